Source: an optimization exercise on an open RTL-to-GDS flow (aim: small area). Production flows keep margins and buffers that such runs may drop.
Function was checked by simulation only, so behaviour that the tests miss may differ from the original.
The runs stand in the order in which they began. Some may have run side by side, so a run need not build on the results above it, and the first need not be the original design.
Not every run is shown, and edits may drop behaviour that the tests do not exercise.
Power figures rest on the tool's default switching activity, not on a simulated workload.

File: flow/config.mk
export PLATFORM = sky130hd
export DESIGN_NAME = key_sched
export DESIGN_NICKNAME = key_sched
export VERILOG_FILES = /design/flow/design.v
export SDC_FILE = /design/flow/constraint.sdc
export NUM_CORES = 4
export LEC_CHECK = 0
export CAP_MARGIN = 20
export CORE_MARGIN = 2
export CORE_UTILIZATION = 40
export SETUP_SLACK_MARGIN = 0.5
export SLEW_MARGIN = 20
File: flow/constraint.sdc
create_clock -name core_clock -period 10.0 [get_ports {clk}]
set_input_delay 2.0000 -clock core_clock [delete_from_list [all_inputs] [get_ports {clk}]]
set_output_delay 2.0000 -clock core_clock [all_outputs]
set_load 0.01 [all_outputs]
File: flow/design.v
`default_nettype none
package cipher_pkg;
   localparam int NW          = 9;
   localparam int NROUNDS     = 31;
   localparam int ROUND_FIRST = 92;
   localparam int ROUND_LAST  = 2;
   localparam int ROUND_STEP  = 3;
   localparam int KEY_W       = 144;
   localparam int NKW         = KEY_W / NW;      
   localparam int NWORDS      = 3 * NROUNDS;     
   typedef enum logic [1:0] {
      ST_IDLE   = 2'd0,
      ST_LOAD   = 2'd1,
      ST_EXPAND = 2'd2,
      ST_DONE   = 2'd3
   } state_t;
   function automatic logic [NW-1:0] rotl9(input logic [NW-1:0] x, input integer n);
      logic [2*NW-1:0] d;
      begin
         d = {x, x} << (n % NW);
         rotl9 = d[2*NW-1 -: NW];
      end
   endfunction
endpackage
`default_nettype wire
`default_nettype none
import cipher_pkg::*;
module key_buf
(
   input  logic          clk,
   input  logic          rst_n,
   input  logic          we,
   input  logic [4:0]    wr_slot,
   input  logic [1:0]    wr_lane,
   input  logic [NW-1:0] wr_word,
   input  logic [4:0]    rd_idx,
   output logic [NW-1:0] rd_key_1,
   output logic [NW-1:0] rd_key_2,
   output logic [NW-1:0] rd_key_3
);
   logic [3*NW-1:0] slots [NROUNDS];
   logic [3*NW-1:0] rd_data;
   genvar s;
   generate
      for (s = 0; s < NROUNDS; s++) begin : g_slot
         logic [3*NW-1:0] q;
         always_ff @(posedge clk or negedge rst_n) begin
            if (!rst_n) begin
               q <= '0;
            end else if (we && (wr_slot == 5'(s))) begin
               case (wr_lane)
                  2'd0:    q[NW-1:0]      <= wr_word;
                  2'd1:    q[2*NW-1:NW]   <= wr_word;
                  2'd2:    q[3*NW-1:2*NW] <= wr_word;
                  default: ;
               endcase
            end
         end
         assign slots[s] = q;
      end
   endgenerate
   always_comb begin
      rd_data = '0;
      if (rd_idx < 5'(NROUNDS))
         rd_data = slots[rd_idx];
   end
   assign rd_key_1 = rd_data[NW-1:0];
   assign rd_key_2 = rd_data[2*NW-1:NW];
   assign rd_key_3 = rd_data[3*NW-1:2*NW];
endmodule
`default_nettype wire
`default_nettype none
import cipher_pkg::*;
module key_sched
(
   input  logic             clk,
   input  logic             rst_n,
   input  logic             key_load,
   input  logic [KEY_W-1:0] key_in,
   input  logic [6:0]       round_no,
   output logic [NW-1:0]    round_key_1,
   output logic [NW-1:0]    round_key_2,
   output logic [NW-1:0]    round_key_3,
   output logic             busy,
   output logic             ready,
   output logic             key_err
);
   cipher_pkg::state_t state;
   cipher_pkg::state_t state_nx;
   logic [NW-1:0] w [NKW];
   logic [6:0]    t;
   logic [4:0]    r;
   logic [1:0]    l;
   logic          step;
   logic [4:0]    rd_idx;
   logic [NW-1:0] buf_k1;
   logic [NW-1:0] buf_k2;
   logic [NW-1:0] buf_k3;
   always_ff @(posedge clk or negedge rst_n) begin
      if (!rst_n)
         state <= ST_IDLE;
      else
         state <= state_nx;
   end
   always_comb begin
      state_nx = state;
      if (key_load) begin
         state_nx = ST_LOAD;
      end else begin
         case (state)
            ST_IDLE:   state_nx = ST_IDLE;
            ST_LOAD:   state_nx = ST_EXPAND;
            ST_EXPAND: if (t == 7'(NWORDS - 1)) state_nx = ST_DONE;
            ST_DONE:   state_nx = ST_DONE;
            default:   state_nx = ST_IDLE;
         endcase
      end
   end
   always_comb begin
      busy  = (state == ST_LOAD) || (state == ST_EXPAND);
      ready = (state == ST_DONE);
      step  = busy && !key_load;
   end
   always_ff @(posedge clk or negedge rst_n) begin
      if (!rst_n) begin
         for (int i = 0; i < NKW; i++)
            w[i] <= '0;
         t <= '0;
         r <= '0;
         l <= '0;
      end else if (key_load) begin
         for (int i = 0; i < NKW; i++)
            w[i] <= key_in[KEY_W-1-NW*i -: NW];
         t <= '0;
         r <= '0;
         l <= '0;
      end else if (step) begin
         for (int i = 0; i < NKW - 1; i++)
            w[i] <= w[i+1];
         w[NKW-1] <= w[0] ^ {w[9][NW-4:0], w[9][NW-1:NW-3]} ^ {2'b00, t};   
         t <= t + 7'd1;
         if (l == 2'd2) begin
            l <= 2'd0;
            r <= r + 5'd1;
         end else begin
            l <= l + 2'd1;
         end
      end
   end
   key_buf u_key_buf (
      .clk      (clk),
      .rst_n    (rst_n),
      .we       (step),
      .wr_slot  (r),
      .wr_lane  (l),
      .wr_word  (w[0]),
      .rd_idx   (rd_idx),
      .rd_key_1 (buf_k1),
      .rd_key_2 (buf_k2),
      .rd_key_3 (buf_k3)
   );
   always_comb begin
      rd_idx  = '0;
      key_err = 1'b0;
      case (round_no)
         7'd2:    rd_idx = 5'd0;
         7'd5:    rd_idx = 5'd1;
         7'd8:    rd_idx = 5'd2;
         7'd11:   rd_idx = 5'd3;
         7'd14:   rd_idx = 5'd4;
         7'd17:   rd_idx = 5'd5;
         7'd20:   rd_idx = 5'd6;
         7'd23:   rd_idx = 5'd7;
         7'd26:   rd_idx = 5'd8;
         7'd29:   rd_idx = 5'd9;
         7'd32:   rd_idx = 5'd10;
         7'd35:   rd_idx = 5'd11;
         7'd38:   rd_idx = 5'd12;
         7'd41:   rd_idx = 5'd13;
         7'd44:   rd_idx = 5'd14;
         7'd47:   rd_idx = 5'd15;
         7'd50:   rd_idx = 5'd16;
         7'd53:   rd_idx = 5'd17;
         7'd56:   rd_idx = 5'd18;
         7'd59:   rd_idx = 5'd19;
         7'd62:   rd_idx = 5'd20;
         7'd65:   rd_idx = 5'd21;
         7'd68:   rd_idx = 5'd22;
         7'd71:   rd_idx = 5'd23;
         7'd74:   rd_idx = 5'd24;
         7'd77:   rd_idx = 5'd25;
         7'd80:   rd_idx = 5'd26;
         7'd83:   rd_idx = 5'd27;
         7'd86:   rd_idx = 5'd28;
         7'd89:   rd_idx = 5'd29;
         7'd92:   rd_idx = 5'd30;
         default: key_err = 1'b1;
      endcase
   end
   always_comb begin
      round_key_1 = key_err ? '0 : buf_k1;
      round_key_2 = key_err ? '0 : buf_k2;
      round_key_3 = key_err ? '0 : buf_k3;
   end
endmodule
`default_nettype wire
File: flow/run.sh
#!/bin/bash
# synth_recipe.tcl (not shown) runs the flow's synth.tcl, then flattens the netlist and writes it again
# the make line also repeats each setting of config.mk as NAME=value (left out here)
make -C /OpenROAD-flow-scripts/flow DESIGN_CONFIG=/design/flow/config.mk WORK_HOME=/design/flow/orfs CLKGATE_MAP_FILE= SYNTH_SCRIPT=/design/flow/synth_recipe.tcl finish
==> results.json, run 1 <==
{
  "skew_ns": 0.0485,
  "path_class": "in -> out",
  "grt_pass1_vias": 33958,
  "p_per_area_mw_per_mm2": 180,
  "port_buffers": 183,
  "drc": 0,
  "worst_slack_ns": 0.582,
  "coreArea_mm2": 0.116,
  "globalplace.congestion": 1.00,
  "placed_cells": 5376,
  "grt_use_total_pct": 28.9,
  "r2r_slack_ns": 6.14,
  "synth_area_leaders": "dfrtp_1 54%, mux2_2 21%, mux2i_1 4.0%, nand2_1 2.7%, o21ai_0 2.1%",
  "start_util_pct": 40.2,
  "die_x_um": 345,
  "finalInstanceArea_mm2": 0.0547,
  "critPathLaunchType": "primary input",
  "topRoutingLayerUsed": "met5",
  "fp-row-count": 125,
  "setup_viol": 0,
  "dr_wl_met3_um": 16600,
  "syn_area_per_cell_um2": 12.4,
  "drv_slew": 0,
  "synth_top_area_share_pct": 53.6,
  "rsz0062_at_grt": "no",
  "yosysWarnings": 5,
  "yosys.cell_count.top_type": "dfrtp_1",
  "p_leak_nw": 25.7,
  "num_vias": 34397,
  "synthDistinctLibCells": 99,
  "wl_met1_um": 72400,
  "total_power_mw": 9.83,
  "required_ns": 8.00,
  "wl_um": 176000,
  "yosys.area.top_type": "dfrtp_1",
  "synth_async_sr_flop_share_pct": 100,
  "min_period_ns": 9.42,
  "yosysSeqAreaShare_pct": 53.6,
  "hold_violations": 0,
  "status": "timing/DRC/antenna clean",
  "ys_top_cells_by_count": "997 x dfrtp_1, 856 x mux2_2, 339 x nand2_1",
  "cts_max_level": 3,
  "clk_pin_slew_worst_paths_ns": 0.06,
  "drt_first_iter_violations": 3917,
  "drive_above_1_share_pct": 32.8,
  "clkLatencyLatePin_ns": 0.73,
  "tightest_slew_ns": 1.19,
  "syn-num-nets": 3918,
  "dpl_cell_area_mm2": 0.0508,
  "grt_max_degree": 184,
  "area_growth_pct": 17.4,
  "synth_enable_flop_cells": 0,
  "nNetsFinal": 4145,
  "vdd_ir_drop_max_uv": 143,
  "cp_max_fo": 16,
  "dp_worst_setup_slack_ns": 0.603,
  "cp.arrival_ns": 7.42,
  "timing.hold.ws_ns": 0.499,
  "cts_made_buffers": 109,
  "io_pins": 184,
  "die_h_um": 345,
  "clock-sinks": 997,
  "cap_viol_max_count": 0,
  "synth_seq_cells": 997,
  "finalCoreUtilization_pct": 47.2,
  "holdCritPathClass": "reg -> reg",
  "clockBufferDepth": 3,
  "hold_depth": 1,
  "vias_per_cell": 6.15,
  "slew_headroom_pct": 20.3,
  "post_drt_wl_per_cell_um": 31.5,
  "cts_tree": "built",
  "root_buffer": "clkbuf_16",
  "antenna_found_initial": 9,
  "final_cells": 5595,
  "firstDrtPassIters": 6,
  "die-area_mm2": 0.119,
  "finalCritPeriodShare_pct": 94.2,
  "synth_flop_cell": "dfrtp_1",
  "synthCells": 3748,
  "grt_pass1_wl_um": 251000,
  "reg2reg_depth": 7,
  "synth_area_mm2": 0.0466,
  "wl_met2_um": 77700,
  "drtAntennaViolNets": 0,
  "hpwl_um": 118000,
  "tns_ns": 0,
  "cp-end-kind": "output pin",
  "timing.fmax_mhz": 106,
  "gr-total-overflow": 0
}
power by group:
| part | total (mW) | switching (mW) | internal, mW | leakage (nW) |
|---|---|---|---|---|
| clock network | 4.16 | 1.72 | 2.45 | 1.80 |
| logic | 1.25 | 0.803 | 0.449 | 10.3 |
| registers | 4.41 | 0.188 | 4.22 | 13.6 |
state kept, by name (all words and copies together) (netlist names):
name                flops
u_key_buf.g_slot.q    837
w                     144
t                       7
r                       5
l                       2
state                   2
layer usage:
| layer | vias to the layer above | global-route usage [%] |
|---|---|---|
| met2 | 1846 | 43.6 |
| met1 | 17810 | 39.5 |
| met4 | 4 | 13.8 |
| met3 | 459 | 6.46 |
| met5 | - | 0 |
| li1 | 14278 | - |
critical path: stages:
cell,delay (ns)
clkdlybuf4s50_1,0.55
inv_1,0.11
ha_1,0.34
nor4b_1,0.21
o2bb2ai_1,0.21
a211oi_4,0.65
nand2_2,0.46
buf_4,0.39
nor3_2,0.84
and3_1,0.27
o21ai_0,0.09
nand4b_1,0.27
o221a_2,0.39
clkdlybuf4s50_1,0.59
layout make-up:
type                    count  area (um^2)
flip-flops and latches    997        25000
clock inverters            42          539
diodes                      4         10.0
well taps                1524         1910
clock buffers             161         3130
repair buffers            382         3520
inverters                  17         63.8
multi-input cells        2468        20500
fillers                 10393        61200
layout by cell type, fill, tap and decap left out, types with 18 or more instances in the layout:
cell type        synthesis  layout
xnor2_1                 21      21
a222oi_1                18      18
mux2_2                 856     856
a22o_1                  47      47
buf_4                   11     184
nor2_1                  95      80
nor3_1                  32      29
a32oi_1                 21      21
a221oi_1                34      34
nand2_1                339     337
clkbuf_16                0     109
clkbuf_1               176      31
nand3_1                 86      86
clkdlybuf4s50_1          0     181
clkinv_2                 0      23
a31oi_1                 25      25
a22oi_1                126     126
mux2i_1                188     188
clkbuf_8                 0      22
a21oi_1                 69      69
dfrtp_1                997     988
and3_1                  28      28
o21ai_0                195     195
worst paths after layout:
kind | to | from
worst max register to register | w[0][7] | state[1]
worst min register to register | u_key_buf.g_slot[3].q[24] | u_key_buf.g_slot[3].q[24]
worst min-delay path | u_key_buf.g_slot[3].q[24] | u_key_buf.g_slot[3].q[24]
worst max-delay path | round_key_1[8] | round_no[1]
min in group asynchronous | u_key_buf.g_slot[25].q[2] | rst_n
max in group asynchronous | u_key_buf.g_slot[6].q[0] | rst_n
cell families after synthesis:
| group | Yosys count | share of synthesized area [%] |
|---|---|---|
| mux | 1045 | 24.8 |
| flops | 997 | 53.6 |
| simple gates | 714 | 7.78 |
| compound gates | 665 | 10.2 |
| buf+inv | 284 | 2.77 |
| xor+xnor | 27 | 0.508 |
| fa+ha+maj | 16 | 0.430 |
what timing repair did:
action                                 4_1_cts  5_1_grt
setup buffers                                0        8
setup endpoints to repair                    0        6
endpoints found under the hold margin        0        0
hold buffers                                 0        0
gates resized for setup                      0        3
==> run 2, diff against run 1 <==
==> flow/design.v (replaced) <==
`default_nettype none
package cipher_pkg;
   localparam int NW          = 9;
   localparam int NROUNDS     = 31;
   localparam int KEY_W       = 144;
   localparam int NKW         = KEY_W / NW;      
   localparam int NWORDS      = 3 * NROUNDS;     
endpackage
`default_nettype wire
`default_nettype none
import cipher_pkg::*;
module key_buf
(
   input  logic               clk,
   input  logic               we,
   input  logic [KEY_W-1:0]   wr_key,
   input  logic [NROUNDS-1:0] rd_sel,
   output logic [NW-1:0]      rd_key_1,
   output logic [NW-1:0]      rd_key_2,
   output logic [NW-1:0]      rd_key_3
);
   logic [KEY_W-1:0] key_q;
   logic [NW-1:0]    w [NWORDS];
   always_ff @(posedge clk) begin
      if (we)
         key_q <= wr_key;
   end
   genvar n;
   generate
      for (n = 0; n < NKW; n++) begin : g_key
         assign w[n] = key_q[KEY_W-1-NW*n -: NW];
      end
      for (n = NKW; n < NWORDS; n++) begin : g_ext
         assign w[n] = w[n-16] ^ {w[n-7][NW-4:0], w[n-7][NW-1:NW-3]} ^ NW'(n - 16);
      end
   endgenerate
   always_comb begin
      rd_key_1 = '0;
      rd_key_2 = '0;
      rd_key_3 = '0;
      for (int k = 0; k < NROUNDS; k++) begin
         rd_key_1 = rd_key_1 | ({NW{rd_sel[k]}} & w[3*k]);
         rd_key_2 = rd_key_2 | ({NW{rd_sel[k]}} & w[3*k+1]);
         rd_key_3 = rd_key_3 | ({NW{rd_sel[k]}} & w[3*k+2]);
      end
   end
endmodule
`default_nettype wire
`default_nettype none
import cipher_pkg::*;
module key_sched
(
   input  logic             clk,
   input  logic             rst_n,
   input  logic             key_load,
   input  logic [KEY_W-1:0] key_in,
   input  logic [6:0]       round_no,
   output logic [NW-1:0]    round_key_1,
   output logic [NW-1:0]    round_key_2,
   output logic [NW-1:0]    round_key_3,
   output logic             busy,
   output logic             ready,
   output logic             key_err
);
   logic [NROUNDS-1:0] sel;
   always_ff @(posedge clk or negedge rst_n) begin
      if (!rst_n) begin
         busy  <= 1'b0;
         ready <= 1'b0;
      end else begin
         busy  <= key_load;
         ready <= !key_load && (busy || ready);
      end
   end
   key_buf u_key_buf (
      .clk      (clk),
      .we       (key_load),
      .wr_key   (key_in),
      .rd_sel   (sel),
      .rd_key_1 (round_key_1),
      .rd_key_2 (round_key_2),
      .rd_key_3 (round_key_3)
   );
   always_comb begin
      for (int k = 0; k < NROUNDS; k++)
         sel[k] = (round_no == 7'(2 + 3 * k));
      key_err = ~|sel;
   end
endmodule
`default_nettype wire
==> results.json, run 2 <==
{
  "clockBufferDepth": 2,
  "gr-total-overflow": 0,
  "firstDrtPassIters": 8,
  "required_ns": 8.00,
  "die_x_um": 221,
  "drive_above_1_share_pct": 7.57,
  "post_cts.repair.setup_buffers": 0,
  "largest_reg_flops": 144,
  "cts_tree": "built",
  "cp_max_fo": 16,
  "holdBufCountCts": 0,
  "cap_viol_max_count": 0,
  "final_cell_mix": "473 x xnor2_1, 238 x xor2_1, 182 x clkdlybuf4s50_1",
  "holdCritPathClass": "reg -> reg",
  "synth_seq_cells": 146,
  "start_util_pct": 40.5,
  "synth_top_area_share_pct": 22.9,
  "io_pins": 184,
  "die_h_um": 221,
  "worstPathCellList": "clkdlybuf4s50_1 > nand2_1 > nor3_1 > buf_4 > a22oi_1 > nand4_1 > a2111oi_1 > o2111a_1 > o211ai_1 > clkdlybuf4s50_1",
  "hpwl_um": 83800,
  "skew_ns": 0.0000396,
  "crit_path_top_delay_cell": "a2111oi_1",
  "final_cells": 2698,
  "synthCells": 2005,
  "ys_top_cells_by_count": "473 x xnor2_1, 238 x xor2_1, 165 x clkbuf_1",
  "largestRegisters": "u_key_buf.key_q (144), busy (1), ready (1)",
  "die-area_mm2": 0.0489,
  "final_common_cell": "xnor2_1",
  "port_buffers": 183,
  "synth_area_leaders": "edfxtp_1 23%, xnor2_1 22%, xor2_1 11%, xnor3_1 7.5%, o22ai_1 3.8%",
  "nNetsFinal": 2228,
  "fillers": 4421,
  "coreArea_mm2": 0.0466,
  "drtAntennaViolNets": 0,
  "synth_async_sr_flop_share_pct": 1.37,
  "hold_violations": 0,
  "cts_made_buffers": 17,
  "fp-row-count": 79,
  "drc": 0,
  "p_per_area_mw_per_mm2": 191,
  "vdd_ir_drop_max_uv": 127,
  "tightest_slew_ns": 1.26,
  "grt_pass1_wl_um": 156000,
  "timing.fmax_mhz": 118,
  "syn_area_per_cell_um2": 9.41,
  "grt_max_degree": 82,
  "path_class": "in -> out",
  "timing.hold.ws_ns": 0.499,
  "area_growth_pct": 16.1,
  "synth_flop_cell": "edfxtp_1",
  "syn-num-nets": 2159,
  "vias_per_cell": 7.27,
  "antenna_found_initial": 9,
  "status": "timing/DRC/antenna clean",
  "rsz0062_at_grt": "no",
  "synthDistinctLibCells": 71,
  "drv_slew": 0,
  "min_period_ns": 8.50,
  "yosysSeqAreaShare_pct": 23.2,
  "slew_headroom_pct": 13.5,
  "drt_first_iter_violations": 3979,
  "wl_um": 115000,
  "grt_use_total_pct": 45.9,
  "finalCoreUtilization_pct": 47.0,
  "finalCritPeriodShare_pct": 85.0,
  "clk_pin_slew_worst_paths_ns": 0.06,
  "clkLatencyLatePin_ns": 0.49,
  "multi_input_area_mm2": 0.0137,
  "cpMostUsedCell": "clkdlybuf4s50_1",
  "num_vias": 19611,
  "yosys.area.top_type": "edfxtp_1",
  "critPathLaunchType": "primary input",
  "placed_cells": 2662,
  "clock-sinks": 146,
  "cp.arrival_ns": 6.50,
  "synth_enable_flop_cells": 144,
  "seq_area_mm2": 0.00437,
  "synth_area_mm2": 0.0189,
  "regMostFlops": "u_key_buf.key_q",
  "slowest_delay_ns": 1.00,
  "tns_ns": 0,
  "yosysWarnings": 3,
  "p_leak_nw": 7.69,
  "cts_max_level": 4,
  "root_buffer": "clkbuf_16",
  "cts_resized": 0,
  "cp-end-kind": "output pin",
  "globalplace.congestion": 1.18,
  "worst-path-buf-inv": 3,
  "cpLargestDelayFamily": "compound AO/OA/AOI/OAI gates",
  "grt_pass1_vias": 19014,
  "yosys.cell_count.top_type": "xnor2_1",
  "post_drt_wl_per_cell_um": 42.6,
  "setup_viol": 0,
  "total_power_mw": 4.18
}
[run 2: cell count changes after synthesis, sizes merged, moves of 45 or more]
cell and change:
dfrtp -995, mux2 -857, xnor2 +463, nand2 -249
xor2 +237, mux2i -187, o21ai -161, edfxtp +144
o22ai +107, xnor3 +63, a22oi -56, buf -46
nand3 -45
[run 2: routing by layer]
metal | GRT usage (%) | wire [um]
met1 | 55.1 | 40500
met2 | 63.9 | 45700
met3 | 22.0 | 18500
met4 | 32.5 | 10100
met5 | 0 | 126
[run 2: kinds of logic (layout without fill, tap and decap cells)]
logic type	Yosys count	count (layout)	synth area share, %
XOR/XNOR	809	809	44.5
AO/OA/AOI/OAI	468	468	18.1
buffers and inverters	220	302	4.72
other	0	4	0
multiplexers	1	1	0.0530
flip-flops	146	146	23.2
AND/OR/NAND/NOR	361	361	9.53
[run 2: metrics by stage]
step                area (um^2)  setup slack [ns]
floorplan                 18900              3.91
global placement          21300              1.50
detailed placement        21300              1.83
CTS                       21900              1.83
global route              21900              1.45
finish                    21900              1.50
[run 2: worst reg2reg max path, stage by stage, from the launching register on]
cell and delay, ns:
dfrtp_1 0.38, nor2_1 0.10, nor2_1 0.04
[run 2: final cells by class]
cell class	instances	area share [%]
inverters	10	0.171
clock inverters	12	0.617
clock buffers	20	1.99
flip-flops and latches	146	20.0
multi-input cells	1639	62.7
diodes	4	0.0457
well taps	607	3.47
repair buffers	260	11.0
[run 2: where the power goes]
part	internal [mW]	leakage (nW)	switching (mW)	total, mW
logic	1.03	5.99	1.59	2.62
registers	0.731	1.43	0.180	0.911
clock network	0.366	0.268	0.282	0.648
[run 2: final timing paths]
| kind | from | to | slack (ns) | cells past startpoint |
|---|---|---|---|---|
| max | round_no[3] | round_key_3[8] | 1.50 | 10 |
| min | busy | ready | 0.50 | 2 |
| max reg2reg | ready | ready | 9.34 | 2 |
| min reg2reg | busy | ready | 0.50 | 2 |
| max in group asynchronous | rst_n | ready | 8.21 | 1 |
| min in group asynchronous | rst_n | busy | 1.67 | 1 |
==> run 3, diff against run 2 <==
--- a/flow/design.v
+++ b/flow/design.v
@@ -11,7 +11,27 @@
 import cipher_pkg::*;
+module key_word #(parameter int N = 16)
+(
+   input  logic [NW-1:0] w16,
+   input  logic [NW-1:0] w7,
+   output logic [NW-1:0] w
+);
+   assign w = w16 ^ {w7[NW-4:0], w7[NW-1:NW-3]} ^ NW'(N - 16);
+endmodule
+module aoi222
+(
+   input  logic a1, a2, b1, b2, c1, c2,
+   output logic y
+);
+   assign y = ~((a1 & a2) | (b1 & b2) | (c1 & c2));
+endmodule
+module aoi22
+(
+   input  logic a1, a2, b1, b2,
+   output logic y
+);
+   assign y = ~((a1 & a2) | (b1 & b2));
+endmodule
 module key_buf
 (
-   input  logic               clk,
-   input  logic               we,
-   input  logic [KEY_W-1:0]   wr_key,
+   input  logic [KEY_W-1:0]   key,
    input  logic [NROUNDS-1:0] rd_sel,
@@ -21,8 +41,3 @@
 );
-   logic [KEY_W-1:0] key_q;
-   logic [NW-1:0]    w [NWORDS];
-   always_ff @(posedge clk) begin
-      if (we)
-         key_q <= wr_key;
-   end
+   logic [NW-1:0] w [NWORDS];
    genvar n;
@@ -30,18 +45,40 @@
       for (n = 0; n < NKW; n++) begin : g_key
-         assign w[n] = key_q[KEY_W-1-NW*n -: NW];
+         assign w[n] = key[KEY_W-1-NW*n -: NW];
       end
       for (n = NKW; n < NWORDS; n++) begin : g_ext
-         assign w[n] = w[n-16] ^ {w[n-7][NW-4:0], w[n-7][NW-1:NW-3]} ^ NW'(n - 16);
+         key_word #(.N(n)) u_word (.w16(w[n-16]), .w7(w[n-7]), .w(w[n]));
       end
    endgenerate
-   always_comb begin
-      rd_key_1 = '0;
-      rd_key_2 = '0;
-      rd_key_3 = '0;
-      for (int k = 0; k < NROUNDS; k++) begin
-         rd_key_1 = rd_key_1 | ({NW{rd_sel[k]}} & w[3*k]);
-         rd_key_2 = rd_key_2 | ({NW{rd_sel[k]}} & w[3*k+1]);
-         rd_key_3 = rd_key_3 | ({NW{rd_sel[k]}} & w[3*k+2]);
+   localparam int NG = (NROUNDS + 2) / 3;    
+   logic [3*NW-1:0] col [NROUNDS];
+   logic [3*NW-1:0] rd;
+   generate
+      for (n = 0; n < NROUNDS; n++) begin : g_col
+         assign col[n] = {w[3*n+2], w[3*n+1], w[3*n]};
       end
-   end
+      for (n = 0; n < 3*NW; n++) begin : g_bit
+         logic [NG-1:0] g;
+         genvar j;
+         for (j = 0; j < NG; j++) begin : g_grp
+            if (3*j + 2 < NROUNDS) begin : g3
+               aoi222 u_aoi (
+                  .a1(rd_sel[3*j]),   .a2(col[3*j][n]),
+                  .b1(rd_sel[3*j+1]), .b2(col[3*j+1][n]),
+                  .c1(rd_sel[3*j+2]), .c2(col[3*j+2][n]),
+                  .y (g[j]));
+            end else if (3*j + 1 < NROUNDS) begin : g2
+               aoi22 u_aoi (
+                  .a1(rd_sel[3*j]),   .a2(col[3*j][n]),
+                  .b1(rd_sel[3*j+1]), .b2(col[3*j+1][n]),
+                  .y (g[j]));
+            end else begin : g1
+               assign g[j] = ~(rd_sel[3*j] & col[3*j][n]);
+            end
+         end
+         assign rd[n] = ~&g;
+      end
+   endgenerate
+   assign rd_key_1 = rd[NW-1:0];
+   assign rd_key_2 = rd[2*NW-1:NW];
+   assign rd_key_3 = rd[3*NW-1:2*NW];
 endmodule
@@ -50,2 +87,12 @@
 import cipher_pkg::*;
+module key_hold
+(
+   input  logic load,
+   input  logic load_n,
+   input  logic key_in,
+   input  logic key_q,
+   output logic key_d
+);
+   assign key_d = (load & key_in) | (load_n & key_q);
+endmodule
 module key_sched
@@ -64,2 +111,3 @@
 );
+   logic [KEY_W-1:0]   key_q;
    logic [NROUNDS-1:0] sel;
@@ -74,6 +122,15 @@
    end
+   logic [KEY_W-1:0]   key_d;
+   genvar i;
+   generate
+      for (i = 0; i < KEY_W; i++) begin : g_hold
+         key_hold u_key_hold (.load(key_load), .load_n(!key_load), .key_in(key_in[i]),
+                              .key_q(key_q[i]), .key_d(key_d[i]));
+      end
+   endgenerate
+   always_ff @(posedge clk) begin
+      key_q <= key_d;
+   end
    key_buf u_key_buf (
-      .clk      (clk),
-      .we       (key_load),
-      .wr_key   (key_in),
+      .key      (key_q),
       .rd_sel   (sel),
--- a/flow/config.mk
+++ b/flow/config.mk
@@ -12 +12,3 @@
 export SLEW_MARGIN = 20
+export SYNTH_HIERARCHICAL = 1
+export SYNTH_MINIMUM_KEEP_SIZE = 0
==> results.json, run 3 <==
{
  "status": "timing/DRC/antenna clean",
  "final_cell_mix": "467 x xor2_1, 270 x a222oi_1, 229 x xnor2_1",
  "hpwl_um": 52200,
  "drtAntennaViolNets": 0,
  "num_vias": 15804,
  "clockBufferDepth": 2,
  "die_x_um": 194,
  "cp.arrival_ns": 6.53,
  "muxShareOfSynthArea_pct": 0.138,
  "drc": 0,
  "synth_flop_cell": "dfxtp_1",
  "gr-total-overflow": 0,
  "largest_reg_flops": 144,
  "globalplace.congestion": 1.06,
  "synthAdderAreaFrac_pct": 0,
  "synthCells": 1480,
  "vias_per_cell": 7.26,
  "synth-simple-area-share_pct": 6.02,
  "holdBufCountCts": 0,
  "yosysSeqAreaShare_pct": 20.2,
  "synthDistinctLibCells": 42,
  "cpLargestDelayFamily": "XOR/XNOR gates",
  "seq_area_mm2": 0.00293,
  "timing.fmax_mhz": 117,
  "syn_area_per_cell_um2": 9.79,
  "synth_area_leaders": "xor2_1 28%, dfxtp_1 20%, a222oi_1 19%, xnor2_1 14%, a22o_1 8.7%",
  "tightest_slew_ns": 1.19,
  "coreArea_mm2": 0.0357,
  "n_antenna_cell": 0,
  "largestRegisters": "key_q (144), busy (1), ready (1)",
  "yosys.cell_count.top_type": "xor2_1",
  "synth_xor_area_share_pct": 42.2,
  "fp-row-count": 69,
  "cts_resized": 0,
  "cts_made_buffers": 17,
  "r2r_slack_ns": 9.20,
  "cp_max_fo": 4,
  "syn-num-nets": 1634,
  "post_cts.repair.setup_buffers": 0,
  "grt_pass1_wl_um": 102000,
  "tns_ns": 0,
  "finalCritPeriodShare_pct": 85.3,
  "r2r_start": "key_q[54]",
  "skew_ns": 0.000110,
  "port_buffers": 183,
  "wl_um": 69600,
  "final_common_cell": "xor2_1",
  "yosysWarnings": 12,
  "grt_pass1_vias": 15388,
  "path_class": "reg -> out",
  "min_period_ns": 8.53,
  "cap_viol_max_count": 0,
  "slowest_delay_ns": 0.54,
  "die-area_mm2": 0.0378,
  "drive_above_1_share_pct": 6.41,
  "placed_cells": 2146,
  "required_ns": 8.00,
  "synth_seq_cells": 146,
  "critPathLaunchType": "flop",
  "cts_tree": "built",
  "io_pins": 184,
  "root_buffer": "clkbuf_16",
  "synth_area_mm2": 0.0145,
  "final_cells": 2178,
  "yosys.area.top_type": "xor2_1",
  "die_h_um": 194,
  "reg2reg_depth": 1,
  "synth-compound-area-share_pct": 30.1,
  "slew_headroom_pct": 20.1,
  "ys_top_cells_by_count": "467 x xor2_1, 270 x a222oi_1, 229 x xnor2_1",
  "hp-start": "busy",
  "drt_first_iter_violations": 4306,
  "clock-sinks": 146,
  "nNetsFinal": 1858,
  "worst-path-buf-inv": 1,
  "synth_enable_flop_cells": 0,
  "synth_top_area_share_pct": 28.2,
  "clkLatencyLatePin_ns": 0.46,
  "cp-end-kind": "output pin",
  "regMostFlops": "key_q",
  "drv_slew": 0,
  "grt_max_degree": 93,
  "firstDrtPassIters": 27,
  "rsz0062_at_grt": "no",
  "multi_input_area_mm2": 0.0115,
  "holdCritPathClass": "reg -> reg",
  "setup_viol": 0,
  "synth_async_sr_flop_share_pct": 1.37,
  "start_util_pct": 40.6,
  "min_to": "ready",
  "cpMostUsedCell": "xor2_1",
  "grt_use_total_pct": 35.5,
  "cts_max_level": 4,
  "r2r-end": "key_q[54]",
  "clk_pin_slew_worst_paths_ns": 0.07,
  "worstPathCellList": "xor2_1 > xor2_1 > xor2_1 > xor2_1 > xor2_1 > xor2_1 > xor2_1 > xnor2_1 > xnor2_1 > xor2_1 > xnor2_1 > a222oi_1 > nand4_1 > a2111o_1 > clkdlybuf4s50_1",
  "area_growth_pct": 22.6,
  "hold_violations": 0,
  "crit_path_top_delay_cell": "xor2_1",
  "synth_comb_area_leader": "XOR/XNOR gates",
  "post_drt_wl_per_cell_um": 32.0,
  "hold_depth": 2,
  "antenna_found_initial": 2,
  "fillers": 3375
}
[run 3: cell types whose count changed in the layout (fill, tap and decap cells not counted), sizes merged, moves of 71 or more]
cell    delta
xnor2    -255
edfxtp   -144
a22oi     -71
a222oi   +262
a22o     +129
xor2     +225
o22ai    -115
dfxtp    +144
nor2      -82
[run 3: kinds of logic after synthesis]
group,Yosys count
multiplexers,2
AND/OR/NAND/NOR,158
flip-flops,146
XOR/XNOR,697
AO/OA/AOI/OAI,454
buffers and inverters,23
[run 3: worst max path at each step]
stage | end | slack (ns) | from | cells past startpoint
after CTS | round_key_1[1] | 1.75 | key_q[49] | 15
final | round_key_1[1] | 1.47 | key_q[49] | 15
after floorplan | round_key_1[0] | 3.39 | round_no[4] | 7
after detailed placement | round_key_3[3] | 2.13 | round_no[4] | 9
after global routing | round_key_1[1] | 1.33 | key_q[133] | 15
after global placement | round_key_2[2] | 2.15 | round_no[3] | 8
[run 3: per-stage QoR]
step / util, % / instance area (um^2) / setup slack [ns] / hold slack (ns)
6_report: 49.8 / 17800 / 1.47 / 0.506
5_1_grt: 49.8 / 17800 / 1.33 / 0.537
4_1_cts: 49.8 / 17700 / 1.75 / 0.513
3_5_place_dp: 48.2 / 17200 / 2.13 / 0.488
3_3_place_gp: 48.2 / 17200 / 2.15 / 0.478
2_1_floorplan: - / 14500 / 3.39 / 0.481
[run 3: area by class of cell]
cell class,instances,area share (%)
multi-input combinational,1311,64.9
sequential,146,16.5
timing repair buffer,224,12.0
tap,461,3.25
clock buffer,19,2.44
clock inverter,13,0.719
inverter,4,0.0987
[run 3: tightest hold or removal path: stages (launching register included)]
cell     delay, ns
dfrtp_1       0.35
nor2_1        0.04
nor2_1        0.07
[run 3: per-module statistics from Yosys (local to each module, per instance), a selection]
module / area (um^2) / copies in the design / flops+latches / cells
key_buf: 777 / 1 / 0 / 111
key_hold: 8.76 / 144 / 0 / 1
key_sched: 3670 / 1 / 146 / 262
aoi222: 10.0 / 270 / 0 / 1
[run 3: routing by layer]
| metal | up-vias | global-route usage [%] | share of wire (%) |
|---|---|---|---|
| met3 | 198 | 11.0 | 13 |
| met5 | - | 0 | 0.034 |
| met2 | 1281 | 53.5 | 43 |
| met1 | 7743 | 47.1 | 40 |
| li1 | 6578 | - | - |
| met4 | 4 | 14.4 | 4.6 |
Power of run 3 is not shown: default switching activity piles up to over one toggle a cycle in this logic, so the estimate is an artifact.
==> run 4, diff against run 3 <==
--- a/flow/config.mk
+++ b/flow/config.mk
@@ -10,3 +10,4 @@
 export CORE_UTILIZATION = 40
-export SETUP_SLACK_MARGIN = 0.5
+export CTS_BUF_LIST = sky130_fd_sc_hd__clkbuf_4 sky130_fd_sc_hd__clkbuf_8
+export SETUP_SLACK_MARGIN = 0.1
 export SLEW_MARGIN = 20
==> results.json, run 4 <==
{
  "status": "timing/DRC/antenna clean",
  "largestRegisters": "key_q (144), busy (1), ready (1)",
  "timing.fmax_mhz": 118,
  "holdBufCountCts": 0,
  "cts_resized": 0,
  "tightest_slew_ns": 1.11,
  "synthCells": 1480,
  "syn_area_per_cell_um2": 9.79,
  "yosys.area.top_type": "xor2_1",
  "min_to": "ready",
  "finalCoreUtilization_pct": 49.3,
  "synth_async_sr_flop_share_pct": 1.37,
  "ys_top_cells_by_count": "467 x xor2_1, 270 x a222oi_1, 229 x xnor2_1",
  "setup_viol": 0,
  "final_common_cell": "xor2_1",
  "die_x_um": 194,
  "cpMostUsedCell": "xor2_1",
  "cp_max_fo": 4,
  "worstPathCellList": "xor2_1 > xor2_1 > xor2_1 > xor2_1 > xor2_1 > xnor2_1 > xnor2_1 > xor2_1 > xor2_1 > xnor2_1 > xnor2_1 > a222oi_1 > nand4_1 > a2111o_1 > clkdlybuf4s50_1",
  "drc": 0,
  "slew_headroom_pct": 26.2,
  "clockBufferDepth": 2,
  "seq_area_mm2": 0.00293,
  "drtAntennaViolNets": 0,
  "regMostFlops": "key_q",
  "cap_viol_max_count": 0,
  "hold_violations": 0,
  "synth_enable_flop_cells": 0,
  "worst-path-buf-inv": 1,
  "grt_use_total_pct": 35.5,
  "r2r-end": "key_q[27]",
  "coreArea_mm2": 0.0357,
  "syn-num-nets": 1634,
  "multi_input_area_mm2": 0.0115,
  "n_antenna_cell": 0,
  "drive_above_1_share_pct": 6.63,
  "root_buffer": "clkbuf_8",
  "wl_um": 69500,
  "final_cell_mix": "467 x xor2_1, 270 x a222oi_1, 229 x xnor2_1",
  "drv_slew": 0,
  "synth_seq_cells": 146,
  "synth_area_leaders": "xor2_1 28%, dfxtp_1 20%, a222oi_1 19%, xnor2_1 14%, a22o_1 8.7%",
  "synth_area_mm2": 0.0145,
  "hpwl_um": 52200,
  "drt_first_iter_violations": 4000,
  "hold_depth": 2,
  "vias_per_cell": 7.25,
  "die-area_mm2": 0.0378,
  "yosys.cell_count.top_type": "xor2_1",
  "die_h_um": 194,
  "path_class": "reg -> out",
  "finalCritPeriodShare_pct": 85.0,
  "timing.hold.ws_ns": 0.509,
  "firstDrtPassIters": 25,
  "yosysWarnings": 12,
  "post_cts.repair.setup_buffers": 0,
  "fp-row-count": 69,
  "nNetsFinal": 1860,
  "r2r_slack_ns": 9.17,
  "grt_pass1_vias": 15354,
  "cts_made_buffers": 17,
  "critPathLaunchType": "flop",
  "critical_path_depth": 15,
  "fillers": 3399,
  "cpLargestDelayFamily": "XOR/XNOR gates",
  "io_pins": 184,
  "min_period_ns": 8.50,
  "cp-end-kind": "output pin",
  "synth_top_area_share_pct": 28.2,
  "area_growth_pct": 21.3,
  "required_ns": 8.00,
  "cts_tree": "built",
  "yosysSeqAreaShare_pct": 20.2,
  "cp-startpoint": "key_q[54]",
  "slowest_delay_ns": 0.56,
  "port_buffers": 183,
  "synth_flop_cell": "dfxtp_1",
  "rsz0062_at_grt": "no",
  "clk_pin_slew_worst_paths_ns": 0.09,
  "reg2reg_depth": 1,
  "start_util_pct": 40.6,
  "antenna_found_initial": 0,
  "num_vias": 15802,
  "post_drt_wl_per_cell_um": 31.9,
  "cts_max_level": 4,
  "grt_pass1_wl_um": 102000,
  "largest_reg_flops": 144,
  "holdCritPathClass": "reg -> reg",
  "clock-sinks": 146,
  "globalplace.congestion": 1.06,
  "hp-start": "busy",
  "tns_ns": 0,
  "grt_max_degree": 93,
  "gr-total-overflow": 0,
  "crit_path_top_delay_cell": "dfxtp_1",
  "clkLatencyLatePin_ns": 0.52,
  "synthDistinctLibCells": 42,
  "r2r_start": "key_q[27]",
  "skew_ns": 0.000144,
  "cp.arrival_ns": 6.50
}
==> run 4: cell counts after synthesis <==
Identical to the previous run, type by type.
==> run 4: stage by stage <==
step           cells  area [um^2]  worst slack (ns)
2_1_floorplan   1480        14500              3.39
3_3_place_gp    2146        17200              2.15
3_5_place_dp    2146        17200              2.13
4_1_cts         2178        17600              1.74
5_1_grt         2180        17600              1.31
6_report        2180        17600              1.50
==> run 4: cell families after synthesis <==
| kind of cell | Yosys count | share of synthesized area, % |
|---|---|---|
| XOR/XNOR | 697 | 42.2 |
| AO/OA/AOI/OAI | 454 | 30.1 |
| AND/OR/NAND/NOR | 158 | 6.02 |
| flip-flops | 146 | 20.2 |
| buffers and inverters | 23 | 1.33 |
| multiplexers | 2 | 0.138 |
==> run 4: final cells by class <==
cell class / count / area share [%]
tap: 461 / 3.28
timing repair buffer: 226 / 12.2
sequential: 146 / 16.7
clock buffer: 19 / 1.42
clock inverter: 13 / 0.726
multi-input combinational: 1311 / 65.5
inverter: 4 / 0.0997
==> run 4: Yosys stat by module, one instance, submodules excluded, a selection <==
module / flops+latches / copies in the design / area (um^2)
aoi222: 0 / 270 / 10.0
key_sched: 146 / 1 / 3670
key_hold: 0 / 144 / 8.76
key_buf: 0 / 1 / 777
==> run 4: worst max-delay path by stage <==
stage,endpoint,slack (ns)
after floorplan,round_key_1[0],3.39
after global placement,round_key_2[2],2.15
after detailed placement,round_key_3[3],2.13
after CTS,round_key_1[1],1.74
after global routing,round_key_1[1],1.31
final,round_key_3[6],1.50
==> run 4: metal layers <==
metal  global-route usage (%)  vias up  wire length (um)
li1                         -     6582                 -
met1                     47.0     7726             27300
met2                     53.3     1296             29900
met3                     10.8      198              9170
met4                     15.4        0              3070
met5                        0        -                 0
==> run 4: tightest hold or removal path, stage by stage, from the launching register on <==
cell     delay (ns)
dfrtp_1        0.36
nor2_1         0.04
nor2_1         0.07
Power of run 4 is left out for the same reason.
==> run 5, diff against run 4 <==
==> flow/flow/run.sh (new file) <==
#!/bin/bash
# The standard layout, with the port buffers made of the smallest buffer cell.
set -euo pipefail
bash standard.sh "BUFFER_PORTS_ARGS=-buffer_cell sky130_fd_sc_hd__buf_1" finish > standard.log 2>&1
==> flow/standard.sh (new file) <==
#!/bin/bash
# synth_recipe.tcl (not shown) runs the flow's synth.tcl, then flattens the netlist and writes it again
# the make line also repeats each setting of config.mk as NAME=value (left out here)
make -C /OpenROAD-flow-scripts/flow DESIGN_CONFIG=/design/flow/config.mk WORK_HOME=/design/flow/orfs CLKGATE_MAP_FILE= SYNTH_SCRIPT=/design/flow/synth_recipe.tcl "${@:-finish}"
removed: flow/run.sh
==> results.json, run 5 <==
{
  "fp-row-count": 69,
  "timing.hold.ws_ns": 0.496,
  "setup_viol": 0,
  "grt_pass1_vias": 14812,
  "globalplace.congestion": 1.08,
  "finalCoreUtilization_pct": 46.0,
  "syn_area_per_cell_um2": 9.79,
  "largestRegisters": "key_q (144), busy (1), ready (1)",
  "clkLatencyLatePin_ns": 0.46,
  "gr-total-overflow": 0,
  "clk_pin_slew_worst_paths_ns": 0.08,
  "critPathLaunchType": "flop",
  "drt_first_iter_violations": 4331,
  "n_antenna_cell": 0,
  "skew_ns": 0.0000457,
  "yosys.area.top_type": "xor2_1",
  "cap_viol_max_count": 0,
  "holdCritPathClass": "reg -> reg",
  "die_x_um": 194,
  "regMostFlops": "key_q",
  "synth_enable_flop_cells": 0,
  "vias_per_cell": 7.12,
  "port_buffers": 183,
  "grt_pass1_wl_um": 92200,
  "cp-end-kind": "output pin",
  "path_class": "reg -> out",
  "synth_seq_cells": 146,
  "final_common_cell": "xor2_1",
  "synthCells": 1480,
  "drc": 0,
  "largest_reg_flops": 144,
  "min_period_ns": 8.06,
  "rsz0062_at_grt": "no",
  "yosys.cell_count.top_type": "xor2_1",
  "synthDistinctLibCells": 42,
  "die_h_um": 194,
  "cp.arrival_ns": 6.06,
  "yosysWarnings": 12,
  "synth_flop_cell": "dfxtp_1",
  "cts_max_level": 4,
  "post_drt_wl_per_cell_um": 28.5,
  "required_ns": 8.00,
  "synth_async_sr_flop_share_pct": 1.37,
  "cts_resized": 0,
  "syn-num-nets": 1634,
  "synth_area_mm2": 0.0145,
  "synth_top_area_share_pct": 28.2,
  "grt_use_total_pct": 31.1,
  "drv_slew": 0,
  "tns_ns": 0,
  "status": "timing/DRC/antenna clean",
  "num_vias": 15464,
  "start_util_pct": 40.6,
  "clock-sinks": 146,
  "ys_top_cells_by_count": "467 x xor2_1, 270 x a222oi_1, 229 x xnor2_1",
  "die-area_mm2": 0.0378,
  "nNetsFinal": 1851,
  "cts_tree": "built",
  "hold_violations": 0,
  "area_growth_pct": 13.3,
  "io_pins": 184,
  "hpwl_um": 44700,
  "synth_area_leaders": "xor2_1 28%, dfxtp_1 20%, a222oi_1 19%, xnor2_1 14%, a22o_1 8.7%",
  "yosysSeqAreaShare_pct": 20.2,
  "tightest_slew_ns": 0.928,
  "final_cell_mix": "467 x xor2_1, 270 x a222oi_1, 229 x xnor2_1",
  "grt_max_degree": 91,
  "root_buffer": "clkbuf_8",
  "timing.fmax_mhz": 124,
  "post_cts.repair.setup_buffers": 0,
  "cp_max_fo": 4,
  "clockBufferDepth": 2,
  "wl_um": 61800,
  "slew_headroom_pct": 38.1,
  "drtAntennaViolNets": 0,
  "holdBufCountCts": 0,
  "finalCritPeriodShare_pct": 80.6,
  "antenna_found_initial": 0,
  "coreArea_mm2": 0.0357,
  "drive_above_1_share_pct": 6.14,
  "firstDrtPassIters": 26,
  "cts_made_buffers": 17
}
## run 5: changes by cell type in the layout (fill, tap and decap cells not counted), moves of 2 or more
cell and change:
buf_1 +182, buf_4 -10, bufinv_16 +2, clkdlybuf4s50_1 -182, clkinv_4 -2
## run 5: metrics by stage
step | worst slack [ns] | std cells | area, um^2
4_1_cts | 2.24 | 2171 | 16400
5_1_grt | 1.90 | 2171 | 16400
6_report | 1.94 | 2171 | 16400
3_3_place_gp | 2.66 | 2139 | 16000
2_1_floorplan | 3.39 | 1480 | 14500
3_5_place_dp | 2.76 | 2139 | 16000
## run 5: final timing paths
check | from | to | slack, ns | depth (start not counted)
worst max register to register | key_q[5] | key_q[5] | 9.29 | 1
min in group asynchronous | rst_n | ready | 1.30 | 1
worst max-delay path | key_q[54] | round_key_3[6] | 1.94 | 15
worst min register to register | busy | ready | 0.50 | 2
worst min-delay path | busy | ready | 0.50 | 2
max in group asynchronous | rst_n | busy | 8.58 | 1
## run 5: logic make-up (layout without fill, tap and decap cells)
group | after synthesis | after routing | share of synthesized area, %
xor gates and xnor gates | 697 | 697 | 42.2
buffers and inverters | 23 | 253 | 1.33
muxes | 2 | 2 | 0.138
and+or+nand+nor | 158 | 158 | 6.02
DFF | 146 | 146 | 20.2
AOI/OAI and AO/OA | 454 | 454 | 30.1
## run 5: routing by layer
| metal | vias up | wire, um | global-route usage, % |
|---|---|---|---|
| li1 | 6549 | - | - |
| met1 | 7362 | 24100 | 41.0 |
| met2 | 1291 | 26500 | 47.6 |
| met3 | 262 | 7900 | 7.84 |
| met4 | 0 | 3390 | 14.8 |
| met5 | - | 0 | 0 |
## run 5: final cells by class
type | count | area [um^2]
tap | 461 | 577
sequential | 146 | 2930
fill | 3483 | 19200
timing repair buffer | 217 | 946
multi-input combinational | 1311 | 11500
clock inverter | 12 | 155
clock buffer | 20 | 263
inverter | 4 | 17.5
## run 5: critical path, cell delays in order, from the launching register on
cell and delay (ns):
dfxtp_1 0.44, xor2_1 0.42, xor2_1 0.40, xor2_1 0.41
xor2_1 0.41, xor2_1 0.53, xnor2_1 0.28, xnor2_1 0.46
xor2_1 0.43, xor2_1 0.39, xnor2_1 0.18, xnor2_1 0.15
a222oi_1 0.33, nand4_1 0.22, a2111o_1 0.42, buf_1 0.14
## run 5: modules after synthesis, one instance, submodules excluded, a selection
module	cells	cell area, um^2	times used	flops+latches
aoi222	1	10.0	270	0
key_buf	111	777	1	0
key_hold	1	8.76	144	0
key_sched	262	3670	1	146
Power of run 5 is left out for the same reason.
==> run 6, diff against run 5 <==
--- a/flow/config.mk
+++ b/flow/config.mk
@@ -7,8 +7,10 @@
 export LEC_CHECK = 0
-export CAP_MARGIN = 20
+export CAP_MARGIN = 5
 export CORE_MARGIN = 2
-export CORE_UTILIZATION = 40
+export CORE_UTILIZATION = 50
 export CTS_BUF_LIST = sky130_fd_sc_hd__clkbuf_4 sky130_fd_sc_hd__clkbuf_8
+export CTS_CLUSTER_DIAMETER = 100
+export CTS_CLUSTER_SIZE = 30
 export SETUP_SLACK_MARGIN = 0.1
-export SLEW_MARGIN = 20
+export SLEW_MARGIN = 5
 export SYNTH_HIERARCHICAL = 1
==> results.json, run 6 <==
{
  "clk_pin_slew_worst_paths_ns": 0.08,
  "nNetsFinal": 1853,
  "globalRouteMet3Util_pct": 12.1,
  "grt_max_degree": 91,
  "grt_pass1_wl_um": 93000,
  "start_util_pct": 50.6,
  "drv_slew": 0,
  "final_cell_mix": "467 x xor2_1, 270 x a222oi_1, 229 x xnor2_1",
  "port_buffers": 183,
  "r2r-end": "key_q[47]",
  "yosysWarnings": 12,
  "antenna_found_initial": 0,
  "hold_violations": 0,
  "clkLatencyLatePin_ns": 0.48,
  "slew_headroom_pct": 7.08,
  "post_drt_wl_per_cell_um": 29.7,
  "wl_um": 62100,
  "path_class": "reg -> out",
  "vias_per_cell": 7.55,
  "cts_resized": 0,
  "required_ns": 8.00,
  "cts_max_level": 4,
  "die-area_mm2": 0.0303,
  "cp-end-kind": "output pin",
  "synth_async_sr_flop_share_pct": 1.37,
  "drt_first_iter_violations": 3963,
  "finalInstanceArea_mm2": 0.0163,
  "hold_depth": 2,
  "cap_viol_max_count": 0,
  "cts_made_buffers": 17,
  "rsz0062_at_grt": "no",
  "met2_usage_pct": 57.9,
  "post_cts.repair.setup_buffers": 0,
  "clockBufferDepth": 2,
  "ys_top_cells_by_count": "467 x xor2_1, 270 x a222oi_1, 229 x xnor2_1",
  "regMostFlops": "key_q",
  "cts_tree": "built",
  "syn-num-nets": 1634,
  "synth_area_leaders": "xor2_1 28%, dfxtp_1 20%, a222oi_1 19%, xnor2_1 14%, a22o_1 8.7%",
  "num_vias": 15802,
  "skew_ns": 0.0000244,
  "hp-start": "busy",
  "coreArea_mm2": 0.0286,
  "area_growth_pct": 12.6,
  "synth_seq_cells": 146,
  "dpl_cell_area_mm2": 0.0159,
  "finalCritPeriodShare_pct": 79.4,
  "hpwl_um": 45200,
  "synth_top_area_share_pct": 28.2,
  "timing.fmax_mhz": 126,
  "gr-total-overflow": 0,
  "largestRegisters": "key_q (144), busy (1), ready (1)",
  "synth_enable_flop_cells": 0,
  "die_x_um": 174,
  "final_common_cell": "xor2_1",
  "holdBufCountCts": 0,
  "setup_viol": 0,
  "timing.hold.ws_ns": 0.495,
  "io_pins": 184,
  "drive_above_1_share_pct": 6.14,
  "grt-busiest-layer": "met2",
  "drc": 0,
  "use_met1_pct": 51.9,
  "min_period_ns": 7.94,
  "syn_area_per_cell_um2": 9.79,
  "cp.arrival_ns": 5.94,
  "yosys.cell_count.top_type": "xor2_1",
  "grt_use_total_pct": 39.5,
  "synth_area_mm2": 0.0145,
  "tightest_slew_ns": 1.39,
  "tns_ns": 0,
  "holdCritPathClass": "reg -> reg",
  "yosysSeqAreaShare_pct": 20.2,
  "synth_flop_cell": "dfxtp_1",
  "reg2reg_depth": 1,
  "min_to": "ready",
  "yosys.area.top_type": "xor2_1",
  "firstDrtPassIters": 12,
  "synthDistinctLibCells": 42,
  "drtAntennaViolNets": 0,
  "critPathLaunchType": "flop",
  "globalplace.congestion": 1.16,
  "fp-row-count": 62,
  "root_buffer": "clkbuf_8",
  "r2r_slack_ns": 9.28,
  "grt_pass1_vias": 15157,
  "clock-sinks": 146,
  "die_h_um": 174,
  "cp_max_fo": 4,
  "n_antenna_cell": 0,
  "r2r_start": "key_q[47]",
  "status": "timing/DRC/antenna clean",
  "largest_reg_flops": 144,
  "synthCells": 1480
}
==> run 6: cell counts after synthesis <==
Identical to the previous run, type by type.
==> run 6: kinds of logic after synthesis <==
logic type             count (synthesis)  share of synthesized area (%)
multiplexers                           2                          0.138
AO/OA/AOI/OAI                        454                           30.1
XOR/XNOR                             697                           42.2
buffers and inverters                 23                           1.33
flip-flops                           146                           20.2
AND/OR/NAND/NOR                      158                           6.02
==> run 6: worst max-delay path by stage <==
stage	from	end	cells past startpoint
finish	key_q[52]	round_key_1[4]	15
global route	key_q[52]	round_key_1[4]	15
CTS	key_q[52]	round_key_1[4]	15
detailed placement	round_no[2]	round_key_3[6]	8
global placement	key_q[29]	round_key_3[8]	15
floorplan	round_no[4]	round_key_1[0]	7
==> run 6: worst max-delay path, cell delays in order (launching register included) <==
cell and delay [ns]:
dfxtp_1 0.43, xor2_1 0.57, xor2_1 0.37, xor2_1 0.35, xnor2_1 0.24, xnor2_1 0.41, xor2_1 0.42, xnor2_1 0.23
xnor2_1 0.46, xor2_1 0.41, xor2_1 0.36, xor2_1 0.11, a222oi_1 0.39, nand4_1 0.14, a2111o_1 0.40, buf_1 0.15
==> run 6: modules after synthesis (local to each module, per instance), a selection <==
module	copies in the design	cell area, um^2	cells
aoi222	270	10.0	1
key_hold	144	8.76	1
key_buf	1	777	111
key_sched	1	3670	262
==> run 6: layout make-up <==
class	instances	area, um^2
Fill cell	2679	12300
Multi-Input combinational cell	1311	11500
Sequential cell	146	2930
Timing Repair Buffer	219	961
Tap cell	384	480
Clock buffer	21	277
Clock inverter	9	134
Inverter	4	17.5
==> run 6: stage by stage <==
stage                     instances  util [%]  worst slack [ns]
after global placement         2064      55.6              2.80
final                          2094      57.0              2.06
after detailed placement       2064      55.6              2.76
after CTS                      2094      57.0              2.31
after floorplan                1480         -              3.39
after global routing           2094      57.0              1.85
==> run 6: per-layer routing <==
layer	vias to the layer above	part of all wire (%)
li1	6549	-
met4	0	5.5
met5	-	0
met3	292	14
met1	7502	39
met2	1459	42
Power of run 6 is left out for the same reason.
==> run 7, diff against run 6 <==
==> flow/flow/run.sh (replaced) <==
#!/bin/bash
# The standard layout, with the port buffers made of the smallest buffer cell
# and a clock tree built without dummy loads.
set -euo pipefail
bash standard.sh \
  "BUFFER_PORTS_ARGS=-buffer_cell sky130_fd_sc_hd__buf_1" \
  "CTS_ARGS=-sink_clustering_enable -repair_clock_nets -dont_use_dummy_load -buf_list {sky130_fd_sc_hd__clkbuf_4 sky130_fd_sc_hd__clkbuf_8}" \
  finish > standard.log 2>&1
--- a/flow/config.mk
+++ b/flow/config.mk
@@ -7,10 +7,8 @@
 export LEC_CHECK = 0
-export CAP_MARGIN = 5
+export CAP_MARGIN = 20
 export CORE_MARGIN = 2
-export CORE_UTILIZATION = 50
+export CORE_UTILIZATION = 40
 export CTS_BUF_LIST = sky130_fd_sc_hd__clkbuf_4 sky130_fd_sc_hd__clkbuf_8
-export CTS_CLUSTER_DIAMETER = 100
-export CTS_CLUSTER_SIZE = 30
 export SETUP_SLACK_MARGIN = 0.1
-export SLEW_MARGIN = 5
+export SLEW_MARGIN = 20
 export SYNTH_HIERARCHICAL = 1
==> results.json, run 7 <==
{
  "firstDrtPassIters": 28,
  "die_x_um": 194,
  "drtAntennaViolNets": 0,
  "clock-sinks": 146,
  "rsz0062_at_grt": "no",
  "start_util_pct": 40.6,
  "syn_area_per_cell_um2": 9.79,
  "die-area_mm2": 0.0378,
  "area_growth_pct": 12.0,
  "synth_flop_cell": "dfxtp_1",
  "largest_reg_flops": 144,
  "synth_area_mm2": 0.0145,
  "cap_viol_max_count": 0,
  "globalplace.congestion": 1.08,
  "grt_use_total_pct": 31.1,
  "skew_ns": 0.0000457,
  "nNetsFinal": 1851,
  "cp.arrival_ns": 6.01,
  "critPathLaunchType": "flop",
  "final_cells": 2156,
  "yosys.cell_count.top_type": "xor2_1",
  "grt_max_degree": 91,
  "regMostFlops": "key_q",
  "yosysWarnings": 12,
  "cts_tree": "built",
  "hpwl_um": 44700,
  "clockBufferDepth": 2,
  "fp-row-count": 69,
  "holdCritPathClass": "reg -> reg",
  "yosys.area.top_type": "xor2_1",
  "synthDistinctLibCells": 42,
  "final_cell_mix": "467 x xor2_1, 270 x a222oi_1, 229 x xnor2_1",
  "min_period_ns": 8.01,
  "root_buffer": "clkbuf_8",
  "cts_max_level": 4,
  "largestRegisters": "key_q (144), busy (1), ready (1)",
  "holdBufCountCts": 0,
  "io_pins": 184,
  "hold_violations": 0,
  "cts_made_buffers": 17,
  "drv_slew": 0,
  "post_drt_wl_per_cell_um": 28.6,
  "synth_top_area_share_pct": 28.2,
  "synth_seq_cells": 146,
  "synthCells": 1480,
  "slew_headroom_pct": 39.3,
  "cts_resized": 0,
  "grt_pass1_wl_um": 92200,
  "die_h_um": 194,
  "coreArea_mm2": 0.0357,
  "cp-end-kind": "output pin",
  "num_vias": 15462,
  "vias_per_cell": 7.17,
  "synth_enable_flop_cells": 0,
  "status": "timing/DRC/antenna clean",
  "placed_cells": 2139,
  "grt_pass1_vias": 14776,
  "synth_area_leaders": "xor2_1 28%, dfxtp_1 20%, a222oi_1 19%, xnor2_1 14%, a22o_1 8.7%",
  "finalCritPeriodShare_pct": 80.1,
  "syn-num-nets": 1634,
  "antenna_found_initial": 0,
  "ys_top_cells_by_count": "467 x xor2_1, 270 x a222oi_1, 229 x xnor2_1",
  "tightest_slew_ns": 0.911,
  "timing.fmax_mhz": 125,
  "synth_async_sr_flop_share_pct": 1.37,
  "drc": 0,
  "setup_viol": 0,
  "path_class": "reg -> out",
  "yosysSeqAreaShare_pct": 20.2,
  "cp_max_fo": 4,
  "clk_pin_slew_worst_paths_ns": 0.08,
  "n_antenna_cell": 0,
  "wl_um": 61700,
  "final_common_cell": "xor2_1",
  "post_cts.repair.setup_buffers": 0,
  "port_buffers": 183,
  "clkLatencyLatePin_ns": 0.46,
  "tns_ns": 0,
  "drt_first_iter_violations": 4083,
  "fillers": 3496,
  "drive_above_1_share_pct": 5.31,
  "gr-total-overflow": 0,
  "required_ns": 8.00
}
==> run 7: cell counts after synthesis <==
Identical to the previous run, type by type.
==> run 7: worst paths after layout <==
check	startpoint	to	slack, ns	cells after the start
min	busy	ready	0.50	2
max reg2reg	key_q[5]	key_q[5]	9.30	1
min in group asynchronous	rst_n	ready	1.31	1
min reg2reg	busy	ready	0.50	2
max in group asynchronous	rst_n	busy	8.57	1
max	key_q[54]	round_key_3[6]	1.99	15
==> run 7: logic make-up after synthesis <==
| logic type | count (synthesis) | synth area share (%) |
|---|---|---|
| buf+inv | 23 | 1.33 |
| compound gates | 454 | 30.1 |
| simple gates | 158 | 6.02 |
| flops | 146 | 20.2 |
| mux | 2 | 0.138 |
| xor+xnor | 697 | 42.2 |
==> run 7: final cells by class <==
cell class | count | area [um^2] | area share (%)
Multi-Input combinational cell | 1311 | 11500 | 71.0
Tap cell | 461 | 577 | 3.56
Sequential cell | 146 | 2930 | 18.1
Clock buffer | 17 | 234 | 1.44
Timing Repair Buffer | 217 | 946 | 5.83
Inverter | 4 | 17.5 | 0.108
==> run 7: layer usage <==
layer / vias to the layer above / share of wire [%] / track usage, %
met2: 1298 / 43 / 47.5
met4: 0 / 5.0 / 14.6
met1: 7403 / 39 / 40.8
li1: 6528 / - / -
met5: - / 0 / 0
met3: 233 / 13 / 8.50
==> run 7: per-stage QoR <==
| step | setup slack, ns | hold WS [ns] | area, um^2 | util (%) |
|---|---|---|---|---|
| global route | 1.88 | 0.538 | 16200 | 45.5 |
| floorplan | 3.39 | 0.481 | 14500 | - |
| finish | 1.99 | 0.495 | 16200 | 45.5 |
| global placement | 2.66 | 0.472 | 16000 | 44.8 |
| detailed placement | 2.76 | 0.484 | 16000 | 44.8 |
| CTS | 2.25 | 0.503 | 16200 | 45.5 |
==> run 7: worst max-delay path: stages, from the launching register on <==
cell and delay (ns):
dfxtp_1 0.43, xor2_1 0.41, xor2_1 0.42, xor2_1 0.43, xor2_1 0.40, xor2_1 0.53
xnor2_1 0.28, xnor2_1 0.44, xor2_1 0.40, xor2_1 0.38, xnor2_1 0.19, xnor2_1 0.15
a222oi_1 0.34, nand4_1 0.21, a2111o_1 0.42, buf_1 0.14
==> run 7: modules after synthesis, one instance, submodules excluded, a selection <==
module	area, um^2	times used
key_buf	777	1
key_sched	3670	1
key_hold	8.76	144
aoi222	10.0	270
Power of run 7 is left out for the same reason.
==> run 8, diff against run 7 <==
--- a/flow/design.v
+++ b/flow/design.v
@@ -36,3 +36,3 @@
    input  logic [KEY_W-1:0]   key,
-   input  logic [NROUNDS-1:0] rd_sel,
+   input  logic [3*NROUNDS-1:0] rd_sel,    
    output logic [NW-1:0]      rd_key_1,
@@ -64,5 +64,5 @@
                aoi222 u_aoi (
-                  .a1(rd_sel[3*j]),   .a2(col[3*j][n]),
-                  .b1(rd_sel[3*j+1]), .b2(col[3*j+1][n]),
-                  .c1(rd_sel[3*j+2]), .c2(col[3*j+2][n]),
+                  .a1(rd_sel[(n/NW)*NROUNDS+3*j]),   .a2(col[3*j][n]),
+                  .b1(rd_sel[(n/NW)*NROUNDS+3*j+1]), .b2(col[3*j+1][n]),
+                  .c1(rd_sel[(n/NW)*NROUNDS+3*j+2]), .c2(col[3*j+2][n]),
                   .y (g[j]));
@@ -70,7 +70,7 @@
                aoi22 u_aoi (
-                  .a1(rd_sel[3*j]),   .a2(col[3*j][n]),
-                  .b1(rd_sel[3*j+1]), .b2(col[3*j+1][n]),
+                  .a1(rd_sel[(n/NW)*NROUNDS+3*j]),   .a2(col[3*j][n]),
+                  .b1(rd_sel[(n/NW)*NROUNDS+3*j+1]), .b2(col[3*j+1][n]),
                   .y (g[j]));
             end else begin : g1
-               assign g[j] = ~(rd_sel[3*j] & col[3*j][n]);
+               assign g[j] = ~(rd_sel[(n/NW)*NROUNDS+3*j] & col[3*j][n]);
             end
@@ -97,2 +97,26 @@
 endmodule
+module round_predec
+(
+   input  logic [6:0]  round_no,
+   output logic [5:0]  hi_n,
+   output logic [15:0] lo_n
+);
+   always_comb begin
+      for (int h = 0; h < 6; h++)
+         hi_n[h] = !(round_no[6:4] == 3'(h));
+      for (int l = 0; l < 16; l++)
+         lo_n[l] = !(round_no[3:0] == 4'(l));
+   end
+endmodule
+module round_sel
+(
+   input  logic [5:0]         hi_n,
+   input  logic [15:0]        lo_n,
+   output logic [NROUNDS-1:0] sel
+);
+   always_comb begin
+      for (int k = 0; k < NROUNDS; k++)
+         sel[k] = !(hi_n[(2 + 3 * k) / 16] || lo_n[(2 + 3 * k) % 16]);
+   end
+endmodule
 module key_sched
@@ -112,3 +136,5 @@
    logic [KEY_W-1:0]   key_q;
-   logic [NROUNDS-1:0] sel;
+   logic [3*NROUNDS-1:0] sel;
+   logic [5:0]         hi_n;
+   logic [15:0]        lo_n;
    always_ff @(posedge clk or negedge rst_n) begin
@@ -140,6 +166,13 @@
    );
+   round_predec u_predec (.round_no(round_no), .hi_n(hi_n), .lo_n(lo_n));
+   generate
+      for (i = 0; i < 3; i++) begin : g_sel
+         round_sel u_sel (.hi_n(hi_n), .lo_n(lo_n), .sel(sel[NROUNDS*i +: NROUNDS]));
+      end
+   endgenerate
    always_comb begin
+      key_err = 1'b1;
       for (int k = 0; k < NROUNDS; k++)
-         sel[k] = (round_no == 7'(2 + 3 * k));
-      key_err = ~|sel;
+         if (round_no == 7'(2 + 3 * k))
+            key_err = 1'b0;
    end
==> flow/flow/run.sh (replaced) <==
#!/bin/bash
# The standard layout, with the port buffers made of the smallest buffer cell.
set -euo pipefail
bash standard.sh "BUFFER_PORTS_ARGS=-buffer_cell sky130_fd_sc_hd__buf_1" finish > standard.log 2>&1
==> results.json, run 8 <==
{
  "yosysSeqAreaShare_pct": 20.1,
  "synth_seq_cells": 146,
  "rsz0062_at_grt": "no",
  "final_cell_mix": "468 x xor2_1, 270 x a222oi_1, 228 x xnor2_1",
  "wl_um": 93300,
  "slew_headroom_pct": 10.6,
  "post_cts.repair.setup_buffers": 0,
  "yosys.area.top_type": "xor2_1",
  "critPathLaunchType": "flop",
  "n_antenna_cell": 0,
  "syn_area_per_cell_um2": 9.62,
  "hpwl_um": 65400,
  "cts_tree": "built",
  "die_h_um": 195,
  "drc": 0,
  "holdCritPathClass": "reg -> reg",
  "firstDrtPassIters": 14,
  "grt_pass1_wl_um": 127000,
  "clockBufferDepth": 2,
  "synthDistinctLibCells": 36,
  "drv_slew": 0,
  "dpl_cell_area_mm2": 0.0163,
  "cp_max_fo": 4,
  "post_drt_wl_per_cell_um": 41.8,
  "tns_ns": 0,
  "synth_area_mm2": 0.0146,
  "synth_area_leaders": "xor2_1 28%, dfxtp_1 20%, a222oi_1 19%, xnor2_1 14%, a22o_1 8.6%",
  "finalInstanceArea_mm2": 0.0167,
  "min_period_ns": 8.39,
  "clock-sinks": 146,
  "clkLatencyLatePin_ns": 0.49,
  "finalCritPeriodShare_pct": 83.9,
  "finalCoreUtilization_pct": 46.8,
  "grt_use_total_pct": 47.4,
  "cp-end-kind": "output pin",
  "regMostFlops": "key_q",
  "path_class": "reg -> out",
  "tightest_slew_ns": 1.34,
  "gr-total-overflow": 0,
  "clk_pin_slew_worst_paths_ns": 0.09,
  "cts_made_buffers": 17,
  "drive_above_1_share_pct": 8.09,
  "nNetsFinal": 1910,
  "ys_top_cells_by_count": "468 x xor2_1, 270 x a222oi_1, 228 x xnor2_1",
  "die_x_um": 195,
  "synth_top_area_share_pct": 28.1,
  "fp-row-count": 69,
  "cap_viol_max_count": 0,
  "drtAntennaViolNets": 0,
  "yosys.cell_count.top_type": "xor2_1",
  "synth_flop_cell": "dfxtp_1",
  "holdBufCountCts": 0,
  "status": "timing/DRC/antenna clean",
  "coreArea_mm2": 0.0357,
  "setup_viol": 0,
  "hold_violations": 0,
  "synth_enable_flop_cells": 0,
  "cts_resized": 0,
  "yosysWarnings": 14,
  "port_buffers": 183,
  "start_util_pct": 40.8,
  "timing.hold.ws_ns": 0.493,
  "area_growth_pct": 14.6,
  "root_buffer": "clkbuf_8",
  "skew_ns": 0.0000165,
  "largest_reg_flops": 144,
  "die-area_mm2": 0.0380,
  "io_pins": 184,
  "cp.arrival_ns": 6.39,
  "largestRegisters": "key_q (144), busy (1), ready (1)",
  "cts_max_level": 4,
  "antenna_found_initial": 6,
  "fillers": 3574,
  "syn-num-nets": 1671,
  "globalplace.congestion": 1.12,
  "required_ns": 8.00,
  "synthCells": 1517,
  "grt_pass1_vias": 16619,
  "grt_max_degree": 91,
  "synth_async_sr_flop_share_pct": 1.37,
  "drt_first_iter_violations": 4977,
  "vias_per_cell": 7.79,
  "num_vias": 17353,
  "final_common_cell": "xor2_1",
  "seq_area_mm2": 0.00293,
  "timing.fmax_mhz": 119,
  "multi_input_area_mm2": 0.0117
}
-- run 8: cell types whose count changed in the layout (fill, tap and decap cells not counted), sizes merged, moves of 7 or more --
cell / previous run / this run
buf: 216 / 230
clkinv: 0 / 7
nand2: 36 / 28
nor2: 7 / 95
nor3: 34 / 0
-- run 8: through the flow --
step	setup WS [ns]	cells
5_1_grt	1.75	2229
6_report	1.61	2229
3_3_place_gp	2.35	2193
3_5_place_dp	2.77	2196
4_1_cts	2.17	2227
2_1_floorplan	4.06	1517
-- run 8: cell type report --
type | instances | share of cell area, %
clock inverters | 13 | 0.771
clock buffers | 18 | 1.48
flip-flops and latches | 146 | 17.5
multi-input cells | 1357 | 70.2
repair buffers | 231 | 6.49
inverters | 3 | 0.0823
well taps | 461 | 3.45
-- run 8: path summary, 6_finish.rpt --
path | start | slack, ns | depth (start not counted) | endpoint
worst max-delay path | key_q[51] | 1.61 | 14 | round_key_3[0]
worst min-delay path | busy | 0.49 | 2 | ready
worst max register to register | key_q[40] | 9.28 | 1 | key_q[40]
worst min register to register | busy | 0.49 | 2 | ready
max in group asynchronous | rst_n | 8.61 | 1 | ready
min in group asynchronous | rst_n | 1.27 | 1 | busy
-- run 8: per-module statistics from Yosys (local to each module, per instance), a selection --
module	times used	cells inside	cell area, um^2	flip-flops and latches
aoi222	270	1	10.0	0
key_buf	1	111	777	0
round_sel	3	31	116	0
key_hold	144	1	8.76	0
round_predec	1	26	234	0
key_sched	1	180	3200	146
-- run 8: layer usage --
| layer | vias to the layer above | global-route usage, % | wire [um] |
|---|---|---|---|
| met5 | - | 2.55 | 192 |
| met2 | 1808 | 64.1 | 35400 |
| li1 | 6687 | - | - |
| met1 | 8303 | 55.2 | 33000 |
| met3 | 541 | 27.5 | 16400 |
| met4 | 14 | 33.1 | 8320 |
-- run 8: cells by family after synthesis --
group / count (synthesis) / share of synthesized area [%]
XOR/XNOR: 697 / 41.9
AO/OA/AOI/OAI: 451 / 29.8
AND/OR/NAND/NOR: 209 / 7.44
flip-flops: 146 / 20.1
buffers and inverters: 14 / 0.720
-- run 8: critical path, stage by stage (launching register included) --
cell and delay (ns):
dfxtp_1 0.37, xnor2_1 0.73, xnor2_1 0.36, xor2_1 0.53, xor2_1 0.24, xnor2_1 0.46, xor2_1 0.49, xnor2_1 0.28
xor2_1 0.36, xor2_1 0.36, xor2_1 0.19, a222oi_1 0.81, nand2_1 0.13, a2111o_1 0.42, buf_1 0.14
Power of run 8 is left out for the same reason.
==> run 9, diff against run 8 <==
==> flow/design.v: back to that of run 3 <==
==> flow/flow/run.sh (replaced) <==
#!/bin/bash
# The standard layout, with the port buffers made of the smallest buffer cell
# and a clock tree built without dummy loads.
set -euo pipefail
bash standard.sh \
  "BUFFER_PORTS_ARGS=-buffer_cell sky130_fd_sc_hd__buf_1" \
  "CTS_ARGS=-sink_clustering_enable -repair_clock_nets -dont_use_dummy_load -buf_list {sky130_fd_sc_hd__clkbuf_4 sky130_fd_sc_hd__clkbuf_8}" \
  finish > standard.log 2>&1
--- a/flow/config.mk
+++ b/flow/config.mk
@@ -10,3 +10,3 @@
 export CORE_UTILIZATION = 40
-export CTS_BUF_LIST = sky130_fd_sc_hd__clkbuf_4 sky130_fd_sc_hd__clkbuf_8
+export PLACE_DENSITY = 0.8
 export SETUP_SLACK_MARGIN = 0.1
==> results.json, run 9 <==
{
  "clockBufferDepth": 2,
  "io_pins": 184,
  "status": "timing/DRC/antenna clean",
  "synth_enable_flop_cells": 0,
  "globalplace.congestion": 1.06,
  "worst-path-buf-inv": 1,
  "hpwl_um": 46400,
  "rsz0062_at_grt": "no",
  "fillers": 3484,
  "n_antenna_cell": 0,
  "synth_seq_cells": 146,
  "min_period_ns": 7.81,
  "die_x_um": 194,
  "syn_area_per_cell_um2": 9.79,
  "clkLatencyLatePin_ns": 0.47,
  "skew_ns": 0.0000272,
  "drv_slew": 0,
  "root_buffer": "clkbuf_8",
  "tns_ns": 0,
  "fp-row-count": 69,
  "synth_async_sr_flop_share_pct": 1.37,
  "clk_pin_slew_worst_paths_ns": 0.08,
  "synthCells": 1480,
  "worstPathCellList": "xor2_1 > xor2_1 > xor2_1 > xor2_1 > xor2_1 > xor2_1 > xnor2_1 > xnor2_1 > xor2_1 > xnor2_1 > a222oi_1 > nand4_1 > a2111o_1 > buf_1",
  "cp.arrival_ns": 5.81,
  "port_buffers": 183,
  "holdBufCountCts": 0,
  "largestRegisters": "key_q (144), busy (1), ready (1)",
  "cts_made_buffers": 17,
  "slowest_delay_ns": 0.56,
  "post_cts.repair.setup_buffers": 0,
  "final_common_cell": "xor2_1",
  "area_growth_pct": 12.0,
  "die-area_mm2": 0.0378,
  "path_class": "reg -> out",
  "synthDistinctLibCells": 42,
  "yosys.area.top_type": "xor2_1",
  "dp_worst_setup_slack_ns": 2.83,
  "worst_slack_ns": 2.19,
  "cp-end-kind": "output pin",
  "grt_use_total_pct": 32.1,
  "start_util_pct": 40.6,
  "largest_reg_flops": 144,
  "timing.fmax_mhz": 128,
  "drt_first_iter_violations": 3572,
  "cap_viol_max_count": 0,
  "drc": 0,
  "nNetsFinal": 1850,
  "die_h_um": 194,
  "gr-total-overflow": 0,
  "holdCritPathClass": "reg -> reg",
  "clock-sinks": 146,
  "firstDrtPassIters": 26,
  "cts_resized": 0,
  "num_vias": 15680,
  "synth_flop_cell": "dfxtp_1",
  "grt_pass1_vias": 15062,
  "cts_max_level": 4,
  "slew_headroom_pct": 28.4,
  "coreArea_mm2": 0.0357,
  "drive_above_1_share_pct": 5.25,
  "required_ns": 8.00,
  "cts_tree": "built",
  "grt_max_degree": 94,
  "yosysSeqAreaShare_pct": 20.2,
  "critPathLaunchType": "flop",
  "crit_path_top_delay_cell": "xor2_1",
  "wl_um": 63400,
  "cpLargestDelayFamily": "XOR/XNOR gates",
  "yosysWarnings": 12,
  "ys_top_cells_by_count": "467 x xor2_1, 270 x a222oi_1, 229 x xnor2_1",
  "post_drt_wl_per_cell_um": 29.4,
  "vias_per_cell": 7.28,
  "hold_violations": 0,
  "drtAntennaViolNets": 0,
  "synth_top_area_share_pct": 28.2,
  "finalCritPeriodShare_pct": 78.1,
  "yosys.cell_count.top_type": "xor2_1",
  "cpMostUsedCell": "xor2_1",
  "synth_area_mm2": 0.0145,
  "tightest_slew_ns": 1.07,
  "regMostFlops": "key_q",
  "syn-num-nets": 1634,
  "synth_area_leaders": "xor2_1 28%, dfxtp_1 20%, a222oi_1 19%, xnor2_1 14%, a22o_1 8.7%",
  "setup_viol": 0,
  "cp_max_fo": 4,
  "grt_pass1_wl_um": 94300,
  "antenna_found_initial": 0,
  "final_cell_mix": "467 x xor2_1, 270 x a222oi_1, 229 x xnor2_1"
}
[run 9: logic make-up after synthesis]
logic type	after synthesis	synth area share [%]
AND/OR/NAND/NOR	158	6.02
XOR/XNOR	697	42.2
multiplexers	2	0.138
flip-flops	146	20.2
buffers and inverters	23	1.33
AO/OA/AOI/OAI	454	30.1
[run 9: modules after synthesis, one instance, submodules excluded, excerpt]
| module | flip-flops and latches | copies in the design | cells |
|---|---|---|---|
| key_sched | 146 | 1 | 262 |
| key_hold | 0 | 144 | 1 |
| key_buf | 0 | 1 | 111 |
| aoi222 | 0 | 270 | 1 |
[run 9: area by class of cell]
cell class                 instances  area [um^2]  area share, %
multi-input combinational       1311        11500           71.0
tap                              461          577           3.56
inverter                           4         17.5          0.108
timing repair buffer             216          938           5.79
sequential                       146         2930           18.1
clock buffer                      17          234           1.44
[run 9: final timing paths]
check                           cells after the start      start             end  slack [ns]
worst max-delay path                               14  key_q[25]  round_key_3[1]        2.19
worst min-delay path                                2      ready           ready        0.51
worst max register to register                      1   key_q[8]        key_q[8]        9.29
worst min register to register                      2      ready           ready        0.51
max in group asynchronous                           1      rst_n            busy        8.58
min in group asynchronous                           1      rst_n           ready        1.30
[run 9: metrics by stage]
step / std cells / instance area, um^2 / hold slack (ns) / utilization, %
after floorplan: 1480 / 14500 / 0.481 / -
after global placement: 2138 / 16000 / 0.475 / 44.8
after detailed placement: 2138 / 16000 / 0.487 / 44.8
after CTS: 2155 / 16200 / 0.513 / 45.5
after global routing: 2155 / 16200 / 0.529 / 45.5
final: 2155 / 16200 / 0.515 / 45.5
[run 9: metal layers]
metal / track usage, % / vias to the layer above / wire [um]
met5: 0 / - / 0
met4: 19.6 / 0 / 4040
met3: 7.62 / 255 / 8050
met2: 48.5 / 1317 / 27100
met1: 41.5 / 7558 / 24200
li1: - / 6550 / -
Power of run 9 is left out for the same reason.
==> run 10, diff against run 9 <==
--- a/flow/config.mk
+++ b/flow/config.mk
@@ -10,3 +10,4 @@
 export CORE_UTILIZATION = 40
-export PLACE_DENSITY = 0.8
+export GPL_ROUTABILITY_DRIVEN = 0
+export GPL_TIMING_DRIVEN = 0
 export SETUP_SLACK_MARGIN = 0.1
==> results.json, run 10 <==
{
  "rsz0062_at_grt": "no",
  "ys_top_cells_by_count": "467 x xor2_1, 270 x a222oi_1, 229 x xnor2_1",
  "clkLatencyLatePin_ns": 0.46,
  "finalCritPeriodShare_pct": 79.7,
  "cpLargestDelayFamily": "XOR/XNOR gates",
  "wl_um": 61900,
  "syn-num-nets": 1634,
  "drt_first_iter_violations": 4147,
  "synth_area_leaders": "xor2_1 28%, dfxtp_1 20%, a222oi_1 19%, xnor2_1 14%, a22o_1 8.7%",
  "drtAntennaViolNets": 0,
  "num_vias": 16027,
  "yosys.cell_count.top_type": "xor2_1",
  "critPathLaunchType": "flop",
  "die-area_mm2": 0.0378,
  "final_cell_mix": "467 x xor2_1, 270 x a222oi_1, 229 x xnor2_1",
  "holdBufCountCts": 0,
  "io_pins": 184,
  "r2r-end": "key_q[5]",
  "hpwl_um": 49000,
  "start_util_pct": 40.6,
  "synth_async_sr_flop_share_pct": 1.37,
  "worst-path-buf-inv": 1,
  "grt_max_degree": 95,
  "largest_reg_flops": 144,
  "timing.fmax_mhz": 125,
  "synth_flop_cell": "dfxtp_1",
  "reg2reg_depth": 1,
  "synth_comb_area_leader": "XOR/XNOR gates",
  "cp_max_fo": 4,
  "clock-sinks": 146,
  "hold_depth": 2,
  "dpl_cell_area_mm2": 0.0166,
  "worstPathCellList": "xnor2_1 > xor2_1 > xor2_1 > xor2_1 > xnor2_1 > xor2_1 > xor2_1 > xnor2_1 > xor2_1 > xnor2_1 > xor2_1 > a222oi_1 > nand4_1 > a2111o_1 > buf_1",
  "path_class": "reg -> out",
  "area_growth_pct": 16.2,
  "fp-row-count": 69,
  "crit_path_top_delay_cell": "xor2_1",
  "port_buffers": 182,
  "nNetsFinal": 1910,
  "yosys.area.top_type": "xor2_1",
  "cp-end-kind": "output pin",
  "synth-simple-area-share_pct": 6.02,
  "hold_violations": 0,
  "setup_viol": 0,
  "die_h_um": 194,
  "holdCritPathClass": "reg -> reg",
  "grt_use_total_pct": 31.1,
  "clockBufferDepth": 2,
  "cp.arrival_ns": 5.97,
  "cts_made_buffers": 17,
  "die_x_um": 194,
  "required_ns": 8.00,
  "synth_enable_flop_cells": 0,
  "synth_top_area_share_pct": 28.2,
  "cts_resized": 0,
  "synthCells": 1480,
  "cts_tree": "built",
  "finalInstanceArea_mm2": 0.0168,
  "drc": 0,
  "synth-compound-area-share_pct": 30.1,
  "slew_headroom_pct": 27.7,
  "clk_pin_slew_worst_paths_ns": 0.08,
  "synthAdderAreaFrac_pct": 0,
  "firstDrtPassIters": 26,
  "slowest_delay_ns": 0.59,
  "synth_seq_cells": 146,
  "skew_ns": 0.0000253,
  "gr-total-overflow": 0,
  "antenna_found_initial": 2,
  "min_to": "ready",
  "r2r_start": "key_q[5]",
  "yosysSeqAreaShare_pct": 20.2,
  "grt_pass1_wl_um": 92300,
  "cts_max_level": 4,
  "regMostFlops": "key_q",
  "yosysWarnings": 12,
  "drive_above_1_share_pct": 8.49,
  "cpMostUsedCell": "xor2_1",
  "root_buffer": "clkbuf_8",
  "synthDistinctLibCells": 42,
  "drv_slew": 0,
  "post_drt_wl_per_cell_um": 27.9,
  "muxShareOfSynthArea_pct": 0.138,
  "post_cts.repair.setup_buffers": 0,
  "min_period_ns": 7.97,
  "final_common_cell": "xor2_1",
  "largestRegisters": "key_q (144), busy (1), ready (1)",
  "status": "timing/DRC/antenna clean",
  "r2r_slack_ns": 9.32,
  "grt_pass1_vias": 15190,
  "fillers": 3473,
  "synth_xor_area_share_pct": 42.2,
  "tightest_slew_ns": 1.08,
  "coreArea_mm2": 0.0357,
  "syn_area_per_cell_um2": 9.79,
  "synth_area_mm2": 0.0145,
  "hp-start": "busy",
  "vias_per_cell": 7.23,
  "cap_viol_max_count": 0
}
-- run 10: cell counts after synthesis --
Identical to the previous run, type by type.
-- run 10: stage by stage --
step | worst slack [ns] | utilization [%] | TNS [ns] | hold WS (ns) | cells
after floorplan | 3.39 | - | 0 | 0.481 | 1480
after global placement | -3.32 | 44.2 | -473.19 | 0.475 | 2123
after detailed placement | 2.91 | 46.5 | 0 | 0.491 | 2198
after CTS | 2.35 | 47.2 | 0 | 0.511 | 2215
after global routing | 1.96 | 47.2 | 0 | 0.542 | 2215
final | 2.03 | 47.2 | 0 | 0.499 | 2216
-- run 10: Yosys stat by module (local to each module, per instance), excerpt --
| module | cell area (um^2) | times used |
|---|---|---|
| key_buf | 777 | 1 |
| key_hold | 8.76 | 144 |
| aoi222 | 10.0 | 270 |
| key_sched | 3670 | 1 |
-- run 10: cell type report --
cell class	instances	area (um^2)	area share (%)
Antenna cell	1	2.50	0.0149
Clock buffer	17	234	1.39
Timing Repair Buffer	257	1380	8.18
Multi-Input combinational cell	1311	11500	68.4
Tap cell	461	577	3.43
Sequential cell	146	2930	17.4
Buffer	19	178	1.06
Inverter	4	20.0	0.119
-- run 10: metal layers --
metal / routed length, um / up-vias / track usage (%)
met5: 12 / - / 0
met4: 3760 / 2 / 17.5
met3: 8030 / 279 / 7.96
met2: 26100 / 1415 / 45.9
met1: 24000 / 7659 / 41.3
li1: - / 6672 / -
-- run 10: kinds of logic (layout without fill, tap and decap cells) --
kind of cell / Yosys count / after routing
simple gates: 158 / 158
compound gates: 454 / 454
flops: 146 / 146
xor+xnor: 697 / 697
mux: 2 / 2
buf+inv: 23 / 297
other cells: 0 / 1
-- run 10: worst max-delay path by stage --
stage / slack, ns / endpoint / cells after the start / start
floorplan: 3.39 / round_key_1[0] / 7 / round_no[4]
global placement: -3.32 / key_q[63] / 3 / key_load
detailed placement: 2.91 / round_key_3[5] / 15 / key_q[62]
CTS: 2.35 / round_key_1[1] / 15 / key_q[49]
global route: 1.96 / round_key_1[1] / 15 / key_q[49]
finish: 2.03 / round_key_3[4] / 15 / key_q[34]
Power of run 10 is left out for the same reason.

-- static timing again, ports no longer ideal --
The flow's constraints put no driver on any port. The routed layouts listed below were extracted and timed again, unchanged, in two steps.
Step 1, drivers: a clkbuf_16 drives clk and a buf_2 each remaining input, both assumed.
Step 2 also shifts input and output timing later by t, the mid clock arrival at the registers, as if the neighbouring blocks saw the same clock.
Three values: ideal, step 1, step 2; two values: the first two.
run | shift t [ns] | slack for setup (ns) | worst setup path at the end | pins driven straight from the clock port
run 1 | 0.776 | 0.582 / 0.554 / 0.554 | input to output | 1
run 2 | 0.552 | 1.505 / 1.482 / 1.482 | input to output | 1
run 3 | 0.514 | 1.471 / 1.413 / 1.927 | register to output | 1
run 4 | 0.563 | 1.500 / 1.449 / 2.012 | register to output | 1
run 5 | 0.506 | 1.943 / 1.891 / 2.397 | register to output | 1
run 6 | 0.526 | 2.061 / 2.014 / 2.504 | input to output | 1
run 7 | 0.491 | 1.989 / 1.941 / 2.432 | register to output | 1
run 8 | 0.566 | 1.610 / 1.557 / 2.123 | register to output | 1
run 9 | 0.502 | 2.188 / 2.143 / 2.645 | register to output | 1
run 10 | 0.498 | 2.026 / 1.977 / 2.475 | register to output | 1
After both steps setup and hold are still met in every run listed. For run 1, which loses most, drivers alone change the setup slack by -0.028 ns; drivers and shift together by -0.028 ns.
